Context: an optimization exercise on an open-source flow, tuned for small area. The choices shown serve that exercise and are no tape-out recipe. RTL that was checked went through simulation tests only; none was proved equivalent to the original. Order is by start time. A run may have started before the one above it ended, and the first run may already hold edits. The series may have gaps, and a smaller design here may also do less where the tests do not look. No functional check of the RTL was part of run 4. No activity file was given, so power comes from the tool's default toggle rates.

==> design.v <==
package ysyx_23060184_rf_pkg;
  typedef enum logic {RF_CLEAR, RF_RUN} rf_state_t;
  localparam logic [31:0] RF_ZERO_VAL = 32'h0;
  localparam int RF_A5_E = 15;
  localparam int RF_A7_I = 17;
endpackage
module ysyx_23060184_regfile_mp #(
  parameter int ADDR_WIDTH = 5,
  parameter int DATA_WIDTH = 32,
  parameter int NR_READ    = 2,
  parameter int ECALL_REG  = ysyx_23060184_rf_pkg::RF_A5_E
) (
  input  logic                          clk,
  input  logic                          rst,
  input  logic                          wen,
  input  logic [ADDR_WIDTH-1:0]         waddr,
  input  logic [DATA_WIDTH-1:0]         wdata,
  input  logic [NR_READ*ADDR_WIDTH-1:0] raddr,
  input  logic                          ecall,
  output logic [NR_READ*DATA_WIDTH-1:0] rdata,
  input  logic                          issue_en,
  input  logic [ADDR_WIDTH-1:0]         issue_rd,
  output logic [NR_READ-1:0]            rbusy,
  output logic                          ready
);
  localparam int NUM = 32;
  logic         r_run;
  logic [4:0]   r_lfsr;
  logic [4:0]   w_lfsr_nxt;
  logic [4:0]   w_last;
  assign w_lfsr_nxt = {r_lfsr[3:0], r_lfsr[4] ^ r_lfsr[2]};
  assign w_last = 5'd16;
  always_ff @(posedge clk or posedge rst) begin
    if (rst) begin
      r_run  <= 1'b0;
      r_lfsr <= 5'd1;
    end else begin
      r_lfsr <= w_lfsr_nxt;
      if (r_lfsr == w_last) r_run <= 1'b1;
    end
  end
  assign ready = r_run;
  logic [4:0]            w_wa;
  logic                  w_we;
  logic [DATA_WIDTH-1:0] w_wd;
  logic [DATA_WIDTH-1:0] r_mem [1:NUM-1];
  assign w_wa = r_run ? waddr : r_lfsr;
  assign w_we = r_run ? wen : 1'b1;
  assign w_wd = r_run ? wdata : '0;
  always_ff @(posedge clk) begin
    if (w_we && w_wa != '0)
      r_mem[w_wa] <= w_wd;
  end
  logic [NUM-1:1] r_busy;
  always_ff @(posedge clk) begin
    for (int j = 1; j < NUM; j++) begin
      if (!r_run)
        r_busy[j] <= 1'b0;
      else if (issue_en && issue_rd == 5'(j))
        r_busy[j] <= 1'b1;
      else if (wen && waddr == 5'(j))
        r_busy[j] <= 1'b0;
    end
  end
  logic [4:0] w_ra [2];
  assign w_ra[0] = raddr[4:0];
  assign w_ra[1] = ecall ? 5'(ECALL_REG) : raddr[9:5];
  for (genvar g = 0; g < 2; g++) begin : g_rd
    logic [NUM-1:1] w_sel;
    ysyx_23060184_rf_dec u_dec (.i_en(r_run), .i_addr(w_ra[g]), .o_sel(w_sel));
    for (genvar b = 0; b < DATA_WIDTH; b++) begin : g_bit
      logic [NUM-1:1] w_col;
      for (genvar j = 1; j < NUM; j++) begin : g_col
        assign w_col[j] = r_mem[j][b];
      end
      ysyx_23060184_rf_aomux u_mux (.i_sel(w_sel), .i_d(w_col), .o_y(rdata[g*DATA_WIDTH + b]));
    end
    ysyx_23060184_rf_aomux u_bmux (.i_sel(w_sel), .i_d(r_busy), .o_y(rbusy[g]));
  end
endmodule
module ysyx_23060184_rf_dec (
  input  logic        i_en,
  input  logic [4:0]  i_addr,
  output logic [31:1] o_sel
);
  always_comb
    for (int j = 1; j < 32; j++) o_sel[j] = i_en && (i_addr == 5'(j));
endmodule
module ysyx_23060184_rf_aomux (
  input  logic [31:1] i_sel,
  input  logic [31:1] i_d,
  output logic        o_y
);
  logic [10:0] w_n;
  for (genvar k = 0; k < 10; k++) begin : g_grp
    ysyx_23060184_rf_aoi222 u_aoi (.i_s(i_sel[3*k+1 +: 3]), .i_d(i_d[3*k+1 +: 3]), .o_n(w_n[k]));
  end
  assign w_n[10] = ~(i_sel[31] & i_d[31]);
  ysyx_23060184_rf_nand11 u_nand (.i_n(w_n), .o_y(o_y));
endmodule
module ysyx_23060184_rf_aoi222 (
  input  logic [2:0] i_s,
  input  logic [2:0] i_d,
  output logic       o_n
);
  assign o_n = ~|(i_s & i_d);
endmodule
module ysyx_23060184_rf_nand11 (
  input  logic [10:0] i_n,
  output logic        o_y
);
  assign o_y = ~&i_n;
endmodule
==> run.sh <==
#!/bin/bash
# synth_recipe.tcl (not shown) runs the flow's synth.tcl, then flattens the netlist and writes it again
# the make line also repeats each setting of config.mk as NAME=value (left out here)
make -C /OpenROAD-flow-scripts/flow DESIGN_CONFIG=/design/flow/config.mk WORK_HOME=/design/flow/orfs CLKGATE_MAP_FILE= SYNTH_SCRIPT=/design/flow/synth_recipe.tcl finish
==> config.mk <==
export PLATFORM = sky130hd
export DESIGN_NAME = ysyx_23060184_regfile_mp
export DESIGN_NICKNAME = ysyx_23060184_regfile_mp
export VERILOG_FILES = /design/flow/design.v
export SDC_FILE = /design/flow/constraint.sdc
export NUM_CORES = 4
export LEC_CHECK = 0
export CAP_MARGIN = 20
export CORE_MARGIN = 2
export CORE_UTILIZATION = 40
export SLEW_MARGIN = 20
export SYNTH_HIERARCHICAL = 1
export SYNTH_MINIMUM_KEEP_SIZE = 0
==> constraint.sdc <==
create_clock -name core_clock -period 6.0 [get_ports {clk}]
set_input_delay 1.2000 -clock core_clock [delete_from_list [all_inputs] [get_ports {clk}]]
set_output_delay 1.2000 -clock core_clock [all_outputs]
set_load 0.01 [all_outputs]
==> results of run 1 <==
## area by class of cell
cell class,count,share of cell area [%]
flip-flops and latches,1029,61.1
inverters,8,0.0601
clock inverters,62,1.14
multi-input cells,1296,22.3
clock buffers,129,5.46
diodes,2,0.0100
repair buffers,297,6.46
well taps,1368,3.42
## routing by layer
metal / vias up / GRT usage [%]
met4: 0 / 15.5
met3: 507 / 7.98
li1: 12209 / -
met5: - / 0
met1: 15468 / 39.6
met2: 3141 / 43.1
## registers in the layout (all words and copies together), names as in the netlist
register,count
r_run,1
r_mem,992
r_lfsr,5
r_busy,31
## metrics by stage
stage          util, %  cell area (sq um)  std cells
6_report          49.2              50000       4191
5_1_grt           49.2              50000       4189
4_1_cts           48.6              49400       4155
3_5_place_dp      45.3              46000       3957
3_3_place_gp      45.0              45700       3946
2_1_floorplan        -              40900       2341
## worst max-delay path, delay by kind of cell
family          cells  cell delay (ps)
buf+inv             5             1860
simple gates        5             1680
compound gates      1               90
## timing repair
action                     4_1_cts  5_1_grt
pin swaps                        9       16
setup buffers                    0       17
setup endpoints to repair        9       36
cloned                           7       10
resized for setup                1       22
## kinds of logic after synthesis
logic type                synth area share, %
xor gates and xnor gates               0.0214
muxes                                  0.0520
AOI/OAI and AO/OA                        17.3
and+or+nand+nor                          7.50
DFF                                      74.7
buffers and inverters                   0.434
## worst paths after layout
kind	endpoint	start	cells past startpoint	slack (ps)
min	r_lfsr[1]$_DFF_PP0_	r_lfsr[0]$_DFF_PP1_	0	450
max reg2reg	r_mem[23][6]$_DFFE_PP_	r_run$_DFFE_PP0N_	5	1820
min reg2reg	r_lfsr[1]$_DFF_PP0_	r_lfsr[0]$_DFF_PP1_	0	450
max	rdata[33]	raddr[8]	11	-50
max in group asynchronous	r_lfsr[0]$_DFF_PP1_	rst	2	5000
min in group asynchronous	r_lfsr[1]$_DFF_PP0_	rst	2	750
## Yosys stat by module, one instance, submodules excluded
module                    flip-flops and latches  cells inside  cell area, sq um  times used
ysyx_23060184_rf_aomux                         0             1              3.75          66
ysyx_23060184_rf_aoi222                        0             1              10.0         660
ysyx_23060184_rf_nand11                        0             4              23.8          66
ysyx_23060184_rf_dec                           0            46               230           2
ysyx_23060184_regfile_mp                    1029          1259             32000           1
## cells in the final DEF (no fill, tap or decap), types with 16 or more instances in the layout
cell type	instances
nand4_1	136
buf_4	124
clkinv_1	16
buf_12	35
clkbuf_16	105
nand3_1	71
a222oi_1	660
clkdlybuf4s50_1	123
nor2_4	103
or3_1	63
dfxtp_1	31
clkinv_2	29
nand2_1	86
edfxtp_1	992
clkbuf_1	23
and2_2	21
## cell usage after synthesis (7+ instances only)
cell type,instances,area [sq um]
a222oi_1,660,6610
a32o_1,11,110
and2_1,33,206
buf_2,7,35.0
clkbuf_1,9,33.8
dfxtp_1,31,621
edfxtp_1,992,29800
inv_1,8,30.0
nand2_1,86,323
nand2b_1,7,43.8
nand3_1,71,355
nand4_1,136,851
nand4b_1,11,96.3
nor2_1,98,368
o211ai_1,9,67.6
o21ai_0,13,65.1
o21ai_1,9,45.0
or3_1,66,413
==> impl_metrics.tcl, run 1 <==
set metrics [dict create \
    vias 31325 \
    start_util_pct 40.3 \
    slew_headroom_pct 13.6 \
    drv_cap 0 \
    finalHoldViolCount 0 \
    drc 0 \
    holdBufCountCts 0 \
    seq_area_frac_synth_pct 74.7 \
    critPathRequiredTime_ps 4800 \
    drtIter0Drc 8016 \
    drive_above_1_share_pct 17.2 \
    yosys_warnings 10 \
    status "finished with violations" \
    wl_met3_um 26100 \
    rsz0062_at_grt "true" \
    grt_start_max_net_pins 76 \
    async_reset_ff_share_pct 0.583 \
    synthToLayoutAreaGrowth_pct 22.1 \
    fin_crit_ps 6050 \
    routed_wl_um 162000 \
    wl_met1_um 57100 \
    hold_ws_ps 455 \
    fin_tns_setup_ps -191 \
    worst_slack_ps -45.4 \
    yosysUniqueCellTypes 53 \
    finalSetupViolCount 8 \
    wire_per_inst_um 38.7 \
    cpMostUsedCell "buf_4" \
    tritoncts "done" \
    worstSetupPathType "in2out" \
    max_stage_delay_ps 570 \
    port_buffers 123 \
    path_max_fanout 12 \
    syn_inst 2341 \
    clkSlewWorstSetupHoldPaths_ps 60 \
    final-seq-area_sq_um 30600 \
    dp_hpwl_um 94300 \
    coreArea_sq_um 102000 \
    wl_met2_um 68700 \
    cts_buffers 103 \
    die_area_sq_um 105000 \
    avgSynthCellArea_sq_um 17.5 \
    synth_edf_count 992 \
    fillerInstances 8451 \
    antenna_found_initial 4 \
    highest_layer "met4" \
    critPathCaptureType "primary output" \
    crit_chain "clkdlybuf4s50_1 > or2_2 > buf_4 > nand4bb_4 > buf_4 > nor2_4 > buf_4 > a222oi_1 > nand4_1 > or3_1 > clkdlybuf4s50_1" \
    grt_pass1_vias 29838 \
    htree_levels 3 \
    crit_path_top_delay_cell "clkdlybuf4s50_1" \
    grt_pass1_wl_um 218000 \
    clock_skew_ps 15.2 \
    clockBufferDepth 3 \
    die_h_um 324 \
    synth_top_flop_cell "edfxtp_1" \
    track_usage_pct 29.3 \
    fin_crit_sh_pct 101 \
    fp.dieW_um 324 \
    drt_first_pass_iters 11 \
    multiInputGateArea_sq_um 11100 \
    io_pins 124 \
    so.violations "setup timing" \
    start_kind "input pin" \
    vias_per_cell 7.47 \
    gp_congestion 0.922 \
    root_buffer "clkbuf_16" \
    hp-class "reg2reg" \
    grt_overflow 0 \
    crit_arrival_ps 4850 \
    final_antenna_net_count 0 \
    tightest_slew_ps 1290 \
    clk_latency_ps 680 \
    dp_slack_ps -60.4 \
    synth_seq_cells 1029 \
    clock_sinks 1029 \
    nets 2792 \
    num_rows 117 \
    slew_viol_final 0 \
    netlist_area_sq_um 40900 \
    timing.fmax_mhz 165 \
]
Power of run 1 is not shown: the default activity estimate is doubtful for this run.
==> inputs of run 2 (changes only) <==
--- a/design.v
+++ b/design.v
@@ -25,10 +25,6 @@
 );
   localparam int NUM = 32;
-  logic         r_run;
-  logic [4:0]   r_lfsr;
-  logic [4:0]   w_lfsr_nxt;
-  logic [4:0]   w_last;
-  assign w_lfsr_nxt = {r_lfsr[3:0], r_lfsr[4] ^ r_lfsr[2]};
-  assign w_last = 5'd16;
+  logic       r_run;
+  logic [4:0] r_lfsr;
   always_ff @(posedge clk or posedge rst) begin
     if (rst) begin
@@ -36,30 +32,23 @@
       r_lfsr <= 5'd1;
     end else begin
-      r_lfsr <= w_lfsr_nxt;
-      if (r_lfsr == w_last) r_run <= 1'b1;
+      r_lfsr <= {r_lfsr[3:0], r_lfsr[4] ^ r_lfsr[2]};
+      if (r_lfsr == 5'd16) r_run <= 1'b1;
     end
   end
   assign ready = r_run;
-  logic [4:0]            w_wa;
-  logic                  w_we;
-  logic [DATA_WIDTH-1:0] w_wd;
-  logic [DATA_WIDTH-1:0] r_mem [1:NUM-1];
-  assign w_wa = r_run ? waddr : r_lfsr;
-  assign w_we = r_run ? wen : 1'b1;
-  assign w_wd = r_run ? wdata : '0;
+  logic [NUM-1:1]        w_we;
+  logic [NUM-1:1]        w_iss;
+  logic [DATA_WIDTH-1:0] w_wd_n;
+  logic [DATA_WIDTH-1:0] r_mem_n [1:NUM-1];
+  ysyx_23060184_rf_wdec u_wdec (.i_run(r_run), .i_en(wen), .i_addr(waddr), .o_sel(w_we));
+  assign w_wd_n = ~(wdata & {DATA_WIDTH{r_run}});
   always_ff @(posedge clk) begin
-    if (w_we && w_wa != '0)
-      r_mem[w_wa] <= w_wd;
+    for (int j = 1; j < NUM; j++)
+      if (w_we[j]) r_mem_n[j] <= w_wd_n;
   end
   logic [NUM-1:1] r_busy;
+  ysyx_23060184_rf_dec u_idec (.i_en(r_run & issue_en), .i_addr(issue_rd), .o_sel(w_iss));
   always_ff @(posedge clk) begin
-    for (int j = 1; j < NUM; j++) begin
-      if (!r_run)
-        r_busy[j] <= 1'b0;
-      else if (issue_en && issue_rd == 5'(j))
-        r_busy[j] <= 1'b1;
-      else if (wen && waddr == 5'(j))
-        r_busy[j] <= 1'b0;
-    end
+    r_busy <= w_iss | (r_busy & ~w_we);
   end
   logic [4:0] w_ra [2];
@@ -68,11 +57,14 @@
   for (genvar g = 0; g < 2; g++) begin : g_rd
     logic [NUM-1:1] w_sel;
+    logic           w_any;
     ysyx_23060184_rf_dec u_dec (.i_en(r_run), .i_addr(w_ra[g]), .o_sel(w_sel));
+    assign w_any = r_run & (|w_ra[g]);
     for (genvar b = 0; b < DATA_WIDTH; b++) begin : g_bit
       logic [NUM-1:1] w_col;
       for (genvar j = 1; j < NUM; j++) begin : g_col
-        assign w_col[j] = r_mem[j][b];
+        assign w_col[j] = r_mem_n[j][b];
       end
-      ysyx_23060184_rf_aomux u_mux (.i_sel(w_sel), .i_d(w_col), .o_y(rdata[g*DATA_WIDTH + b]));
+      ysyx_23060184_rf_aomux_n u_mux (.i_sel(w_sel), .i_any(w_any), .i_dn(w_col),
+                                      .o_y(rdata[g*DATA_WIDTH + b]));
     end
     ysyx_23060184_rf_aomux u_bmux (.i_sel(w_sel), .i_d(r_busy), .o_y(rbusy[g]));
@@ -87,4 +79,18 @@
     for (int j = 1; j < 32; j++) o_sel[j] = i_en && (i_addr == 5'(j));
 endmodule
+module ysyx_23060184_rf_wdec (
+  input  logic        i_run,
+  input  logic        i_en,
+  input  logic [4:0]  i_addr,
+  output logic [31:1] o_sel
+);
+  logic [3:0] w_lo;
+  logic [7:0] w_hi;
+  always_comb begin
+    for (int k = 0; k < 4; k++) w_lo[k] = !i_run || (i_en && i_addr[1:0] == 2'(k));
+    for (int k = 0; k < 8; k++) w_hi[k] = !i_run || (i_addr[4:2] == 3'(k));
+    for (int j = 1; j < 32; j++) o_sel[j] = w_lo[j % 4] && w_hi[j / 4];
+  end
+endmodule
 module ysyx_23060184_rf_aomux (
   input  logic [31:1] i_sel,
@@ -98,4 +104,18 @@
   assign w_n[10] = ~(i_sel[31] & i_d[31]);
   ysyx_23060184_rf_nand11 u_nand (.i_n(w_n), .o_y(o_y));
+endmodule
+module ysyx_23060184_rf_aomux_n (
+  input  logic [31:1] i_sel,
+  input  logic        i_any,
+  input  logic [31:1] i_dn,
+  output logic        o_y
+);
+  logic [11:0] w_p;
+  for (genvar k = 0; k < 10; k++) begin : g_grp
+    ysyx_23060184_rf_aoi222 u_aoi (.i_s(i_sel[3*k+1 +: 3]), .i_d(i_dn[3*k+1 +: 3]), .o_n(w_p[k]));
+  end
+  assign w_p[10] = ~(i_sel[31] & i_dn[31]);
+  assign w_p[11] = i_any;
+  ysyx_23060184_rf_and12 u_and (.i_p(w_p), .o_y(o_y));
 endmodule
 module ysyx_23060184_rf_aoi222 (
@@ -112,2 +132,8 @@
   assign o_y = ~&i_n;
 endmodule
+module ysyx_23060184_rf_and12 (
+  input  logic [11:0] i_p,
+  output logic        o_y
+);
+  assign o_y = &i_p;
+endmodule
==> flow/run.sh (new file) <==
#!/bin/bash
# Standard ORFS layout with buf_1 port buffers and a clock tree of clkbuf_4 leaves, no dummy loads.
set -euo pipefail
export BUFFER_PORTS_ARGS="-buffer_cell sky130_fd_sc_hd__buf_1"
export CTS_ARGS="-sink_clustering_enable -repair_clock_nets -dont_use_dummy_load -root_buf sky130_fd_sc_hd__clkbuf_16 -buf_list sky130_fd_sc_hd__clkbuf_4 -sink_clustering_size 8 -sink_clustering_max_diameter 30"
bash standard.sh > orfs_make.log 2>&1
==> standard.sh (new file) <==
#!/bin/bash
# synth_recipe.tcl (not shown) runs the flow's synth.tcl, then flattens the netlist and writes it again
# the make line also repeats each setting of config.mk as NAME=value (left out here)
make -C /OpenROAD-flow-scripts/flow DESIGN_CONFIG=/design/flow/config.mk WORK_HOME=/design/flow/orfs CLKGATE_MAP_FILE= SYNTH_SCRIPT=/design/flow/synth_recipe.tcl "${@:-finish}"
removed: run.sh
==> impl_metrics.tcl, run 2 <==
set metrics [dict create \
    path_max_fanout 33 \
    setup.worst_path.start "ecall" \
    crit_chain "buf_1 > or2_2 > nand2b_1 > buf_4 > nor2_4 > buf_4 > a222oi_1 > nand4_1 > nor3_2 > buf_1" \
    track_usage_pct 28.9 \
    crit-reg2reg-launch "r_run$_DFFE_PP0N_" \
    postCtsResizedCells 0 \
    timing.fmax_mhz 183 \
    cts_buffers 181 \
    tritoncts "done" \
    clock_skew_ps 72.2 \
    drtIter0Drc 7911 \
    drv_cap 0 \
    grtUsageMet2_pct 45.2 \
    die_area_sq_um 105000 \
    holdBufCountCts 0 \
    postCtsSetupBuffers 0 \
    wire_per_inst_um 37.6 \
    crit_arrival_ps 4260 \
    grt_pass1_wl_um 215000 \
    globalRoute.busiestLayer "met2" \
    rsz0062_at_grt "false" \
    final_common_cell "edfxtp_1" \
    avgSynthCellArea_sq_um 17.6 \
    slew_headroom_pct 17.3 \
    clockBufferDepth 3 \
    fin_crit_sh_pct 91.0 \
    finalHoldViolCount 0 \
    coreArea_sq_um 102000 \
    largest_register "r_mem_n" \
    drive_above_1_share_pct 18.8 \
    io_pins 124 \
    yosys.area.top_type "edfxtp_1" \
    netlist_top_cells_area "edfxtp_1, a222oi_1, nand4_1" \
    root_buffer "clkbuf_16" \
    cp_top_family "simple AND/OR/NAND/NOR gates" \
    seq_area_frac_synth_pct 74.8 \
    die_h_um 324 \
    critPathRequiredTime_ps 4800 \
    fillerInstances 8751 \
    synth_seq_cells 1029 \
    mostFrequentLayoutCells "edfxtp_1, a222oi_1, nand4_1, clkbuf_4, buf_4" \
    yosys_warnings 13 \
    slew_viol_final 0 \
    yosysUniqueCellTypes 32 \
    async_reset_ff_share_pct 0.583 \
    final_antenna_net_count 0 \
    worstSetupPathType "in2out" \
    clkSlewWorstSetupHoldPaths_ps 60 \
    crit_path_top_delay_cell "nand4_1" \
    synth_top_flop_cell "edfxtp_1" \
    clock_sinks 1029 \
    critPathCaptureType "primary output" \
    synthToLayoutAreaGrowth_pct 13.7 \
    port_buffers 123 \
    nets 2802 \
    fin_crit_ps 5460 \
    grt_pass1_vias 30297 \
    grt_overflow 0 \
    num_rows 117 \
    largest_reg_flops 992 \
    max_stage_delay_ps 480 \
    path_buf_inv 4 \
    routed_wl_um 155000 \
    fp.dieW_um 324 \
    finalSetupViolCount 0 \
    start_kind "input pin" \
    dp_hpwl_um 93000 \
    drc 0 \
    biggestRegsByFlops "r_mem_n x992, r_busy x31, r_lfsr x5" \
    start_util_pct 40.2 \
    clk_latency_ps 790 \
    gp_congestion 0.929 \
    antenna_found_initial 4 \
    syn_inst 2315 \
    grt_start_max_net_pins 34 \
    vias_per_cell 7.54 \
    ys_top_cells_by_count "edfxtp_1, a222oi_1, nand4_1" \
    drt_first_pass_iters 14 \
    status "complete, no violations" \
    grtUsageMet1_pct 35.2 \
    fin_tns_setup_ps 0 \
    use_met3_pct 9.79 \
    htree_levels 4 \
    synth_top_area_share_pct 72.9 \
    vias 31037 \
    hp-class "in2async" \
    tightest_slew_ps 1240 \
    synth_edf_count 992 \
    netlist_area_sq_um 40800 \
    synth_most_common_cell "edfxtp_1" \
]
==> run 2: routing by layer <==
metal	part of all wire (%)	vias up	routed length (um)
met4	5.7	2	8850
met5	0.0045	-	7
met1	33	15356	51500
met3	15	614	23800
li1	-	12112	-
met2	46	2953	70700
==> run 2: path summary, 6_finish.rpt <==
check / depth (start not counted) / slack [ps] / end
worst max-delay path: 10 / 540 / rdata[60]
worst min-delay path: 2 / 350 / r_lfsr[4]$_DFF_PP0_
worst max register to register: 6 / 3060 / r_busy[1]$_DFF_P_
worst min register to register: 0 / 380 / r_lfsr[4]$_DFF_PP0_
max in group asynchronous: 2 / 5400 / r_lfsr[0]$_DFF_PP1_
min in group core_clock: 0 / 380 / r_lfsr[4]$_DFF_PP0_
==> run 2: cell families (layout without fill, tap and decap cells) <==
family                    after synthesis  after routing  share of synthesized area (%)
xor gates and xnor gates                1              1                         0.0214
AOI/OAI and AO/OA                     726            726                           17.2
DFF                                  1029           1029                           74.8
and+or+nand+nor                       511            511                           7.50
other                                   0              7                              0
buffers and inverters                  48            476                          0.459
==> run 2: layout make-up <==
class | count | area [sq um] | area share (%)
Sequential cell | 1029 | 30600 | 65.8
Clock buffer | 181 | 1380 | 2.96
Tap cell | 1368 | 1710 | 3.69
Antenna cell | 7 | 17.5 | 0.0377
Inverter | 32 | 120 | 0.259
Timing Repair Buffer | 263 | 1690 | 3.64
Multi-Input combinational cell | 1238 | 11000 | 23.6
==> run 2: per-module statistics from Yosys, one instance, submodules excluded <==
module | area [sq um] | flops+latches | cells | times used
ysyx_23060184_regfile_mp | 31100 | 1029 | 1141 | 1
ysyx_23060184_rf_wdec | 269 | 0 | 46 | 1
ysyx_23060184_rf_dec | 230 | 0 | 46 | 3
ysyx_23060184_rf_and12 | 28.8 | 0 | 4 | 64
ysyx_23060184_rf_nand11 | 23.8 | 0 | 4 | 2
ysyx_23060184_rf_aoi222 | 10.0 | 0 | 1 | 660
ysyx_23060184_rf_aomux | 3.75 | 0 | 1 | 2
ysyx_23060184_rf_aomux_n | 3.75 | 0 | 1 | 64
==> run 2: per-stage QoR <==
stage	utilization [%]	cell area, sq um	hold WS [ps]	setup WS, ps	cells
after floorplan	-	40800	354	1150	2315
after global placement	44.1	44800	364	693	3920
after detailed placement	44.1	44800	372	625	3921
after CTS	45.5	46200	327	649	4102
after global routing	45.7	46400	352	459	4113
final	45.7	46400	352	542	4118
Power of run 2 is not shown: the default activity estimate is doubtful for this run.
==> inputs of run 3 (changes only) <==
==> flow/run.sh (replaced) <==
#!/bin/bash
# Standard ORFS layout with buf_1 port buffers and a clock tree of clkbuf_8 leaves, no dummy loads.
set -euo pipefail
export BUFFER_PORTS_ARGS="-buffer_cell sky130_fd_sc_hd__buf_1"
export CTS_ARGS="-sink_clustering_enable -repair_clock_nets -dont_use_dummy_load -root_buf sky130_fd_sc_hd__clkbuf_16 -buf_list sky130_fd_sc_hd__clkbuf_8 -sink_clustering_size 14 -sink_clustering_max_diameter 50"
bash standard.sh > orfs_make.log 2>&1
==> impl_metrics.tcl, run 3 <==
set metrics [dict create \
    start_kind "input pin" \
    clock_skew_ps 49.1 \
    hold_ws_ps 405 \
    clkSlewWorstSetupHoldPaths_ps 80 \
    critPathRequiredTime_ps 4800 \
    grt_start_max_net_pins 34 \
    holdBufCountCts 0 \
    synth_top_flop_cell "edfxtp_1" \
    synthToLayoutAreaGrowth_pct 13.7 \
    timing.rr.end "r_busy[1]$_DFF_P_" \
    nets 2716 \
    dp_hpwl_um 93000 \
    io_pins 124 \
    gp_congestion 0.929 \
    postCtsSetupBuffers 0 \
    fin_crit_ps 5420 \
    timing.fmax_mhz 185 \
    yosysUniqueCellTypes 32 \
    cts_buffers 96 \
    whs_path_depth 0 \
    async_reset_ff_share_pct 0.583 \
    tritoncts "done" \
    instances_no_fill 4027 \
    critPathCaptureType "primary output" \
    finalHoldViolCount 0 \
    port_buffers 123 \
    fin_crit_sh_pct 90.3 \
    postCtsResizedCells 0 \
    drtIter0Drc 7982 \
    max_stage_delay_ps 470 \
    coreArea_sq_um 102000 \
    track_usage_pct 28.6 \
    drc 0 \
    largest_reg_flops 992 \
    clockBufferDepth 3 \
    worstSetupPathType "in2out" \
    die_area_sq_um 105000 \
    path_max_fanout 33 \
    grt_pass1_vias 29389 \
    worstHoldStart "r_lfsr[2]$_DFF_PP0_" \
    yosys_warnings 13 \
    num_rows 117 \
    crit_arrival_ps 4220 \
    slew_viol_final 0 \
    die_h_um 324 \
    netlist_area_sq_um 40800 \
    synth_comb_area_leader "compound AO/OA/AOI/OAI gates" \
    synthSimpleGateAreaFrac_pct 7.50 \
    ff2ff_path_depth 6 \
    routed_wl_um 154000 \
    crit_chain "buf_1 > or2_2 > nand2b_1 > buf_4 > nor2_4 > buf_4 > a222oi_1 > nand4_1 > nor3_2 > buf_1" \
    biggestRegsByFlops "r_mem_n x992, r_busy x31, r_lfsr x5" \
    crit-reg2reg-launch "r_run$_DFFE_PP0N_" \
    clock_sinks 1029 \
    cp_top_family "simple AND/OR/NAND/NOR gates" \
    dpl.cell_count 3921 \
    grt_pass1_wl_um 213000 \
    wire_per_inst_um 38.3 \
    synth_compound_area_share_pct 17.2 \
    root_buffer "clkbuf_16" \
    ys_top_cells_by_count "edfxtp_1, a222oi_1, nand4_1" \
    synthAdderAreaFrac_pct 0 \
    synth_xor_area_share_pct 0.0214 \
    synth_most_common_cell "edfxtp_1" \
    dp_slack_ps 625 \
    start_util_pct 40.2 \
    syn_inst 2315 \
    rsz0062_at_grt "false" \
    r2r_setup_slack_ps 3030 \
    vias 30505 \
    antenna_found_initial 2 \
    netlist_top_cells_area "edfxtp_1, a222oi_1, nand4_1" \
    htree_levels 3 \
    hp-class "reg2reg" \
    finalSetupViolCount 0 \
    crit_path_top_delay_cell "nand4_1" \
    synth_top_area_share_pct 72.9 \
    mostFrequentLayoutCells "edfxtp_1, a222oi_1, nand4_1, buf_4, buf_1" \
    worst_slack_ps 581 \
    avgSynthCellArea_sq_um 17.6 \
    tightest_slew_ps 1270 \
    worstHoldEndpoint "r_lfsr[3]$_DFF_PP0_" \
    seq_area_frac_synth_pct 74.8 \
    path_buf_inv 4 \
    drv_cap 0 \
    synth_edf_count 992 \
    status "complete, no violations" \
    synthMuxAreaShare_pct 0 \
    clk_latency_ps 620 \
    drive_above_1_share_pct 16.2 \
    fin_tns_setup_ps 0 \
    vias_per_cell 7.58 \
    yosys.area.top_type "edfxtp_1" \
    fp.dieW_um 324 \
    final_antenna_net_count 0 \
    largest_register "r_mem_n" \
    final_common_cell "edfxtp_1" \
    grt_overflow 0 \
    drt_first_pass_iters 12 \
    synth_seq_cells 1029 \
    slew_headroom_pct 15.1 \
]
run 3: cell counts after synthesis:
Identical to the previous run, type by type.
run 3: cell type report:
cell class / count / area [sq um]
multi-input combinational: 1238 / 11000
fill: 8691 / 55100
tap: 1368 / 1710
sequential: 1029 / 30600
antenna: 2 / 5.00
clock buffer: 96 / 1420
timing repair buffer: 262 / 1660
inverter: 32 / 120
run 3: kinds of logic after synthesis:
| group | Yosys count |
|---|---|
| AO/OA/AOI/OAI | 726 |
| buffers and inverters | 48 |
| AND/OR/NAND/NOR | 511 |
| XOR/XNOR | 1 |
| flip-flops | 1029 |
run 3: through the flow:
| stage | utilization, % | cell area (sq um) |
|---|---|---|
| CTS | 45.5 | 46200 |
| global route | 45.7 | 46400 |
| global placement | 44.1 | 44800 |
| detailed placement | 44.1 | 44800 |
| finish | 45.7 | 46400 |
| floorplan | - | 40800 |
run 3: routing by layer:
layer	wire length [um]	GRT usage, %	vias to the layer above
met5	8	0	-
met4	7910	14.5	2
met3	23100	8.20	522
met2	71200	45.5	2934
met1	52000	35.6	15206
li1	-	-	11841
run 3: how the worst max path moves through the flow:
stage,startpoint,end,cells after the start,slack (ps)
floorplan,ecall,rbusy[1],6,1150
global placement,ecall,rdata[52],10,690
detailed placement,ecall,rdata[46],8,620
CTS,ecall,rdata[46],8,650
global route,ecall,rdata[60],10,510
finish,ecall,rdata[60],10,580
run 3: per-module statistics from Yosys (local to each module, per instance):
module	copies in the design	flip-flops and latches	cells
ysyx_23060184_rf_aomux_n	64	0	1
ysyx_23060184_rf_and12	64	0	4
ysyx_23060184_rf_aomux	2	0	1
ysyx_23060184_rf_aoi222	660	0	1
ysyx_23060184_regfile_mp	1	1029	1141
ysyx_23060184_rf_dec	3	0	46
ysyx_23060184_rf_nand11	2	0	4
ysyx_23060184_rf_wdec	1	0	46
Power of run 3 is not shown: the default activity estimate is doubtful for this run.
==> inputs of run 4 (changes only) <==
--- a/design.v
+++ b/design.v
@@ -39,16 +39,18 @@
   logic [NUM-1:1]        w_we;
   logic [NUM-1:1]        w_iss;
-  logic [DATA_WIDTH-1:0] w_wd_n;
-  logic [DATA_WIDTH-1:0] r_mem_n [1:NUM-1];
+  logic [DATA_WIDTH-1:0] w_wd;
+  logic [DATA_WIDTH-1:0] r_mem [1:NUM-1];
   ysyx_23060184_rf_wdec u_wdec (.i_run(r_run), .i_en(wen), .i_addr(waddr), .o_sel(w_we));
-  assign w_wd_n = ~(wdata & {DATA_WIDTH{r_run}});
+  assign w_wd = wdata & {DATA_WIDTH{r_run}};
   always_ff @(posedge clk) begin
     for (int j = 1; j < NUM; j++)
-      if (w_we[j]) r_mem_n[j] <= w_wd_n;
+      if (w_we[j]) r_mem[j] <= w_wd;
   end
-  logic [NUM-1:1] r_busy;
+  logic [NUM-1:1] r_idle;
+  logic [NUM-1:1] w_iss_n;
+  assign w_iss_n = ~w_iss;
   ysyx_23060184_rf_dec u_idec (.i_en(r_run & issue_en), .i_addr(issue_rd), .o_sel(w_iss));
   always_ff @(posedge clk) begin
-    r_busy <= w_iss | (r_busy & ~w_we);
+    r_idle <= (r_idle | w_we) & w_iss_n;
   end
   logic [4:0] w_ra [2];
@@ -63,10 +65,9 @@
       logic [NUM-1:1] w_col;
       for (genvar j = 1; j < NUM; j++) begin : g_col
-        assign w_col[j] = r_mem_n[j][b];
+        assign w_col[j] = r_mem[j][b];
       end
-      ysyx_23060184_rf_aomux_n u_mux (.i_sel(w_sel), .i_any(w_any), .i_dn(w_col),
-                                      .o_y(rdata[g*DATA_WIDTH + b]));
+      ysyx_23060184_rf_aomux u_mux (.i_sel(w_sel), .i_d(w_col), .o_y(rdata[g*DATA_WIDTH + b]));
     end
-    ysyx_23060184_rf_aomux u_bmux (.i_sel(w_sel), .i_d(r_busy), .o_y(rbusy[g]));
+    ysyx_23060184_rf_aomux_n u_bmux (.i_sel(w_sel), .i_any(w_any), .i_dn(r_idle), .o_y(rbusy[g]));
   end
 endmodule
@@ -105,4 +106,10 @@
   ysyx_23060184_rf_nand11 u_nand (.i_n(w_n), .o_y(o_y));
 endmodule
+module ysyx_23060184_rf_nand11 (
+  input  logic [10:0] i_n,
+  output logic        o_y
+);
+  assign o_y = ~&i_n;
+endmodule
 module ysyx_23060184_rf_aomux_n (
   input  logic [31:1] i_sel,
@@ -126,14 +133,24 @@
   assign o_n = ~|(i_s & i_d);
 endmodule
-module ysyx_23060184_rf_nand11 (
-  input  logic [10:0] i_n,
-  output logic        o_y
-);
-  assign o_y = ~&i_n;
-endmodule
 module ysyx_23060184_rf_and12 (
   input  logic [11:0] i_p,
   output logic        o_y
 );
-  assign o_y = &i_p;
+  logic [2:0] w_n;
+  for (genvar k = 0; k < 3; k++) begin : g_n
+    ysyx_23060184_rf_nand4 u_n (.i_a(i_p[4*k +: 4]), .o_n(w_n[k]));
+  end
+  ysyx_23060184_rf_nor3 u_o (.i_a(w_n), .o_y(o_y));
 endmodule
+module ysyx_23060184_rf_nand4 (
+  input  logic [3:0] i_a,
+  output logic       o_n
+);
+  assign o_n = ~&i_a;
+endmodule
+module ysyx_23060184_rf_nor3 (
+  input  logic [2:0] i_a,
+  output logic       o_y
+);
+  assign o_y = ~|i_a;
+endmodule
--- a/config.mk
+++ b/config.mk
@@ -8,5 +8,5 @@
 export CAP_MARGIN = 20
 export CORE_MARGIN = 2
-export CORE_UTILIZATION = 40
+export CORE_UTILIZATION = 75
 export SLEW_MARGIN = 20
 export SYNTH_HIERARCHICAL = 1
==> impl_metrics.tcl, run 4 <==
set metrics [dict create \
    die_area_sq_um 55900 \
    gp_congestion 0.991 \
    drive_above_1_share_pct 12.1 \
    netlist_area_sq_um 40500 \
    nets 2671 \
    worst_slack_ps 257 \
    final_antenna_net_count 0 \
    critPathRequiredTime_ps 4800 \
    drc 0 \
    slew_headroom_pct 10.4 \
    postCtsSetupBuffers 0 \
    yosysUniqueCellTypes 31 \
    cts_buffers 90 \
    ys_top_cells_by_count "edfxtp_1, a222oi_1, nor2_1" \
    holdBufCountCts 0 \
    wire_per_inst_um 42.1 \
    crit_arrival_ps 4540 \
    fin_tns_setup_ps 0 \
    vias 31169 \
    ff2ff_path_depth 2 \
    whs_path_depth 0 \
    worstSetupPathType "in2out" \
    grt_start_max_net_pins 49 \
    fin_crit_sh_pct 95.7 \
    seq_area_frac_synth_pct 75.5 \
    fp.dieW_um 236 \
    synthToLayoutAreaGrowth_pct 10.9 \
    drv_cap 0 \
    timing.fmax_mhz 174 \
    start_kind "input pin" \
    vias_per_cell 9.42 \
    drt_first_pass_iters 17 \
    biggestRegsByFlops "r_mem x992, r_idle x31, r_lfsr x5" \
    drtIter0Drc 9683 \
    coreArea_sq_um 53600 \
    status "complete, no violations" \
    port_buffers 123 \
    synth_top_area_share_pct 73.6 \
    timing.rr.end "r_mem[28][9]$_DFFE_PP_" \
    routed_wl_um 139000 \
    tritoncts "done" \
    clock_sinks 1029 \
    yosys.area.top_type "edfxtp_1" \
    slew_viol_final 0 \
    start_util_pct 75.5 \
    antenna_found_initial 4 \
    num_rows 85 \
    clkSlewWorstSetupHoldPaths_ps 80 \
    clock_skew_ps 50.5 \
    htree_levels 3 \
    async_reset_ff_share_pct 0.583 \
    clk_latency_ps 620 \
    path_max_fanout 33 \
    finalSetupViolCount 0 \
    clockBufferDepth 3 \
    worstHoldEndpoint "r_lfsr[4]$_DFF_PP0_" \
    synth_most_common_cell "edfxtp_1" \
    mostFrequentLayoutCells "edfxtp_1, a222oi_1, nand4_1, buf_1, nor2_1" \
    dp_hpwl_um 77700 \
    syn_inst 2314 \
    synth_seq_cells 1029 \
    track_usage_pct 48.9 \
    avgSynthCellArea_sq_um 17.5 \
    worstHoldStart "r_lfsr[3]$_DFF_PP0_" \
    critPathCaptureType "primary output" \
    fin_crit_ps 5740 \
    io_pins 124 \
    largest_reg_flops 992 \
    grt_pass1_vias 29903 \
    tightest_slew_ps 1340 \
    final_common_cell "edfxtp_1" \
    crit-reg2reg-launch "r_run$_DFFE_PP0N_" \
    grt_pass1_wl_um 196000 \
    postCtsResizedCells 0 \
    largest_register "r_mem" \
    finalHoldViolCount 0 \
    rsz0062_at_grt "false" \
    dp_slack_ps 564 \
    die_h_um 236 \
    synth_top_flop_cell "edfxtp_1" \
    r2r_setup_slack_ps 2740 \
    hp-class "reg2reg" \
    yosys_warnings 13 \
    synth_edf_count 992 \
    root_buffer "clkbuf_16" \
    grt_overflow 0 \
    netlist_top_cells_area "edfxtp_1, a222oi_1, nand4_1" \
]
## run 4: cell types whose count changed after synthesis
cell / previous run / this run
nand3_1: 4 / 66
inv_1: 32 / 1
buf_6: 1 / 0
a21o_1: 32 / 1
nor2_1: 93 / 155
nor3_2: 64 / 2
nand4_1: 199 / 137
nand2_1: 101 / 69
and2_1: 1 / 33
or3_1: 2 / 64
## run 4: stage by stage
step           hold WS (ps)  area [sq um]  util (%)  cells
5_1_grt                 420         44900      83.8   3308
2_1_floorplan           354         40500         -   2314
3_3_place_gp            365         43200      80.6   3204
3_5_place_dp            370         43200      80.6   3205
6_report                392         44900      83.8   3310
4_1_cts                 397         44600      83.1   3295
## run 4: Yosys stat by module, one instance, submodules excluded, excerpt
module	copies in the design	flip-flops and latches	cells inside
ysyx_23060184_rf_aomux	64	0	1
ysyx_23060184_regfile_mp	1	1029	1140
ysyx_23060184_rf_dec	3	0	46
ysyx_23060184_rf_aoi222	660	0	1
ysyx_23060184_rf_wdec	1	0	46
ysyx_23060184_rf_nand4	6	0	1
ysyx_23060184_rf_aomux_n	2	0	1
ysyx_23060184_rf_nor3	2	0	1
ysyx_23060184_rf_nand11	64	0	4
## run 4: layout make-up
cell class	count	area [sq um]
repair buffers	223	1440
fillers	2561	8700
diodes	2	5.00
clock buffers	90	1340
inverters	1	3.75
well taps	696	871
flip-flops and latches	1029	30600
multi-input cells	1269	10700
## run 4: layer usage
metal	GRT usage (%)	share of wire, %	routed length [um]	up-vias
met1	62.5	27	38200	14345
met4	35.3	9.6	13300	0
met2	72.2	43	60200	4226
met3	15.0	20	27600	894
li1	-	-	-	11704
met5	0	0	0	-
## run 4: worst max-delay path by stage
stage                      from   endpoint  slack (ps)  depth (start not counted)
after CTS                 ecall  rdata[62]         520                          8
after global routing      ecall  rdata[59]         290                          8
after global placement    ecall  rdata[58]         610                          9
after detailed placement  ecall  rdata[62]         560                          8
final                     ecall  rdata[59]         260                          8
after floorplan           ecall  rdata[32]        1150                          6
## run 4: cell families after synthesis
group,Yosys count,share of synthesized area [%]
AOI/OAI and AO/OA,695,16.8
buffers and inverters,16,0.148
DFF,1029,75.5
and+or+nand+nor,573,7.58
xor gates and xnor gates,1,0.0216
## run 4: worst max-delay path, cell delays in order
cell      delay [ps]
buf_1            110
nor2b_1          450
nand4_1          550
nor2_4          1190
a222oi_1         260
nand4_1          310
or3_1            260
buf_1            170
Power of run 4 is not shown: the default activity estimate is doubtful for this run.
==> inputs of run 5 (changes only) <==
--- a/design.v
+++ b/design.v
@@ -77,6 +77,11 @@
   output logic [31:1] o_sel
 );
-  always_comb
-    for (int j = 1; j < 32; j++) o_sel[j] = i_en && (i_addr == 5'(j));
+  logic [3:0] w_lo_n;
+  logic [7:0] w_hi_n;
+  ysyx_23060184_rf_predec u_pre (.i_lo_on(i_en), .i_lo_force(1'b0), .i_hi_force(1'b0),
+                                 .i_addr(i_addr), .o_lo_n(w_lo_n), .o_hi_n(w_hi_n));
+  for (genvar j = 1; j < 32; j++) begin : g_sel
+    ysyx_23060184_rf_nor2 u_nor (.i_a(w_lo_n[j % 4]), .i_b(w_hi_n[j / 4]), .o_y(o_sel[j]));
+  end
 endmodule
 module ysyx_23060184_rf_wdec (
@@ -86,11 +91,33 @@
   output logic [31:1] o_sel
 );
-  logic [3:0] w_lo;
-  logic [7:0] w_hi;
+  logic [3:0] w_lo_n;
+  logic [7:0] w_hi_n;
+  ysyx_23060184_rf_predec u_pre (.i_lo_on(i_en), .i_lo_force(~i_run), .i_hi_force(~i_run),
+                                 .i_addr(i_addr), .o_lo_n(w_lo_n), .o_hi_n(w_hi_n));
+  for (genvar j = 1; j < 32; j++) begin : g_sel
+    ysyx_23060184_rf_nor2 u_nor (.i_a(w_lo_n[j % 4]), .i_b(w_hi_n[j / 4]), .o_y(o_sel[j]));
+  end
+endmodule
+module ysyx_23060184_rf_predec (
+  input  logic       i_lo_on,
+  input  logic       i_lo_force,
+  input  logic       i_hi_force,
+  input  logic [4:0] i_addr,
+  output logic [3:0] o_lo_n,
+  output logic [7:0] o_hi_n
+);
   always_comb begin
-    for (int k = 0; k < 4; k++) w_lo[k] = !i_run || (i_en && i_addr[1:0] == 2'(k));
-    for (int k = 0; k < 8; k++) w_hi[k] = !i_run || (i_addr[4:2] == 3'(k));
-    for (int j = 1; j < 32; j++) o_sel[j] = w_lo[j % 4] && w_hi[j / 4];
+    for (int k = 0; k < 4; k++)
+      o_lo_n[k] = !(i_lo_force || (i_lo_on && i_addr[1:0] == 2'(k)));
+    for (int k = 0; k < 8; k++)
+      o_hi_n[k] = !(i_hi_force || (i_addr[4:2] == 3'(k)));
   end
+endmodule
+module ysyx_23060184_rf_nor2 (
+  input  logic i_a,
+  input  logic i_b,
+  output logic o_y
+);
+  assign o_y = ~(i_a | i_b);
 endmodule
 module ysyx_23060184_rf_aomux (
==> impl_metrics.tcl, run 5 <==
set metrics [dict create \
    status "complete, no violations" \
    leakage_uw 0.0173 \
    synth_seq_cells 1029 \
    path_max_fanout 18 \
    clock_sinks 1029 \
    final_common_cell "edfxtp_1" \
    wl_met3_um 33100 \
    vias 32791 \
    drt_first_pass_iters 22 \
    rsz0062_at_grt "false" \
    total_power_uw 12200 \
    clockPowerShare_pct 30.4 \
    clockBufferDepth 3 \
    htree_levels 3 \
    worstSetupPathType "in2out" \
    wl_met2_um 63600 \
    yosys_warnings 12 \
    largest_register "r_mem" \
    avgSynthCellArea_sq_um 17.3 \
    p_sw_share_pct 23.5 \
    track_usage_pct 55.2 \
    mostFrequentLayoutCells "edfxtp_1, a222oi_1, nand4_1, buf_1, buf_4" \
    io_pins 124 \
    ys_top_cells_by_count "edfxtp_1, a222oi_1, nor2_1" \
    synthToLayoutAreaGrowth_pct 11.7 \
    grt_overflow 0 \
    clock_skew_ps 52.7 \
    biggestRegsByFlops "r_mem x992, r_idle x31, r_lfsr x5" \
    highest_layer "met5" \
    port_buffers 123 \
    yosys.area.top_type "edfxtp_1" \
    drv_cap 0 \
    power.switching_uw 2870 \
    final_antenna_net_count 0 \
    slew_headroom_pct 14.4 \
    vias_per_cell 9.68 \
    postCtsSetupBuffers 0 \
    start_util_pct 75.5 \
    wire_per_inst_um 45.8 \
    fin_tns_setup_ps 0 \
    internal_power_uw 9340 \
    grt_pass1_vias 32121 \
    dp_hpwl_um 86500 \
    root_buffer "clkbuf_16" \
    fp.dieW_um 236 \
    die_area_sq_um 55800 \
    p_per_area_nw_per_um2 271 \
    cts_buffers 89 \
    fin_crit_ps 5880 \
    slew_viol_final 0 \
    wl_met1_um 40400 \
    netlist_top_cells_area "edfxtp_1, a222oi_1, nand4_1" \
    fin_crit_sh_pct 98.0 \
    tritoncts "done" \
    nets 2744 \
    synth_top_flop_cell "edfxtp_1" \
    synth_top_area_share_pct 73.7 \
    seq_power_share_pct 63.6 \
    die_h_um 236 \
    num_rows 85 \
    seq_area_frac_synth_pct 75.6 \
    antenna_found_initial 12 \
    grt_pass1_wl_um 215000 \
    drc 0 \
    synth_most_common_cell "edfxtp_1" \
    clkSlewWorstSetupHoldPaths_ps 80 \
    start_kind "input pin" \
    largest_reg_flops 992 \
    grt_start_max_net_pins 34 \
    critPathCaptureType "primary output" \
    drive_above_1_share_pct 13.5 \
    critPathRequiredTime_ps 4800 \
    drtIter0Drc 11817 \
    yosysUniqueCellTypes 25 \
    finalSetupViolCount 0 \
    crit_arrival_ps 4680 \
    fillerInstances 2466 \
    coreArea_sq_um 53500 \
    comb_power_share_pct 6.1 \
    finalHoldViolCount 0 \
    netlist_area_sq_um 40400 \
    syn_inst 2330 \
    dpl-instance-area_sq_um 43600 \
    timing.fmax_mhz 170 \
    ir_worst_vdd_v 0.000268 \
    gp_congestion 0.977 \
    postCtsResizedCells 0 \
    tightest_slew_ps 1280 \
    hp-class "reg2reg" \
    clk_latency_ps 660 \
    holdBufCountCts 0 \
    async_reset_ff_share_pct 0.583 \
    fin_area_sq_um 45100 \
    synth_edf_count 992 \
    routed_wl_um 155000 \
]
-- run 5: modules after synthesis, one instance, submodules excluded, a selection --
module                   cells  flops+latches  copies in the design
ysyx_23060184_rf_dec         1              0                     3
ysyx_23060184_rf_nand4       1              0                     6
ysyx_23060184_rf_predec     18              0                     4
ysyx_23060184_rf_nor3        1              0                     2
ysyx_23060184_rf_nor2        1              0                   124
ysyx_23060184_rf_wdec        1              0                     1
-- run 5: cell type report --
type                    count  area [sq um]  area share (%)
multi-input cells        1284         10500            23.3
inverters                  22          82.6           0.183
repair buffers            261          1760            3.89
well taps                 696           871            1.93
flip-flops and latches   1029         30600            67.7
diodes                      8          20.0          0.0444
clock buffers              89          1330            2.94
-- run 5: stage by stage --
step                hold slack, ps  setup slack (ps)  instances  util, %
global route                   384              23.8       3385     84.4
floorplan                      354              1400       2342        -
global placement               366               589       3282     81.4
detailed placement             387               474       3284     81.5
CTS                            374               431       3373     84.0
finish                         358               122       3389     84.4
-- run 5: path summary, 6_finish.rpt --
kind | start | endpoint | slack, ps | cells after the start
worst min-delay path | r_lfsr[1]$_DFF_PP0_ | r_lfsr[2]$_DFF_PP0_ | 360 | 0
worst min register to register | r_lfsr[1]$_DFF_PP0_ | r_lfsr[2]$_DFF_PP0_ | 360 | 0
worst max-delay path | raddr[9] | rdata[48] | 120 | 10
min in group asynchronous | rst | r_lfsr[2]$_DFF_PP0_ | 410 | 2
max in group asynchronous | rst | r_lfsr[0]$_DFF_PP1_ | 5340 | 2
worst max register to register | r_run$_DFFE_PP0N_ | r_mem[6][20]$_DFFE_PP_ | 2270 | 5
-- run 5: per-layer routing --
layer	vias up	track usage, %
li1	11870	-
met1	14868	65.4
met2	4693	78.4
met3	1356	26.7
met4	4	41.4
met5	-	0.952
-- run 5: logic make-up after synthesis --
kind of cell / synth area share (%)
and+or+nand+nor: 6.89
other: 0.0279
xor gates and xnor gates: 0.0217
buffers and inverters: 0.282
AOI/OAI and AO/OA: 17.1
DFF: 75.6
-- run 5: worst max-delay path, cell delays in order --
cell and delay (ps):
buf_1 100, nor2b_1 370, inv_1 170, a31oi_1 500
buf_4 250, nor2_4 150, a222oi_1 410, nand4_1 700
or3_1 630, buf_1 170
-- run 5: power groups by stage --
stage	clock [uW]	sequential [uW]	combinational [uW]
6_report	3710	7760	741
5_1_grt	3870	7760	699
4_1_cts	3590	7760	638
3_5_place_dp	0	7930	635
3_3_place_gp	0	7930	622
2_1_floorplan	0	7920	222
==> inputs of run 6 (changes only) <==
==> flow/run.sh (replaced) <==
#!/bin/bash
# Standard ORFS layout with buf_1 port buffers, a clock tree of clkbuf_8 leaves without
# dummy loads, and downsizing of gates off the critical paths after global routing.
set -euo pipefail
export BUFFER_PORTS_ARGS="-buffer_cell sky130_fd_sc_hd__buf_1"
export CTS_ARGS="-sink_clustering_enable -repair_clock_nets -dont_use_dummy_load -root_buf sky130_fd_sc_hd__clkbuf_16 -buf_list sky130_fd_sc_hd__clkbuf_8 -sink_clustering_size 16 -sink_clustering_max_diameter 60"
export RECOVER_POWER=100
bash standard.sh > orfs_make.log 2>&1
--- a/config.mk
+++ b/config.mk
@@ -8,5 +8,5 @@
 export CAP_MARGIN = 20
 export CORE_MARGIN = 2
-export CORE_UTILIZATION = 75
+export CORE_UTILIZATION = 60
 export SLEW_MARGIN = 20
 export SYNTH_HIERARCHICAL = 1
==> impl_metrics.tcl, run 6 <==
set metrics [dict create \
    grt_overflow 0 \
    antenna_found_initial 6 \
    clk_latency_ps 600 \
    grt_pass1_wl_um 209000 \
    routed_wl_um 152000 \
    instances_no_fill 3549 \
    gp_congestion 0.996 \
    r2r_setup_slack_ps 380 \
    largest_register "r_mem" \
    vias_per_cell 8.69 \
    dpl.cell_count 3465 \
    die_h_um 264 \
    port_buffers 123 \
    num_rows 95 \
    finalHoldViolCount 0 \
    vias 30856 \
    synth_edf_count 992 \
    drt_first_pass_iters 15 \
    slew_headroom_pct -136 \
    ys_top_cells_by_count "edfxtp_1, a222oi_1, nor2_1" \
    track_usage_pct 42.9 \
    clkSlewWorstSetupHoldPaths_ps 90 \
    syn_inst 2330 \
    holdBufCountCts 0 \
    worst_slack_ps 119 \
    nets 2730 \
    root_buffer "clkbuf_16" \
    drc 0 \
    netlist_top_cells_area "edfxtp_1, a222oi_1, nand4_1" \
    worstSetupPathType "in2out" \
    htree_levels 3 \
    fin_crit_ps 5880 \
    drive_above_1_share_pct 11.1 \
    final_antenna_net_count 0 \
    critPathCaptureType "primary output" \
    dp_hpwl_um 88000 \
    wire_per_inst_um 42.8 \
    tightest_slew_ps 3520 \
    biggestRegsByFlops "r_mem x992, r_idle x31, r_lfsr x5" \
    die_area_sq_um 69400 \
    synth_seq_cells 1029 \
    hp-class "reg2reg" \
    start_util_pct 60.4 \
    start_kind "input pin" \
    slew_viol_final 1587 \
    leakage_uw 0.0170 \
    dp_slack_ps 554 \
    path_max_fanout 18 \
    fin_tns_setup_ps 0 \
    fin_crit_sh_pct 98.0 \
    cts_buffers 76 \
    clock_sinks 1029 \
    status "finished with violations" \
    postCtsSetupBuffers 0 \
    synthToLayoutAreaGrowth_pct 11.0 \
    fp.dieW_um 264 \
    io_pins 124 \
    drtIter0Drc 8173 \
    synth_most_common_cell "edfxtp_1" \
    worstHoldEndpoint "r_lfsr[4]$_DFF_PP0_" \
    timing.fmax_mhz 170 \
    hold_ws_ps 397 \
    seq_area_frac_synth_pct 75.6 \
    yosysUniqueCellTypes 25 \
    fillerInstances 4639 \
    crit_arrival_ps 4680 \
    final_common_cell "edfxtp_1" \
    netlist_area_sq_um 40400 \
    clockBufferDepth 3 \
    p_per_area_nw_per_um2 265 \
    async_reset_ff_share_pct 0.583 \
    mostFrequentLayoutCells "edfxtp_1, a222oi_1, nand4_1, buf_1, nor2_1" \
    worstHoldStart "r_lfsr[3]$_DFF_PP0_" \
    yosys.area.top_type "edfxtp_1" \
    grt_pass1_vias 29451 \
    drv_cap 55 \
    critPathRequiredTime_ps 4800 \
    timing.rr.end "r_mem[23][19]$_DFFE_PP_" \
    finalSetupViolCount 0 \
    ff2ff_path_depth 5 \
    avgSynthCellArea_sq_um 17.3 \
    ir_worst_vdd_v 0.000216 \
    largest_reg_flops 992 \
    whs_path_depth 0 \
    coreArea_sq_um 66900 \
    tritoncts "done" \
    clock_skew_ps 37.5 \
    crit-reg2reg-launch "r_run$_DFFE_PP0N_" \
    grt_start_max_net_pins 35 \
    so.violations "capacitance limit, slew limit" \
    synth_top_flop_cell "edfxtp_1" \
    total_power_uw 11900 \
    postCtsResizedCells 0 \
    synth_top_area_share_pct 73.7 \
    rsz0062_at_grt "false" \
    yosys_warnings 12 \
]
[run 6: cell counts after synthesis]
No cell type changed its count.
[run 6: stage by stage]
stage,instance area [sq um],utilization [%]
3_5_place_dp,43900,65.6
5_1_grt,44900,67.0
4_1_cts,45000,67.3
6_report,44900,67.0
2_1_floorplan,40500,-
3_3_place_gp,43900,65.6
[run 6: kinds of logic after synthesis]
family,synth area share (%)
xor gates and xnor gates,0.0217
buffers and inverters,0.282
and+or+nand+nor,6.89
other,0.0279
DFF,75.6
AOI/OAI and AO/OA,17.1
[run 6: layer usage]
layer  global-route usage, %  vias up  wire length, um
li1                        -    11814                -
met1                    53.4    15097            47200
met4                    29.2        4            12300
met5                    1.39        -              122
met3                    11.9      665            24100
met2                    65.9     3276            68200
[run 6: layout make-up]
type / instances / area, sq um / share of cell area (%)
sequential: 1029 / 30600 / 68.1
tap: 873 / 1090 / 2.43
clock buffer: 76 / 1150 / 2.56
antenna: 5 / 12.5 / 0.0279
multi-input combinational: 1284 / 10400 / 23.3
inverter: 22 / 82.6 / 0.184
timing repair buffer: 260 / 1530 / 3.40
[run 6: critical path: stages]
cell and delay, ps:
buf_1 230, a31oi_1 330, nor2_1 1320, clkbuf_2 690, a222oi_1 190, nand4_1 380
or3_1 170, buf_1 150
[run 6: worst max-delay path by stage]
stage	startpoint	end	slack, ps	cells after the start
floorplan	raddr[6]	rdata[32]	1400	7
global placement	raddr[1]	rdata[27]	580	10
detailed placement	raddr[1]	rdata[27]	550	10
CTS	raddr[1]	rdata[27]	550	10
global route	raddr[3]	rdata[24]	180	8
finish	raddr[2]	rdata[10]	120	8
[run 6: Yosys stat by module (local to each module, per instance), a selection]
module	cell area, sq um	cells inside	flip-flops and latches	copies in the design
ysyx_23060184_rf_nor2	3.75	1	0	124
ysyx_23060184_rf_wdec	3.75	1	0	1
ysyx_23060184_rf_nor3	10.0	1	0	2
ysyx_23060184_rf_aomux_n	3.75	1	0	2
ysyx_23060184_regfile_mp	31100	1140	1029	1
ysyx_23060184_rf_nand11	23.8	4	0	64
ysyx_23060184_rf_nand4	6.26	1	0	6
ysyx_23060184_rf_aomux	3.75	1	0	64
ysyx_23060184_rf_predec	98.8	18	0	4
ysyx_23060184_rf_aoi222	10.0	1	0	660
[run 6: where the power goes]
| part | switching (uW) | total (uW) | leakage [uW] | internal (uW) |
|---|---|---|---|---|
| clock | 2150 | 3430 | 0.000593 | 1280 |
| combinational | 593 | 712 | 0.00386 | 119 |
| sequential | 11.3 | 7760 | 0.0126 | 7750 |
==> inputs of run 7 (changes only) <==
==> flow/run.sh (replaced) <==
#!/bin/bash
# Standard ORFS layout with buf_1 port buffers, a clock tree of clkbuf_8 leaves without
# dummy loads.
set -euo pipefail
export BUFFER_PORTS_ARGS="-buffer_cell sky130_fd_sc_hd__buf_1"
export CTS_ARGS="-sink_clustering_enable -repair_clock_nets -dont_use_dummy_load -root_buf sky130_fd_sc_hd__clkbuf_16 -buf_list sky130_fd_sc_hd__clkbuf_8 -sink_clustering_size 16 -sink_clustering_max_diameter 60"
bash standard.sh > orfs_make.log 2>&1
==> impl_metrics.tcl, run 7 <==
set metrics [dict create \
    start_util_pct 60.4 \
    cts_buffers 76 \
    synth_xor_area_share_pct 0.0217 \
    tightest_slew_ps 1230 \
    drt_first_pass_iters 13 \
    mostFrequentLayoutCells "edfxtp_1, a222oi_1, nand4_1, buf_1, buf_4" \
    biggestRegsByFlops "r_mem x992, r_idle x31, r_lfsr x5" \
    start_kind "input pin" \
    drc 0 \
    rsz0062_at_grt "false" \
    fp.dieW_um 264 \
    final_common_cell "edfxtp_1" \
    comb_power_share_pct 6.0 \
    yosys_warnings 12 \
    vias_per_cell 8.64 \
    ir_worst_vdd_v 0.000216 \
    largest_reg_flops 992 \
    holdBufCountCts 0 \
    grt_pass1_wl_um 209000 \
    vias 30663 \
    status "complete, no violations" \
    routed_wl_um 152000 \
    clkSlewWorstSetupHoldPaths_ps 90 \
    gp_congestion 0.996 \
    timing.fmax_mhz 181 \
    critPathRequiredTime_ps 4800 \
    final_antenna_net_count 0 \
    hold_ws_ps 400 \
    yosysUniqueCellTypes 25 \
    synth_most_common_cell "edfxtp_1" \
    drv_cap 0 \
    synth_seq_cells 1029 \
    crit_path_top_delay_cell "a31oi_1" \
    synth_comb_area_leader "compound AO/OA/AOI/OAI gates" \
    finalSetupViolCount 0 \
    io_pins 124 \
    path_max_fanout 26 \
    leakage_uw 0.0172 \
    netlist_area_sq_um 40400 \
    antenna_found_initial 6 \
    wire_per_inst_um 42.7 \
    fin_tns_setup_ps 0 \
    finalHoldViolCount 0 \
    coreArea_sq_um 66900 \
    power.switching_uw 2770 \
    synthSimpleGateAreaFrac_pct 6.89 \
    largest_register "r_mem" \
    die_h_um 264 \
    syn_inst 2330 \
    clk_latency_ps 600 \
    synth_compound_area_share_pct 17.1 \
    synthMuxAreaShare_pct 0 \
    num_rows 95 \
    async_reset_ff_share_pct 0.583 \
    port_buffers 123 \
    critPathCaptureType "primary output" \
    crit_chain "buf_1 > nor2b_1 > inv_1 > a31oi_1 > nor2_4 > buf_4 > a222oi_1 > nand4_1 > or3_1 > buf_1" \
    synthToLayoutAreaGrowth_pct 11.7 \
    instances_no_fill 3550 \
    htree_levels 3 \
    p_sw_share_pct 23.2 \
    fillerInstances 4576 \
    tritoncts "done" \
    max_stage_delay_ps 540 \
    die_area_sq_um 69400 \
    slew_viol_final 0 \
    clock_sinks 1029 \
    p_per_area_nw_per_um2 264 \
    synth_top_flop_cell "edfxtp_1" \
    grt_overflow 0 \
    drive_above_1_share_pct 13.3 \
    drtIter0Drc 8180 \
    seq_area_frac_synth_pct 75.6 \
    synth_top_area_share_pct 73.7 \
    fin_crit_ps 5540 \
    internal_power_uw 9150 \
    root_buffer "clkbuf_16" \
    dp_hpwl_um 88000 \
    netlist_top_cells_area "edfxtp_1, a222oi_1, nand4_1" \
    worstSetupPathType "in2out" \
    crit_arrival_ps 4340 \
    synthAdderAreaFrac_pct 0 \
    grt_start_max_net_pins 35 \
    grt_pass1_vias 29451 \
    cpMostUsedCell "buf_1" \
    hp-class "reg2reg" \
    avgSynthCellArea_sq_um 17.3 \
    clockBufferDepth 3 \
    fin_crit_sh_pct 92.3 \
    synth_edf_count 992 \
    dpl.cell_count 3465 \
    postCtsSetupBuffers 0 \
    slew_headroom_pct 18.0 \
    track_usage_pct 42.9 \
    clock_skew_ps 37.4 \
    seq_power_share_pct 65.1 \
    postCtsResizedCells 0 \
    clockPowerShare_pct 28.9 \
    nets 2730 \
    ys_top_cells_by_count "edfxtp_1, a222oi_1, nor2_1" \
    yosys.area.top_type "edfxtp_1" \
]
## run 7: cell counts after synthesis
Identical to the previous run, type by type.
## run 7: final timing paths
path                                startpoint                  end  slack [ps]  cells past startpoint
min                        r_lfsr[3]$_DFF_PP0_  r_lfsr[4]$_DFF_PP0_         400                      0
max in group asynchronous                  rst  r_lfsr[0]$_DFF_PP1_        5300                      2
min reg2reg                r_lfsr[3]$_DFF_PP0_  r_lfsr[4]$_DFF_PP0_         400                      0
max                                   raddr[9]            rdata[56]         460                     10
min in group asynchronous                  rst  r_lfsr[1]$_DFF_PP0_         450                      2
max reg2reg                  r_run$_DFFE_PP0N_    r_idle[7]$_DFF_P_        2540                      7
## run 7: kinds of logic (layout without fill, tap and decap cells)
family,after synthesis,in the layout
buf+inv,29,358
other cells,3,21
flops,1029,1029
xor+xnor,1,1
simple gates,557,557
compound gates,711,711
## run 7: per-module statistics from Yosys (local to each module, per instance), excerpt
module | cells | flops+latches | copies in the design
ysyx_23060184_rf_nand11 | 4 | 0 | 64
ysyx_23060184_rf_predec | 18 | 0 | 4
ysyx_23060184_rf_aoi222 | 1 | 0 | 660
ysyx_23060184_rf_dec | 1 | 0 | 3
ysyx_23060184_regfile_mp | 1140 | 1029 | 1
ysyx_23060184_rf_aomux | 1 | 0 | 64
ysyx_23060184_rf_aomux_n | 1 | 0 | 2
ysyx_23060184_rf_nor2 | 1 | 0 | 124
ysyx_23060184_rf_nand4 | 1 | 0 | 6
ysyx_23060184_rf_wdec | 1 | 0 | 1
ysyx_23060184_rf_nor3 | 1 | 0 | 2
## run 7: cell type report
type                       count  area [sq um]  share of cell area (%)
inverter                      22          82.6                   0.183
antenna                        6          15.0                  0.0333
timing repair buffer         260          1670                    3.70
multi-input combinational   1284         10600                    23.4
tap                          873          1090                    2.42
sequential                  1029         30600                    67.7
clock buffer                  76          1150                    2.54
## run 7: worst max-delay path: cells and delay by family
| family | cells | cell delay [ps] |
|---|---|---|
| AOI/OAI and AO/OA | 2 | 860 |
| buffers and inverters | 4 | 730 |
| and+or+nand+nor | 4 | 1500 |
## run 7: per-layer routing
layer | up-vias | GRT usage, % | part of all wire, %
met5 | - | 1.39 | 0.075
met4 | 4 | 29.2 | 8.1
met3 | 695 | 11.9 | 16
met2 | 3225 | 65.9 | 45
met1 | 14923 | 53.4 | 31
li1 | 11816 | - | -
## run 7: power groups by stage
stage	sequential [uW]	combinational [uW]	clock, uW
floorplan	7920	222	0
global placement	7930	651	0
detailed placement	7930	660	0
CTS	7760	661	3430
global route	7760	694	3670
finish	7760	716	3440
## run 7: metrics by stage
step	cell area (sq um)	total power [uW]	worst slack [ps]	utilization, %
after CTS	45000	11900	551	67.3
final	45200	11900	464	67.5
after detailed placement	43900	8590	554	65.6
after global placement	43900	8580	575	65.6
after floorplan	40500	8150	1400	-
after global routing	45100	12100	326	67.5
==> inputs of run 8 (changes only) <==
--- a/design.v
+++ b/design.v
@@ -41,16 +41,22 @@
   logic [DATA_WIDTH-1:0] w_wd;
   logic [DATA_WIDTH-1:0] r_mem [1:NUM-1];
-  ysyx_23060184_rf_wdec u_wdec (.i_run(r_run), .i_en(wen), .i_addr(waddr), .o_sel(w_we));
+  logic [NUM-1:1]        w_we2;
+  ysyx_23060184_rf_wdec u_wdec (.i_run(r_run), .i_en(wen), .i_addr(waddr), .o_sel(w_we),
+                                .o_sel2(w_we2));
   assign w_wd = wdata & {DATA_WIDTH{r_run}};
   always_ff @(posedge clk) begin
-    for (int j = 1; j < NUM; j++)
-      if (w_we[j]) r_mem[j] <= w_wd;
+    for (int j = 1; j < NUM; j++) begin
+      if (w_we[j])  r_mem[j][DATA_WIDTH/2-1:0]          <= w_wd[DATA_WIDTH/2-1:0];
+      if (w_we2[j]) r_mem[j][DATA_WIDTH-1:DATA_WIDTH/2] <= w_wd[DATA_WIDTH-1:DATA_WIDTH/2];
+    end
   end
   logic [NUM-1:1] r_idle;
   logic [NUM-1:1] w_iss_n;
   assign w_iss_n = ~w_iss;
-  ysyx_23060184_rf_dec u_idec (.i_en(r_run & issue_en), .i_addr(issue_rd), .o_sel(w_iss));
+  logic [NUM-1:1] w_iss2;   
+  ysyx_23060184_rf_dec u_idec (.i_en(r_run & issue_en), .i_addr(issue_rd), .o_sel(w_iss),
+                               .o_sel2(w_iss2));
   always_ff @(posedge clk) begin
-    r_idle <= (r_idle | w_we) & w_iss_n;
+    r_idle <= (r_idle | w_we2) & w_iss_n;
   end
   logic [4:0] w_ra [2];
@@ -60,5 +66,6 @@
     logic [NUM-1:1] w_sel;
     logic           w_any;
-    ysyx_23060184_rf_dec u_dec (.i_en(r_run), .i_addr(w_ra[g]), .o_sel(w_sel));
+    logic [NUM-1:1] w_sel2;
+    ysyx_23060184_rf_dec u_dec (.i_en(r_run), .i_addr(w_ra[g]), .o_sel(w_sel), .o_sel2(w_sel2));
     assign w_any = r_run & (|w_ra[g]);
     for (genvar b = 0; b < DATA_WIDTH; b++) begin : g_bit
@@ -67,7 +74,8 @@
         assign w_col[j] = r_mem[j][b];
       end
-      ysyx_23060184_rf_aomux u_mux (.i_sel(w_sel), .i_d(w_col), .o_y(rdata[g*DATA_WIDTH + b]));
+      ysyx_23060184_rf_aomux u_mux (.i_sel(b < DATA_WIDTH/2 ? w_sel : w_sel2), .i_d(w_col),
+                                    .o_y(rdata[g*DATA_WIDTH + b]));
     end
-    ysyx_23060184_rf_aomux_n u_bmux (.i_sel(w_sel), .i_any(w_any), .i_dn(r_idle), .o_y(rbusy[g]));
+    ysyx_23060184_rf_aomux_n u_bmux (.i_sel(w_sel2), .i_any(w_any), .i_dn(r_idle), .o_y(rbusy[g]));
   end
 endmodule
@@ -75,12 +83,16 @@
   input  logic        i_en,
   input  logic [4:0]  i_addr,
-  output logic [31:1] o_sel
-);
-  logic [3:0] w_lo_n;
-  logic [7:0] w_hi_n;
+  output logic [31:1] o_sel,
+  output logic [31:1] o_sel2
+);
+  logic [3:0] w_lo;
+  logic [7:0] w_hi;
   ysyx_23060184_rf_predec u_pre (.i_lo_on(i_en), .i_lo_force(1'b0), .i_hi_force(1'b0),
-                                 .i_addr(i_addr), .o_lo_n(w_lo_n), .o_hi_n(w_hi_n));
+                                 .i_addr(i_addr), .o_lo(w_lo), .o_hi(w_hi));
   for (genvar j = 1; j < 32; j++) begin : g_sel
-    ysyx_23060184_rf_nor2 u_nor (.i_a(w_lo_n[j % 4]), .i_b(w_hi_n[j / 4]), .o_y(o_sel[j]));
+    logic w_n;
+    ysyx_23060184_rf_nand2 u_nand (.i_a(w_lo[j % 4]), .i_b(w_hi[j / 4]), .o_n(w_n));
+    ysyx_23060184_rf_inv u_inv (.i_a(w_n), .o_y(o_sel[j]));
+    ysyx_23060184_rf_inv u_inv2 (.i_a(w_n), .o_y(o_sel2[j]));
   end
 endmodule
@@ -89,12 +101,16 @@
   input  logic        i_en,
   input  logic [4:0]  i_addr,
-  output logic [31:1] o_sel
-);
-  logic [3:0] w_lo_n;
-  logic [7:0] w_hi_n;
+  output logic [31:1] o_sel,
+  output logic [31:1] o_sel2
+);
+  logic [3:0] w_lo;
+  logic [7:0] w_hi;
   ysyx_23060184_rf_predec u_pre (.i_lo_on(i_en), .i_lo_force(~i_run), .i_hi_force(~i_run),
-                                 .i_addr(i_addr), .o_lo_n(w_lo_n), .o_hi_n(w_hi_n));
+                                 .i_addr(i_addr), .o_lo(w_lo), .o_hi(w_hi));
   for (genvar j = 1; j < 32; j++) begin : g_sel
-    ysyx_23060184_rf_nor2 u_nor (.i_a(w_lo_n[j % 4]), .i_b(w_hi_n[j / 4]), .o_y(o_sel[j]));
+    logic w_n;
+    ysyx_23060184_rf_nand2 u_nand (.i_a(w_lo[j % 4]), .i_b(w_hi[j / 4]), .o_n(w_n));
+    ysyx_23060184_rf_inv u_inv (.i_a(w_n), .o_y(o_sel[j]));
+    ysyx_23060184_rf_inv u_inv2 (.i_a(w_n), .o_y(o_sel2[j]));
   end
 endmodule
@@ -104,20 +120,26 @@
   input  logic       i_hi_force,
   input  logic [4:0] i_addr,
-  output logic [3:0] o_lo_n,
-  output logic [7:0] o_hi_n
+  output logic [3:0] o_lo,
+  output logic [7:0] o_hi
 );
   always_comb begin
     for (int k = 0; k < 4; k++)
-      o_lo_n[k] = !(i_lo_force || (i_lo_on && i_addr[1:0] == 2'(k)));
+      o_lo[k] = i_lo_force || (i_lo_on && i_addr[1:0] == 2'(k));
     for (int k = 0; k < 8; k++)
-      o_hi_n[k] = !(i_hi_force || (i_addr[4:2] == 3'(k)));
-  end
-endmodule
-module ysyx_23060184_rf_nor2 (
+      o_hi[k] = i_hi_force || (i_addr[4:2] == 3'(k));
+  end
+endmodule
+module ysyx_23060184_rf_nand2 (
   input  logic i_a,
   input  logic i_b,
+  output logic o_n
+);
+  assign o_n = ~(i_a & i_b);
+endmodule
+module ysyx_23060184_rf_inv (
+  input  logic i_a,
   output logic o_y
 );
-  assign o_y = ~(i_a | i_b);
+  assign o_y = ~i_a;
 endmodule
 module ysyx_23060184_rf_aomux (
==> impl_metrics.tcl, run 8 <==
set metrics [dict create \
    fin_crit_ps 5770 \
    worst_slack_ps 228 \
    worstSetupPathType "in2out" \
    io_pins 124 \
    grt_pass1_vias 28497 \
    start_kind "input pin" \
    num_rows 96 \
    fin_crit_sh_pct 96.2 \
    vias 30186 \
    antenna_found_initial 11 \
    tritoncts "done" \
    final_antenna_net_count 1 \
    die_area_sq_um 71000 \
    largest_reg_flops 992 \
    critPathRequiredTime_ps 4800 \
    timing.fmax_mhz 173 \
    wire_per_inst_um 37.7 \
    vias_per_cell 8.09 \
    nets 2901 \
    htree_levels 3 \
    crit_chain "buf_1 > nor2b_1 > nand2b_1 > o21bai_1 > nand2_1 > inv_1 > a222oi_1 > nand4_1 > or3_1 > buf_1" \
    grt_start_max_net_pins 38 \
    drc 0 \
    slew_viol_final 0 \
    yosys_warnings 12 \
    biggestRegsByFlops "r_mem x992, r_idle x31, r_lfsr x5" \
    clk_latency_ps 620 \
    r2r_setup_slack_ps 2980 \
    cp-endpoint "rdata[55]" \
    syn_inst 2559 \
    final_common_cell "edfxtp_1" \
    multiInputGateArea_sq_um 10100 \
    grt_overflow 0 \
    max_stage_delay_ps 790 \
    worstHoldStart "r_lfsr[3]$_DFF_PP0_" \
    die_h_um 267 \
    largest_register "r_mem" \
    path_max_fanout 17 \
    crit_arrival_ps 4570 \
    fin_tns_setup_ps 0 \
    ff2ff_path_depth 4 \
    clockBufferDepth 3 \
    dp_hpwl_um 87500 \
    critPathCaptureType "primary output" \
    fp.dieW_um 267 \
    grt_pass1_wl_um 195000 \
    holdBufCountCts 0 \
    avgSynthCellArea_sq_um 16.2 \
    coreArea_sq_um 68500 \
    postCtsSetupBuffers 0 \
    so.violations "antenna rules" \
    tightest_slew_ps 1210 \
    clock_skew_ps 49.4 \
    status "finished with violations" \
    timing.rr.end "r_mem[19][20]$_DFFE_PP_" \
    rsz0062_at_grt "false" \
    clock_sinks 1029 \
    root_buffer "clkbuf_16" \
    leakage_uw 0.0182 \
    gp_congestion 0.971 \
    cts_buffers 76 \
    drv_cap 0 \
    postCtsResizedCells 0 \
    netlist_area_sq_um 41400 \
    mostFrequentLayoutCells "edfxtp_1, a222oi_1, inv_1, nand2_1, nand4_1" \
    fillerInstances 4930 \
    ir_worst_vdd_v 0.000223 \
    finalSetupViolCount 0 \
    final-seq-area_sq_um 30600 \
    hp-class "reg2reg" \
    start_util_pct 60.4 \
    port_buffers 123 \
    p_per_area_nw_per_um2 264 \
    synthToLayoutAreaGrowth_pct 8.01 \
    track_usage_pct 38.7 \
    clkSlewWorstSetupHoldPaths_ps 90 \
    routed_wl_um 141000 \
    hold_ws_ps 401 \
    drtIter0Drc 8319 \
    drt_first_pass_iters 13 \
    crit_path_top_delay_cell "inv_1" \
    finalHoldViolCount 0 \
    setup.worst_path.start "ecall" \
    dp_slack_ps 600 \
    slew_headroom_pct 19.0 \
    drive_above_1_share_pct 5.95 \
    crit-reg2reg-launch "r_run$_DFFE_PP0N_" \
    cpMostUsedCell "buf_1" \
]
[run 8: how the worst min path moves through the flow]
stage,slack (ps),cells after the start,endpoint
floorplan,350,0,r_lfsr[2]$_DFF_PP0_
global placement,370,0,r_lfsr[2]$_DFF_PP0_
detailed placement,380,0,r_lfsr[4]$_DFF_PP0_
CTS,400,0,r_lfsr[4]$_DFF_PP0_
global route,410,0,r_lfsr[1]$_DFF_PP0_
finish,400,0,r_lfsr[4]$_DFF_PP0_
[run 8: where the power goes]
group          internal [uW]  switching, uW  leakage (uW)
logic                   75.8            518       0.00501
registers               7750           10.9        0.0126
clock network           1280           2130      0.000593
total                   9110           2660        0.0182
[run 8: worst max-delay path, delay by kind of cell]
family                 cells  cell delay [ps]
AO/OA/AOI/OAI              2              810
buffers and inverters      3             1060
AND/OR/NAND/NOR            5             1480
[run 8: layout make-up]
type                    instances  area share, %
diodes                          9         0.0504
well taps                     882           2.47
flip-flops and latches       1029           68.4
repair buffers                177           1.99
clock buffers                  76           2.57
multi-input cells            1329           22.6
inverters                     231           1.94
[run 8: layer usage]
| metal | vias to the layer above | share of wire [%] | GRT usage, % |
|---|---|---|---|
| li1 | 12099 | - | - |
| met1 | 14744 | 35 | 55.8 |
| met2 | 2933 | 43 | 56.4 |
| met3 | 402 | 18 | 12.8 |
| met4 | 8 | 3.4 | 11.9 |
| met5 | - | 0.067 | 0 |
[run 8: per-stage QoR]
stage / total power (uW) / cell area (sq um) / utilization (%) / instances
after floorplan: 8170 / 41500 / - / 2592
after global placement: 8470 / 43400 / 63.4 / 3647
after detailed placement: 8480 / 43400 / 63.4 / 3647
after CTS: 11700 / 44600 / 65.1 / 3723
after global routing: 12000 / 44600 / 65.2 / 3724
final: 11800 / 44700 / 65.2 / 3733
==> inputs of run 9 (changes only) <==
--- a/design.v
+++ b/design.v
@@ -88,6 +88,5 @@
   logic [3:0] w_lo;
   logic [7:0] w_hi;
-  ysyx_23060184_rf_predec u_pre (.i_lo_on(i_en), .i_lo_force(1'b0), .i_hi_force(1'b0),
-                                 .i_addr(i_addr), .o_lo(w_lo), .o_hi(w_hi));
+  ysyx_23060184_rf_predec_en u_pre (.i_en(i_en), .i_addr(i_addr), .o_lo(w_lo), .o_hi(w_hi));
   for (genvar j = 1; j < 32; j++) begin : g_sel
     logic w_n;
@@ -115,4 +114,15 @@
   end
 endmodule
+module ysyx_23060184_rf_predec_en (
+  input  logic       i_en,
+  input  logic [4:0] i_addr,
+  output logic [3:0] o_lo,
+  output logic [7:0] o_hi
+);
+  always_comb begin
+    for (int k = 0; k < 4; k++) o_lo[k] = i_en && i_addr[1:0] == 2'(k);
+    for (int k = 0; k < 8; k++) o_hi[k] = i_addr[4:2] == 3'(k);
+  end
+endmodule
 module ysyx_23060184_rf_predec (
   input  logic       i_lo_on,
==> impl_metrics.tcl, run 9 <==
set metrics [dict create \
    status "complete, no violations" \
    clockBufferDepth 3 \
    fillerInstances 5002 \
    avgSynthCellArea_sq_um 16.3 \
    io_pins 124 \
    htree_levels 3 \
    tightest_slew_ps 1200 \
    routed_wl_um 149000 \
    drc 0 \
    biggestRegsByFlops "r_mem x992, r_idle x31, r_lfsr x5" \
    worstHoldStart "r_lfsr[3]$_DFF_PP0_" \
    worst_slack_ps 297 \
    grt_overflow 0 \
    critPathCaptureType "primary output" \
    slew_headroom_pct 20.3 \
    nets 2813 \
    dp_slack_ps 687 \
    final_common_cell "edfxtp_1" \
    critPathRequiredTime_ps 4800 \
    fin_crit_ps 5700 \
    clock_sinks 1029 \
    syn_inst 2529 \
    ff2ff_path_depth 4 \
    r2r_setup_slack_ps 2620 \
    setup.worst_path.start "raddr[9]" \
    die_h_um 266 \
    drt_first_pass_iters 14 \
    synthToLayoutAreaGrowth_pct 7.34 \
    slew_viol_final 0 \
    tritoncts "done" \
    rsz0062_at_grt "false" \
    gp_congestion 0.992 \
    finalSetupViolCount 0 \
    fin_crit_sh_pct 95.1 \
    final_antenna_net_count 0 \
    start_kind "input pin" \
    timing.rr.end "r_mem[11][27]$_DFFE_PP_" \
    port_buffers 123 \
    grt_pass1_wl_um 207000 \
    drv_cap 0 \
    track_usage_pct 41.5 \
    clk_latency_ps 610 \
    start_util_pct 60.3 \
    cpMostUsedCell "buf_1" \
    path_max_fanout 14 \
    root_buffer "clkbuf_16" \
    crit-reg2reg-launch "r_run$_DFFE_PP0N_" \
    clkSlewWorstSetupHoldPaths_ps 100 \
    postCtsSetupBuffers 0 \
    wl_met1_um 48200 \
    crit_path_top_delay_cell "inv_1" \
    wl_met3_um 22600 \
    largest_register "r_mem" \
    fin_tns_setup_ps 0 \
    cts_buffers 77 \
    grt_pass1_vias 29261 \
    drtIter0Drc 8251 \
    highest_layer "met5" \
    wl_met2_um 66700 \
    drive_above_1_share_pct 5.30 \
    netlist_area_sq_um 41200 \
    holdBufCountCts 0 \
    die_area_sq_um 70800 \
    grt_start_max_net_pins 32 \
    mostFrequentLayoutCells "edfxtp_1, a222oi_1, inv_1, nand2_1, nand4_1" \
    crit_chain "buf_1 > nor2b_1 > nor3b_1 > nand2_1 > inv_1 > a222oi_1 > nand4_1 > or3_1 > buf_1" \
    crit_arrival_ps 4500 \
    worstHoldEndpoint "r_lfsr[4]$_DFF_PP0_" \
    max_stage_delay_ps 690 \
    largest_reg_flops 992 \
    postCtsResizedCells 0 \
    final-seq-area_sq_um 30600 \
    dp_hpwl_um 90800 \
    antenna_found_initial 11 \
    timing.fmax_mhz 175 \
    hp-class "reg2reg" \
    coreArea_sq_um 68300 \
    multiInputGateArea_sq_um 9860 \
    vias 30750 \
    finalHoldViolCount 0 \
    wire_per_inst_um 40.8 \
    yosys_warnings 13 \
    fp.dieW_um 266 \
    worstSetupPathType "in2out" \
    vias_per_cell 8.44 \
    num_rows 96 \
    clock_skew_ps 27.0 \
    whs_path_depth 0 \
]
[run 9: area by class of cell]
type	instances	area share, %
Timing Repair Buffer	151	1.63
Inverter	222	1.88
Clock buffer	77	2.62
Multi-Input combinational cell	1275	22.3
Sequential cell	1029	69.0
Antenna cell	8	0.0452
Tap cell	882	2.49
[run 9: metrics by stage]
step	util (%)	cells	hold WS [ps]	instance area, sq um
final	64.8	3644	377	44300
after global routing	64.7	3636	398	44200
after CTS	64.7	3635	378	44200
after detailed placement	63.0	3558	370	43000
after global placement	62.9	3555	362	43000
after floorplan	-	2529	354	41200
[run 9: worst max path at each step]
| stage | slack (ps) | cells past startpoint | endpoint |
|---|---|---|---|
| after floorplan | 1900 | 7 | rdata[48] |
| after global placement | 600 | 8 | rdata[29] |
| after detailed placement | 690 | 8 | rdata[24] |
| after CTS | 660 | 8 | rdata[24] |
| after global routing | 330 | 9 | rdata[63] |
| final | 300 | 9 | rdata[35] |
[run 9: worst max-delay path, delay by kind of cell]
family	cells	cell delay [ps]
and+or+nand+nor	5	2040
AOI/OAI and AO/OA	1	250
buffers and inverters	3	1000
[run 9: routing by layer]
metal,vias up,GRT usage (%)
li1,11954,-
met1,15136,53.7
met2,3101,63.1
met3,549,11.0
met4,10,26.1
met5,-,0.347
Power of run 9 is not shown: the default activity estimate is doubtful for this run.

-- static timing again, ports no longer ideal --
How much do the figures lean on ideal ports? The routed layouts below were timed once more, with nothing changed but the port constraints.
Step 1, drivers: a clkbuf_16 drives clk and a buf_2 each remaining input, both assumed.
Step 2 times the ports against the registers' clock, not the clock port: input delays grow and output delays shrink by t, the midpoint of the rising clock arrivals with the driver on.
Slacks: ideal ports / drivers / drivers and shift; pairs: ideal ports / drivers.
| run | t (ns) | setup WS [ns] | worst setup path at the end | latest minus earliest clock arrival (ns) | worst register clock-pin slew, ns |
|---|---|---|---|---|---|
| run 1 | 0.744 | -0.045 / -0.075 / -0.075 | input to output | 0.027 / 0.027 | 0.07 / 0.07 |
| run 2 | 0.807 | 0.542 / 0.518 / 0.518 | input to output | 0.110 / 0.110 | 0.10 / 0.10 |
| run 3 | 0.678 | 0.581 / 0.558 / 0.558 | input to output | 0.081 / 0.081 | 0.09 / 0.09 |
| run 4 | 0.671 | 0.257 / 0.202 / 0.234 | input to output | 0.066 / 0.066 | 0.09 / 0.09 |
| run 5 | 0.718 | 0.122 / 0.100 / 0.100 | input to output | 0.081 / 0.081 | 0.10 / 0.10 |
| run 6 | 0.659 | 0.119 / 0.053 / 0.053 | input to output | 0.058 / 0.058 | 0.11 / 0.11 |
| run 7 | 0.662 | 0.464 / 0.439 / 0.439 | input to output | 0.060 / 0.060 | 0.11 / 0.11 |
| run 8 | 0.664 | 0.228 / 0.207 / 0.207 | input to output | 0.058 / 0.059 | 0.11 / 0.11 |
| run 9 | 0.680 | 0.297 / 0.266 / 0.266 | input to output | 0.043 / 0.043 | 0.10 / 0.10 |
The setup slack of run 6, which loses most, moves by -0.066 ns with the drivers and by -0.066 ns with both steps.
